Background: an optimization exercise with open tools, aiming at small area. Do not read the settings as production practice.
In this exercise RTL edits were held to simulation tests only and were not proved equivalent to the original.
The runs stand in the order in which they began. Some may have run side by side, so a run need not build on the results above it, and the first need not be the original design.
The series may have gaps, and a smaller design here may also do less where the tests do not look.
No activity file was given, so power comes from the tool's default toggle rates.

<file path="config.mk">
export PLATFORM = sky130hd
export DESIGN_NAME = data_mem
export DESIGN_NICKNAME = data_mem
export VERILOG_FILES = /design/flow/design.v
export SDC_FILE = /design/flow/constraint.sdc
export NUM_CORES = 4
export LEC_CHECK = 0
export CAP_MARGIN = 20
export CORE_MARGIN = 2
export CORE_UTILIZATION = 40
export SLEW_MARGIN = 20
export SYNTH_HIERARCHICAL = 1
</file>
<file path="run.sh">
#!/bin/bash
# synth_recipe.tcl (not shown) runs the flow's synth.tcl, then flattens the netlist and writes it again
# the make line also repeats each setting of config.mk as NAME=value (left out here)
make -C /OpenROAD-flow-scripts/flow DESIGN_CONFIG=/design/flow/config.mk WORK_HOME=/design/flow/orfs CLKGATE_MAP_FILE= SYNTH_SCRIPT=/design/flow/synth_recipe.tcl finish
</file>
<file path="constraint.sdc">
create_clock -name core_clock -period 8.0 [get_ports {clk}]
set_input_delay 1.6000 -clock core_clock [delete_from_list [all_inputs] [get_ports {clk}]]
set_output_delay 1.6000 -clock core_clock [all_outputs]
set_load 0.01 [all_outputs]
</file>
<file path="design.v">
module dm_oai22 (
  input  logic a1, a2, b1, b2,
  output logic y
);
  assign y = ~((a1 | a2) & (b1 | b2));
endmodule
module dm_predec (
  input  logic [7:0]  addr,
  input  logic        we,
  output logic [15:0] lo,
  output logic [15:0] lo_n,
  output logic [15:0] hi,
  output logic [15:0] hiw_n
);
  always_comb begin
    for (int i = 0; i < 16; i++) begin
      lo[i]    = (addr[3:0] == i[3:0]);
      lo_n[i]  = ~lo[i];
      hi[i]    = (addr[7:4] == i[3:0]);
      hiw_n[i] = ~(hi[i] & we);
    end
  end
endmodule
module dm_nand2 (
  input  logic a, b,
  output logic y
);
  assign y = ~(a & b);
endmodule
module dm_nor2 (
  input  logic a, b,
  output logic y
);
  assign y = ~(a | b);
endmodule
module dm_rdout (
  input  logic [127:0] pn,
  input  logic         phase,
  input  logic         rd,
  output logic         y
);
  assign y = rd & ((~|pn) ^ phase);
endmodule
module data_mem #(
  parameter int W = 8,
  parameter int A = 8
) (
  input  logic         clk,
  input  logic         reset,
  input  logic [A-1:0] DataAddress,
  input  logic         ReadMem,
  input  logic         WriteMem,
  input  logic [W-1:0] DataIn,
  output logic [W-1:0] DataOut
);
  localparam int DEPTH = 1 << A;
  logic [W-1:0] mem_core [DEPTH];
  logic         phase_m  [1];
  logic [DEPTH-1:0][W-1:0] q, d;
  for (genvar r = 0; r < DEPTH; r++) begin : g_q
    assign q[r] = mem_core[r];
  end
  logic phase;
  assign phase = phase_m[0];
  logic [DEPTH-1:0][A-1:0] row_idx;
  logic                    phase_idx;
  for (genvar r = 0; r < DEPTH; r++) begin : g_idx
    assign row_idx[r] = r;
  end
  assign phase_idx = 1'b0;
  always_ff @(posedge clk) begin
    if (phase) phase_m[phase_idx] <= 1'b0;
    else       phase_m[phase_idx] <= 1'b1;
  end
  logic we;
  assign we = WriteMem & ~reset;
  logic [15:0] lo, lo_n, hi, hiw_n;
  dm_predec u_pre (.addr(DataAddress), .we(we), .lo(lo), .lo_n(lo_n), .hi(hi),
                   .hiw_n(hiw_n));
  logic [DEPTH-1:0] seln, wr;
  for (genvar r = 0; r < DEPTH; r++) begin : g_dec
    dm_nand2 u_sel (.a(hi[r/16]), .b(lo[r%16]), .y(seln[r]));
    dm_nor2  u_wr  (.a(hiw_n[r/16]), .b(lo_n[r%16]), .y(wr[r]));
  end
  logic [W-1:0] wcol;
  assign wcol = (DataIn ^ {W{phase}}) | {W{~we}};
  for (genvar r = 0; r < DEPTH; r++) begin : g_row
    for (genvar b = 0; b < W; b++) begin : g_bit
      dm_oai22 u_st (.a1(q[r][b]), .a2(wr[r]), .b1(seln[r]), .b2(wcol[b]), .y(d[r][b]));
    end
  end
  always_ff @(posedge clk) begin
    for (int r = 0; r < DEPTH; r++) mem_core[row_idx[r]] <= d[r];
  end
  for (genvar b = 0; b < W; b++) begin : g_rd
    logic [127:0] pn;
    for (genvar g = 0; g < 128; g++) begin : g_pair
      dm_oai22 u_rd (.a1(seln[2*g]), .a2(q[2*g][b]), .b1(seln[2*g+1]), .b2(q[2*g+1][b]),
                     .y(pn[g]));
    end
    dm_rdout u_out (.pn(pn), .phase(phase), .rd(ReadMem), .y(DataOut[b]));
  end
endmodule
</file>
==> results of run 1 <==
-- worst max-delay path by stage --
stage                         startpoint             end  cells after the start
after global routing      DataAddress[4]      DataOut[6]                     16
final                     DataAddress[4]      DataOut[6]                     14
after global placement    DataAddress[1]      DataOut[0]                     13
after detailed placement  DataAddress[1]      DataOut[5]                     13
after CTS                 DataAddress[5]      DataOut[6]                     15
after floorplan                 WriteMem  mem_core[0][0]                      4
-- logic make-up after synthesis --
kind of cell / after synthesis / synth area share [%]
flip-flops: 2049 / 62.99
XOR/XNOR: 8 / 0.1076
multiplexers: 8 / 0.1230
AO/OA/AOI/OAI: 3072 / 29.51
AND/OR/NAND/NOR: 968 / 7.136
buffers and inverters: 13 / 0.1326
-- metrics by stage --
step           TNS (ns)  setup WS (ns)  hold slack, ns
6_report       -0.05545       -0.05545          0.4413
3_3_place_gp     -5.514        -0.9976          0.4289
5_1_grt        -0.03349       -0.03349          0.4516
2_1_floorplan         0          1.453          0.4220
3_5_place_dp     -4.153        -0.8602          0.4369
4_1_cts               0       0.001258          0.4450
-- area by class of cell --
class,count,share of cell area (%)
multi-input combinational,4056,31.66
inverter,3,0.01440
tap,2175,3.481
clock inverter,75,1.202
sequential,2049,52.46
antenna,3,0.009601
timing repair buffer,319,3.516
clock buffer,296,7.657
-- registers in the layout, indices dropped and copies added (netlist names) --
signal	count
mem_core	2048
phase_m	1
-- where the power goes --
| group | leakage (nW) | internal (W) | switching, W | total, W |
|---|---|---|---|---|
| logic | 6.46 | 0.000366 | 0.000589 | 0.000955 |
| registers | 18.6 | 0.0106 | 0.000214 | 0.0108 |
| clock network | 3.42 | 0.00571 | 0.00410 | 0.00981 |
-- worst max-delay path, cell delays in order --
cell             delay (ns)
clkdlybuf4s50_1        0.59
buf_4                  0.29
nand2b_1               0.22
nor2_1                 0.08
buf_4                  0.27
nand2_1                0.49
o22ai_1                0.20
nor4_1                 0.51
nand4_1                0.46
nor4_4                 0.40
nand2_1                0.18
mux2i_2                0.41
buf_4                  0.18
clkdlybuf4s50_1        0.54
-- timing repair --
action | in CTS | in global routing
endpoints found under the setup margin | 8 | 8
hold endpoints to repair | 0 | 0
gates resized for setup | 43 | 66
setup buffers | 15 | 3
pin swaps | 7 | 8
-- routing by layer --
layer	track usage (%)	wire length, µm	up-vias
li1	-	-	26925
met1	38.86	104200	29194
met2	40.63	102400	2775
met3	5.566	21430	529
met4	11.03	9423	10
met5	0	66	-
-- cell usage in the layout, fill, tap and decap left out, types with 3 or more instances in the layout --
master           count
clkbuf_1            35
buf_12              21
nand3_2              6
clkbuf_8            60
mux2i_1              5
clkbuf_16          201
xnor2_1              8
o22ai_1           3072
clkinv_16            3
nor2_4               8
clkinv_4             3
inv_1                3
clkinvlp_4           7
dfxtp_1           2049
nand3_1              4
bufinv_16           16
nand2_4              9
nor3_2               9
nand2b_1            16
nor2_2               3
clkdlybuf4s50_1     25
nand4_1             65
clkinv_2            36
diode_2              3
nor4_1             228
nor3_4               3
nor2b_1              4
inv_6                8
nor2_1             265
nand2_1            229
nor4_2              37
buf_4              268
nor4_4               9
mux2i_2              3
nand2_2             66
-- per-module statistics from Yosys, one instance, submodules excluded --
module,copies in the design,cell area [µm²]
data_mem,1,41150
dm_nand2,256,3.754
dm_oai22,3072,6.256
dm_predec,1,493.0
dm_rdout,8,292.8
dm_nor2,256,3.754
==> qor.txt, run 1 <==
Iteration-0 DRC Markers = 6608
Core area = 162200 µm²
Setup slack, reg-to-reg = 4.47 ns
Tot Pwr = 0.02159 W
Reg-to-reg startpoint = phase_m[0]
Pleak = 28.52 nW
Vias in the first global route = 55314
Register area = 41020 µm²
Die width = 407.5 µm
Maximum clock insertion buffer count = 3
Clock slew at reported path FFs = 0.06 ns
Die area = 166000 µm²
Final setup fails = 1
Most frequent cell after synthesis = o22ai_1
Slew Viols, Final = 0
Clock Sink Count = 2049
Wirelength, routed = 237500 µm
Vias per inst = 6.621
Hold Buf Count CTS = 0
Dpl cell area = 70550 µm²
Initial antenna violation count = 9
Vias post-DR = 59433
Final Cycle Share = 100.7%
Final #Nets = 6648
Worst Path Max Fanout = 16
Root Buffer = clkbuf_16
Share of layout cells above drive strength 1 = 11.52%
Worst setup path class = in -> out
Pwr Density = 276.2 nW/µm²
Multi-input gate area = 24750 µm²
Placed Instances = 8583
Seq/Total Area, Yosys = 62.99%
Synth Area per Inst = 10.64 µm²
Tightest Pin Transition = 1.146 ns
Post-route DRC = 0
Commonest cells post-synth = o22ai_1, dfxtp_1, nand2_1
Dominant cells by area after synthesis = dfxtp_1, o22ai_1, nor4_1, nand2_1, nor2_1
Primary FF master, synth = dfxtp_1
CP Launch Type = primary input
H-tree levels = 4
Syn_nets = 6138
Fraction of registers with async set/reset = 0%
Filler instances = 14876
Die height = 407.5 µm
YS warnings = 8
Netlist cell types = 21
Gr usage total = 27.40%
EDFF count, synth = 0
Wirelength per Cell = 26.46 µm
Slack of the critical path = -0.05545 ns
Peak supply drop = 159.3 µV
Slew Limit Headroom = 23.62%
Layout Cells excl Fill = 8976
Clk latency of the worst-skew pair = 0.83 ns
Critical Path RT = 6.40 ns
Mapped Cells = 6118
Port buffer count = 27
Status = finished with violations
Yosys top cell by area = dfxtp_1
HP Class = reg -> reg
Min-delay src = mem_core[1][234]
Utilization after layout = 48.20%
Placer Congestion = 0.8892
Hold Path End = mem_core[1][234]
Skew final = 0.02724 ns
Synth Register Bits = 2049
CTS Buf Count = 199
Initial Util = 40.14%
Fin area = 78190 µm²
Cell Rows = 148
Post-DP HPWL = 150000 µm
CTS tree = built
DR pass1 iterations = 7
Arr. time, crit path = 6.46 ns
Endpoints failing hold = 0
Area Growth Syn to Fin = 20.07%
Worst r2r dst = mem_core[0][213]
Fmax = 124.1 MHz
Crit path time final = 8.055 ns
Synth Cell Area = 65120 µm²
CP endpoint kind = output port
Synth top area share = 62.99%
Grt total ovfl = 0
Layout check faults = setup timing
R2R cell count = 6
Final ANT Viol Nets = 0
Num ports = 28
Hold Path Cell Cnt = 1
First-pass GRT wire length = 354400 µm
Max-Cap Viols = 0
Pin count of the biggest net entering global routing = 159
==> inputs of run 2 (changes only) <==
--- a/config.mk
+++ b/config.mk
@@ -10,2 +10,3 @@
 export CORE_UTILIZATION = 40
+export SETUP_SLACK_MARGIN = 0.3
 export SLEW_MARGIN = 20
==> run 2 against run 1 <==
Against the previous run: the run now finishes clean; combinational power rose by 2%; critical path type unchanged; global-route usage is essentially flat; total power about the same; area after synthesis stayed put; largest power group unchanged; synthesized cell count unchanged.
==> qor.txt, run 2 <==
Peak supply drop = 159.2 µV (about the same)
Hold Path Cell Cnt = 1 (unchanged)
EDFF count, synth = 0 (unchanged)
Dominant cells by area after synthesis = dfxtp_1, o22ai_1, nor4_1, nand2_1, nor2_1
HP Class = reg -> reg
Die height = 407.5 µm (unchanged)
Initial antenna violation count = 8 (-1)
Slowest cell on the critical path = clkdlybuf4s50_1
Iteration-0 DRC Markers = 6230 (-5.7%)
Synth top area share = 62.99% (unchanged)
Mapped Cells = 6118 (unchanged)
Slack of the critical path = 0.2912 ns (+0.3466 ns)
Multi-input gate area = 25160 µm² (+1.6%)
Clock Sink Count = 2049 (unchanged)
Arr. time, crit path = 6.11 ns (-0.35 ns)
R2R cell count = 6 (unchanged)
Slew Viols, Final = 0 (unchanged)
Placer Congestion = 0.8892 (unchanged)
Yosys top cell by area = dfxtp_1
Pwr Density = 275.0 nW/µm² (-0.41%)
YS warnings = 8 (unchanged)
Vias per inst = 6.622 (about the same)
Endpoints failing hold = 0 (unchanged)
Slew Limit Headroom = 19.86% (-3.8 points)
Filler instances = 14843 (-0.22%)
Hold Path End = mem_core[1][427]
Syn_nets = 6138 (unchanged)
Wirelength, routed = 238400 µm (+0.37%)
Status = finished clean
Synth Register Bits = 2049 (unchanged)
First-pass GRT wire length = 355000 µm (+0.15%)
Reg-to-reg startpoint = phase_m[0]
Unrepaired setup endpoints after global routing = false
Final setup fails = 0 (-1)
Fmax = 129.7 MHz (+4.5%)
Min-delay src = mem_core[1][427]
Primary FF master, synth = dfxtp_1
DR pass1 iterations = 6 (-1)
CP endpoint kind = output port
Fraction of registers with async set/reset = 0% (unchanged)
Worst path bufs/invs = 7 (+2)
Clock slew at reported path FFs = 0.06 ns (about the same)
Crit path top cell by count = buf_4
Final Cycle Share = 96.36% (-4.3 points)
Area Growth Syn to Fin = 20.66%
Post-route DRC = 0 (unchanged)
Most common cell after layout, fill and taps aside = o22ai_1
Vias in the first global route = 55352 (+0.069%)
Post-DP HPWL = 150000 µm (unchanged)
Netlist cell types = 21 (unchanged)
Pleak = 28.75 nW (+0.80%)
Dpl cell area = 70550 µm² (unchanged)
Setup slack, reg-to-reg = 4.46 ns (about the same)
Final setup TNS = 0 ns (+0.05545 ns)
Max reg flops = 2048 (unchanged)
Utilization after layout = 48.44% (+0.24 points)
Worst path max stage delay = 0.63 ns (+0.04 ns)
Critical Path RT = 6.40 ns (about the same)
CTS tree = built
Wirelength per Cell = 26.56 µm (+0.38%)
Gr usage total = 27.44% (+0.042 points)
Commonest cells post-synth = o22ai_1, dfxtp_1, nand2_1
Tightest Pin Transition = 1.202 ns (+0.05641 ns)
Cell Rows = 148 (unchanged)
Root Buffer = clkbuf_16
Register area = 41020 µm² (unchanged)
Die width = 407.5 µm (unchanged)
CTS Buf Count = 199 (unchanged)
CP delay by family, top = buffers and inverters
Synth Area per Inst = 10.64 µm² (unchanged)
Worst Path Max Fanout = 16 (unchanged)
Grt total ovfl = 0 (unchanged)
Max-Cap Viols = 0 (unchanged)
Synth Cell Area = 65120 µm² (unchanged)
Final #Nets = 6646 (-0.030%)
Final ANT Viol Nets = 0 (unchanged)
Vias post-DR = 59433 (unchanged)
Core area = 162200 µm² (unchanged)
Worst r2r dst = mem_core[0][213]
CP Launch Type = primary input
Fin area = 78580 µm² (+0.49%)
Die area = 166000 µm² (unchanged)
Initial Util = 40.14% (unchanged)
Worst setup path class = in -> out
Maximum clock insertion buffer count = 3 (unchanged)
Seq/Total Area, Yosys = 62.99% (unchanged)
Skew final = 0.03320 ns (+0.005962 ns)
Crit path cell chain = clkdlybuf4s50_1 -> buf_4 -> nor4_4 -> buf_6 -> buf_4 -> nand2_2 -> o22ai_1 -> nor4_1 -> nand4_1 -> nor4_2 -> buf_4 -> nand2_1 -> mux2i_4 -> buf_4 -> clkdlybuf4s50_1
Most frequent cells in the layout = o22ai_1, dfxtp_1, buf_4
Crit path time final = 7.709 ns (-0.3466 ns)
Share of layout cells above drive strength 1 = 12.46% (+0.95 points)
Pin count of the biggest net entering global routing = 159 (unchanged)
Placement Setup Slack = -0.8602 ns (unchanged)
H-tree levels = 4 (unchanged)
Clk latency of the worst-skew pair = 0.83 ns (about the same)
Most frequent cell after synthesis = o22ai_1
Num ports = 28 (unchanged)
Port buffer count = 27 (unchanged)
==> run 2: cell counts after synthesis <==
No cell type changed its count.
==> run 2: metal layers <==
metal  track usage, %  up-vias  routed length (µm)
met1            38.98    29206              105100
met5                0        -                  52
met4            11.20        8                9530
li1                 -    26952                   -
met2            40.63     2746              102600
met3            5.477      521               21120
==> run 2: report_power, final <==
group / switching (W) / internal (W)
combinational: 0.000599 / 0.000375
clock: 0.00410 / 0.00571
sequential: 0.000214 / 0.0106
==> run 2: worst register-to-register path: cells and delay by family (launching register included) <==
kind,cells,cell delay (ns)
AO/OA/AOI/OAI,1,0.32
flip-flops,1,0.75
buffers and inverters,3,2.05
XOR/XNOR,1,0.15
AND/OR/NAND/NOR,1,0.09
==> run 2: repair_timing <==
action,in CTS,in global routing
cloned,0,0
hold buffers,0,0
pin swaps,16,19
setup buffers,14,2
resized for setup,128,67
setup endpoints to repair,8,8
==> run 2: layout make-up <==
type / instances / area share, %
inverters: 3 / 0.01433
clock inverters: 75 / 1.196
flip-flops and latches: 2049 / 52.20
clock buffers: 296 / 7.619
repair buffers: 317 / 3.471
well taps: 2175 / 3.463
diodes: 4 / 0.01274
multi-input cells: 4056 / 32.02
==> run 2: how the worst max path moves through the flow <==
| stage | start | endpoint | depth (start not counted) |
|---|---|---|---|
| 2_1_floorplan | WriteMem | mem_core[0][0] | 4 |
| 3_3_place_gp | DataAddress[1] | DataOut[0] | 13 |
| 3_5_place_dp | DataAddress[1] | DataOut[5] | 13 |
| 4_1_cts | DataAddress[4] | DataOut[5] | 16 |
| 5_1_grt | DataAddress[3] | DataOut[2] | 15 |
| 6_report | DataAddress[3] | DataOut[5] | 15 |
==> run 2: metrics by stage <==
step,power [W],hold WS [ns],cells
3_5_place_dp,0.01194,0.4369,8583
6_report,0.02161,0.4420,8975
3_3_place_gp,0.01191,0.4289,8581
5_1_grt,0.02220,0.4516,8971
2_1_floorplan,0.01149,0.4220,6118
4_1_cts,0.02166,0.4450,8968
==> run 2: modules after synthesis (local to each module, per instance) <==
module     times used  cell area, µm²  flip-flops and latches  cells
dm_oai22         3072           6.256                       0      1
dm_predec           1           493.0                       0     97
data_mem            1           41150                    2049   2069
dm_nand2          256           3.754                       0      1
dm_rdout            8           292.8                       0     46
dm_nor2           256           3.754                       0      1
==> run 2: kinds of logic after synthesis <==
| logic type | Yosys count | synth area share [%] |
|---|---|---|
| compound gates | 3072 | 29.51 |
| flops | 2049 | 62.99 |
| simple gates | 968 | 7.136 |
| buf+inv | 13 | 0.1326 |
| mux | 8 | 0.1230 |
| xor+xnor | 8 | 0.1076 |
==> inputs of run 3 (changes only) <==
--- a/config.mk
+++ b/config.mk
@@ -10,2 +10,5 @@
 export CORE_UTILIZATION = 40
+export CTS_CLUSTER_DIAMETER = 80
+export CTS_CLUSTER_SIZE = 24
+export GPL_TIMING_DRIVEN = 0
 export SETUP_SLACK_MARGIN = 0.3
==> run 3 against run 2 <==
Against the previous run: synthesized cell count stayed put; area after synthesis stayed put; flip-flop and latch count stayed put; count of clock-buffer cells in the layout is 191 lower; clock power is 43% lower.
==> qor.txt, run 3 <==
Status = finished clean
Maximum clock insertion buffer count = 3 (unchanged)
Most frequent cell after synthesis = o22ai_1
Pleak = 26.34 nW (-8.4%)
Diode count = 0 (-4)
Slew Limit Headroom = 23.96% (+4.1 points)
Root Buffer = clkbuf_16
Worst path max stage delay = 0.59 ns (-0.04 ns)
Synth Register Bits = 2049 (unchanged)
Max reg flops = 2048 (unchanged)
Fraction of the mapped netlist area in adder cells = 0% (unchanged)
CP Launch Type = primary input
Clock slew at reported path FFs = 0.09 ns (+0.03 ns)
Unrepaired setup endpoints after global routing = false
Post-route DRC = 0 (unchanged)
Core area = 162200 µm² (unchanged)
Final ANT Viol Nets = 0 (unchanged)
Skew final = 0.03267 ns (-0.0005347 ns)
Worst setup path class = in -> out
Sequential Power Share = 62.2% (+12 points)
Most common cell after layout, fill and taps aside = o22ai_1
Vias per inst = 6.694 (+1.1%)
YS warnings = 8 (unchanged)
Post-DP HPWL = 151000 µm (+0.63%)
Wirelength, routed = 224400 µm (-5.9%)
Commonest cells post-synth = o22ai_1, dfxtp_1, nand2_1
DR pass1 iterations = 6 (unchanged)
Wirelength per Cell = 26.24 µm (-1.2%)
Slew Viols, Final = 0 (unchanged)
Num ports = 28 (unchanged)
Xor/xnor share of the synthesized area = 0.1076% (unchanged)
Clock power frac = 32.1% (-13 points)
Arr. time, crit path = 6.15 ns (+0.04 ns)
Die area = 166000 µm² (unchanged)
Dominant cells by area after synthesis = dfxtp_1, o22ai_1, nor4_1, nand2_1, nor2_1
Final #Nets = 6376 (-4.1%)
Netlist cell types = 21 (unchanged)
Yosys top cell by area = dfxtp_1
Clk latency of the worst-skew pair = 0.74 ns (-0.09 ns)
Vias in the first global route = 51218 (-7.5%)
Combinational share of power = 5.6% (+1.1 points)
Cell Rows = 148 (unchanged)
Crit path time final = 7.746 ns (+0.03687 ns)
Synth top area share = 62.99% (unchanged)
Register area = 41020 µm² (unchanged)
Die width = 407.5 µm (unchanged)
Final setup fails = 0 (unchanged)
Simple-gate share of the synthesized area = 7.136% (unchanged)
Internal power = 0.01333 W (-20%)
Layout Cells excl Fill = 8549 (-4.7%)
Post-synthesis mux area share = 0.1230% (unchanged)
Die height = 407.5 µm (unchanged)
Compound-Gate Fraction of Synth Area = 29.51% (unchanged)
Max-Cap Viols = 0 (unchanged)
Syn_nets = 6138 (unchanged)
Clock Sink Count = 2049 (unchanged)
Area Growth Syn to Fin = 14.05%
Fraction of registers with async set/reset = 0% (unchanged)
EDFF count, synth = 0 (unchanged)
Iteration-0 DRC Markers = 6370 (+2.2%)
HP Class = reg -> reg
Pwr Density = 233.9 nW/µm² (-15%)
Final Cycle Share = 96.82% (+0.46 points)
Port buffer count = 27 (unchanged)
Fmax = 129.1 MHz (-0.48%)
Multi-input gate area = 25550 µm² (+1.6%)
Endpoints failing hold = 0 (unchanged)
CTS Buf Count = 97 (-51%)
Pin count of the biggest net entering global routing = 57 (-64%)
First-pass GRT wire length = 330500 µm (-6.9%)
CP endpoint kind = output port
Tightest Pin Transition = 1.138 ns (-0.06426 ns)
Primary FF master, synth = dfxtp_1
Share of layout cells above drive strength 1 = 8.409% (-4.1 points)
Placement Setup Slack = -1.625 ns (-0.7649 ns)
Largest family of logic cells by synthesized area = compound AO/OA/AOI/OAI gates
Placed Instances = 8431 (-1.8%)
Grt total ovfl = 0 (unchanged)
Placer Congestion = 0.8575 (-3.6%)
Net switching power = 0.004035 W (-18%)
Gr usage total = 25.53% (-1.9 points)
Switch share = 23.23% (+0.49 points)
Worst Path Max Fanout = 16 (unchanged)
Most frequent cells in the layout = o22ai_1, dfxtp_1, nor2_1
Critical Path RT = 6.40 ns (about the same)
Synth Area per Inst = 10.64 µm² (unchanged)
Mapped Cells = 6118 (unchanged)
Filler instances = 15257 (+2.8%)
Slowest cell on the critical path = nor4_4
Vias post-DR = 57228 (-3.7%)
CTS tree = built
Crit path cell chain = dlygate4sd2_1 -> buf_4 -> nand4_1 -> buf_6 -> buf_6 -> buf_6 -> inv_4 -> buf_16 -> nand2_2 -> o22ai_1 -> nor4_2 -> nand4_1 -> nor4_4 -> nand2_1 -> mux2i_4 -> clkdlybuf4s50_1
Slack of the critical path = 0.2543 ns (-0.03687 ns)
Initial Util = 40.14% (unchanged)
Crit path top cell by count = buf_6
Initial antenna violation count = 5 (-3)
Seq/Total Area, Yosys = 62.99% (unchanged)
H-tree levels = 3 (-1)
Peak supply drop = 166.3 µV (+4.4%)
Hold Buf Count CTS = 0 (unchanged)
Synth Cell Area = 65120 µm² (unchanged)
-- run 3: cell counts after synthesis --
No cell type changed its count.
-- run 3: layer usage --
| metal | track usage (%) | wire, µm | up-vias | part of all wire [%] |
|---|---|---|---|---|
| met5 | 0 | 60 | - | 0.027 |
| met4 | 9.457 | 9344 | 8 | 4.2 |
| met3 | 5.034 | 19030 | 459 | 8.5 |
| met2 | 37.75 | 95910 | 2438 | 43 |
| met1 | 36.72 | 100000 | 28065 | 45 |
| li1 | - | - | 26258 | - |
-- run 3: path summary, 6_finish.rpt --
| kind | start | endpoint | slack, ns | depth (start not counted) |
|---|---|---|---|---|
| max | DataAddress[1] | DataOut[2] | 0.25 | 16 |
| min | mem_core[1][954] | mem_core[1][954] | 0.45 | 1 |
| max reg2reg | phase_m[0] | mem_core[0][102] | 4.81 | 8 |
| min reg2reg | mem_core[1][954] | mem_core[1][954] | 0.45 | 1 |
-- run 3: critical path, delay by kind of cell --
kind | cells | cell delay [ns]
compound gates | 1 | 0.14
mux | 1 | 0.27
simple gates | 6 | 2.01
buf+inv | 8 | 2.08
-- run 3: logic make-up (layout without fill, tap and decap cells) --
logic type	count (synthesis)	in the layout
buf+inv	13	269
flops	2049	2049
mux	8	8
xor+xnor	8	8
compound gates	3072	3072
simple gates	968	968
-- run 3: cell type report --
cell class	instances	area share [%]
Buffer	10	0.1061
Clock buffer	105	3.479
Multi-Input combinational cell	4056	34.41
Inverter	3	0.01853
Tap cell	2175	3.664
Clock inverter	12	0.1685
Timing Repair Buffer	139	2.925
Sequential cell	2049	55.23
-- run 3: per-stage QoR --
step                power [W]  hold slack, ns  utilization [%]  TNS [ns]  instance area [µm²]
finish                0.01737          0.4457            45.78         0                74270
global route          0.01789          0.4567            45.78         0                74270
CTS                   0.01740          0.4496            45.52         0                73850
detailed placement    0.01193          0.4369            43.36    -11.74                70340
global placement      0.01185          0.4291            41.99  -6827.43                68110
floorplan             0.01149          0.4220                -         0                65120
-- run 3: power by group through the flow --
stage	clock network, W	logic (W)	registers, W
after floorplan	0	0.000495	0.0110
after global placement	0	0.000813	0.0110
after detailed placement	0	0.000898	0.0110
after CTS	0.00566	0.000944	0.0108
after global routing	0.00602	0.00101	0.0109
final	0.00558	0.000976	0.0108
-- run 3: Yosys stat by module (local to each module, per instance) --
module | flops+latches | cell area [µm²] | cells
dm_rdout | 0 | 292.8 | 46
dm_nand2 | 0 | 3.754 | 1
dm_oai22 | 0 | 6.256 | 1
dm_predec | 0 | 493.0 | 97
data_mem | 2049 | 41150 | 2069
dm_nor2 | 0 | 3.754 | 1
-- run 3: repair_timing --
item | in CTS | in global routing
setup buffers | 1 | 0
hold endpoints to repair | 0 | 0
resized for setup | 155 | 124
gates cloned | 0 | 0
endpoints found under the setup margin | 8 | 7
pin swaps | 31 | 13
==> inputs of run 4 (changes only) <==
--- a/config.mk
+++ b/config.mk
@@ -9,3 +9,3 @@
 export CORE_MARGIN = 2
-export CORE_UTILIZATION = 40
+export CORE_UTILIZATION = 65
 export CTS_CLUSTER_DIAMETER = 80
==> run 4 against run 3 <==
Against the previous run: still clean; combinational power fell by 3.0%; final area fell by 1.8%; flip-flop and latch count did not move; area after synthesis did not move; critical endpoint is now DataOut[7]; largest cell class unchanged.
==> qor.txt, run 4 <==
Largest family of logic cells by synthesized area = compound AO/OA/AOI/OAI gates
Initial antenna violation count = 10 (+5)
Dominant cells by area after synthesis = dfxtp_1, o22ai_1, nor4_1, nand2_1, nor2_1
Port buffer count = 27 (unchanged)
Worst path max stage delay = 0.60 ns (about the same)
YS warnings = 8 (unchanged)
Num ports = 28 (unchanged)
Crit path time final = 7.769 ns (+0.02335 ns)
Filler instances = 7228 (-53%)
Final setup TNS = 0 ns (unchanged)
Syn_nets = 6138 (unchanged)
Initial Util = 65.31% (+25 points)
Clock slew at reported path FFs = 0.09 ns (about the same)
Die height = 320.5 µm (-21%)
Core area = 99710 µm² (-39%)
Pin count of the biggest net entering global routing = 59 (+3.5%)
Endpoints failing hold = 0 (unchanged)
Skew final = 0.02278 ns (-0.009885 ns)
Synth Area per Inst = 10.64 µm² (unchanged)
Gr usage total = 40.36% (+15 points)
Seq/Total Area, Yosys = 62.99% (unchanged)
Max reg flops = 2048 (unchanged)
Commonest cells post-synth = o22ai_1, dfxtp_1, nand2_1
Worst Path Max Fanout = 16 (unchanged)
First-pass GRT wire length = 321400 µm (-2.8%)
Synth Cell Area = 65120 µm² (unchanged)
Post-DP HPWL = 143400 µm (-5.0%)
Die width = 320.5 µm (-21%)
Vias in the first global route = 52033 (+1.6%)
Vias per inst = 7.643 (+14%)
Synth top area share = 62.99% (unchanged)
Final Cycle Share = 97.11% (+0.29 points)
H-tree levels = 3 (unchanged)
Utilization after layout = 73.15% (+27 points)
Placer Congestion = 0.9246 (+7.8%)
Wirelength per Cell = 28.30 µm (+7.8%)
Xor/xnor share of the synthesized area = 0.1076% (unchanged)
DR pass1 iterations = 9 (+3)
Pwr Density = 235.0 nW/µm² (+0.48%)
Status = finished clean
Fraction of the mapped netlist area in adder cells = 0% (unchanged)
Area Growth Syn to Fin = 12.00%
Post-synthesis mux area share = 0.1230% (unchanged)
Worst setup path class = in -> out
Most common cell after layout, fill and taps aside = o22ai_1
Peak supply drop = 193.1 µV (+16%)
Post-route DRC = 0 (unchanged)
EDFF count, synth = 0 (unchanged)
CP endpoint kind = output port
Yosys top cell by area = dfxtp_1
Pleak = 26.42 nW (+0.33%)
Vias post-DR = 58562 (+2.3%)
Slew Viols, Final = 0 (unchanged)
CP Launch Type = primary input
Clock Sink Count = 2049 (unchanged)
Most frequent cells in the layout = o22ai_1, dfxtp_1, nor2_1
Maximum clock insertion buffer count = 3 (unchanged)
Fraction of registers with async set/reset = 0% (unchanged)
Wirelength, routed = 216800 µm (-3.4%)
Synth Register Bits = 2049 (unchanged)
Netlist cell types = 21 (unchanged)
Compound-Gate Fraction of Synth Area = 29.51% (unchanged)
Max-Cap Viols = 0 (unchanged)
Simple-gate share of the synthesized area = 7.136% (unchanged)
Critical Path RT = 6.40 ns (about the same)
Hold Buf Count CTS = 0 (unchanged)
Final ANT Viol Nets = 0 (unchanged)
Primary FF master, synth = dfxtp_1
Iteration-0 DRC Markers = 7081 (+11%)
Final #Nets = 6376 (unchanged)
Placed Instances = 7555 (-10%)
Final setup fails = 0 (unchanged)
Fmax = 128.7 MHz (-0.30%)
Slowest cell on the critical path = clkdlybuf4s50_1
Tightest Pin Transition = 1.157 ns (+0.01879 ns)
Slew Limit Headroom = 22.71% (-1.3 points)
Root Buffer = clkbuf_16
Arr. time, crit path = 6.17 ns (+0.02 ns)
Share of layout cells above drive strength 1 = 7.622% (-0.79 points)
HP Class = reg -> reg
Die area = 102700 µm² (-38%)
Clk latency of the worst-skew pair = 0.72 ns (-0.02 ns)
Layout Cells excl Fill = 7662 (-10%)
Unrepaired setup endpoints after global routing = true
Crit path cell chain = clkdlybuf4s50_1 -> buf_4 -> nand4_1 -> buf_6 -> buf_6 -> inv_2 -> buf_12 -> nand2_2 -> o22ai_1 -> nor4_2 -> nand4_1 -> nor4_4 -> nand2_1 -> mux2i_2 -> clkdlybuf4s50_1
CTS Buf Count = 95 (-2.1%)
Most frequent cell after synthesis = o22ai_1
Cell Rows = 116 (-22%)
Grt total ovfl = 0 (unchanged)
CTS tree = built
Mapped Cells = 6118 (unchanged)
[run 4: cell count changes in the layout (fill, tap and decap cells not counted), moves of 6 or more]
cell	before	now
buf_12	32	26
buf_16	29	37
clkdlybuf4s50_1	18	24
mux2i_1	0	6
mux2i_4	8	1
nand2_1	160	195
nand2_2	131	85
nand2_4	13	24
[run 4: per-module statistics from Yosys (local to each module, per instance)]
module,cell area [µm²],flops+latches,cells,times used
data_mem,41150,2049,2069,1
dm_predec,493.0,0,97,1
dm_rdout,292.8,0,46,8
dm_oai22,6.256,0,1,3072
dm_nand2,3.754,0,1,256
dm_nor2,3.754,0,1,256
[run 4: repair_timing]
item	4_1_cts	5_1_grt
setup endpoints to repair	8	8
resized for setup	102	125
setup buffers	1	0
pin swaps	20	18
[run 4: per-layer routing]
metal	global-route usage, %	vias up	wire length (µm)	part of all wire, %
met3	8.745	625	22970	11
met1	56.14	28436	88020	41
li1	-	26248	-	-
met2	59.95	3235	93950	43
met5	0	-	112	0.052
met4	19.33	18	11750	5.4
[run 4: logic make-up after synthesis]
kind of cell | Yosys count
compound gates | 3072
flops | 2049
simple gates | 968
buf+inv | 13
xor+xnor | 8
mux | 8
[run 4: power by group]
part	internal (W)	switching (W)	leakage, nW	total, W
logic	0.000375	0.000572	6.52	0.000947
clock network	0.00225	0.00313	1.26	0.00538
registers	0.0106	0.000213	18.6	0.0108
total	0.0132	0.00392	26.4	0.0171
[run 4: worst paths after layout]
path	cells after the start	slack, ns	start	end
worst max register to register	8	5.10	phase_m[0]	mem_core[1][254]
worst min register to register	1	0.45	mem_core[1][858]	mem_core[1][858]
worst min-delay path	1	0.45	mem_core[1][858]	mem_core[1][858]
worst max-delay path	15	0.23	DataAddress[3]	DataOut[7]
[run 4: worst max-delay path: cells and delay by family]
kind,cells,cell delay (ns)
AOI/OAI and AO/OA,1,0.16
and+or+nand+nor,6,1.93
buffers and inverters,7,2.12
muxes,1,0.32
[run 4: through the flow]
| step | hold WS [ns] | power, W | worst slack, ns | area, µm² |
|---|---|---|---|---|
| CTS | 0.4479 | 0.01708 | 0.2616 | 72370 |
| finish | 0.4456 | 0.01714 | 0.2310 | 72940 |
| floorplan | 0.4220 | 0.01149 | 1.453 | 65120 |
| global placement | 0.4291 | 0.01182 | -4.930 | 67020 |
| global route | 0.4534 | 0.01757 | 0.2005 | 72930 |
| detailed placement | 0.4369 | 0.01192 | -1.231 | 69300 |
[run 4: cell type report]
cell class              instances  area [µm²]  area share, %
diodes                          1       2.502       0.003431
plain buffers                  10       75.07         0.1029
clock buffers                 101        2516          3.450
clock inverters                 3       41.29        0.05661
inverters                       3       11.26        0.01544
multi-input cells            4056       25370          34.78
flip-flops and latches       2049       41020          56.24
well taps                    1298        1624          2.227
repair buffers                141        2277          3.122
==> inputs of run 5 (changes only) <==
--- a/config.mk
+++ b/config.mk
@@ -7,10 +7,10 @@
 export LEC_CHECK = 0
-export CAP_MARGIN = 20
+export CAP_MARGIN = 0
 export CORE_MARGIN = 2
-export CORE_UTILIZATION = 65
+export CORE_UTILIZATION = 70
 export CTS_CLUSTER_DIAMETER = 80
-export CTS_CLUSTER_SIZE = 24
+export CTS_CLUSTER_SIZE = 28
 export GPL_TIMING_DRIVEN = 0
-export SETUP_SLACK_MARGIN = 0.3
-export SLEW_MARGIN = 20
+export SETUP_SLACK_MARGIN = 0.35
+export SLEW_MARGIN = 0
 export SYNTH_HIERARCHICAL = 1
==> run 5 against run 4 <==
Against the previous run: still clean on timing, DRC and antenna; synthesized cell count is the same; hold slack better by 0.0026 ns; sequential power is essentially flat; flip-flop and latch count unchanged; combinational power hardly changed; clock power fell by 7.4%; utilization increased by 5.5 points; die area down 7.1%; largest cell class unchanged; highest routed layer unchanged.
==> qor.txt, run 5 <==
Most common cell after layout, fill and taps aside = o22ai_1
Worst hold margin = 0.4482 ns (+0.002581 ns)
Yosys top cell by area = dfxtp_1
Vias in the first global route = 52758 (+1.4%)
Max-Cap Viols = 0 (unchanged)
Cell Rows = 111 (-4.3%)
Seq/Total Area, Yosys = 62.99% (unchanged)
Status = finished clean
Worst setup path class = in -> out
Hold Path Cell Cnt = 1 (unchanged)
HP Class = reg -> reg
Core area = 91940 µm² (-7.8%)
Endpoints failing hold = 0 (unchanged)
Internal power = 0.01288 W (-2.6%)
Clock power frac = 29.7% (-1.7 points)
Die height = 309.0 µm (-3.6%)
Mapped Cells = 6118 (unchanged)
Iteration-0 DRC Markers = 7875 (+11%)
Unrepaired setup endpoints after global routing = true
Initial antenna violation count = 10 (unchanged)
Layout Cells excl Fill = 7594 (-0.89%)
Clock slew at reported path FFs = 0.10 ns (about the same)
CTS Buf Count = 83 (-13%)
Fin area = 72300 µm² (-0.87%)
Peak supply drop = 213.4 µV (+10%)
Final setup fails = 0 (unchanged)
Slew Limit Headroom = 22.80% (+0.093 points)
Max reg flops = 2048 (unchanged)
Syn_nets = 6138 (unchanged)
Die area = 95490 µm² (-7.1%)
Clock Sink Count = 2049 (unchanged)
Pin count of the biggest net entering global routing = 77 (+31%)
Final setup TNS = 0 ns (unchanged)
Share of layout cells above drive strength 1 = 7.723% (+0.10 points)
Netlist cell types = 21 (unchanged)
First-pass GRT wire length = 318100 µm (-1.0%)
Most frequent cell after synthesis = o22ai_1
Placed Instances = 7472 (-1.1%)
Fraction of registers with async set/reset = 0% (unchanged)
Combinational share of power = 5.6% (about the same)
Post-DP HPWL = 137600 µm (-4.0%)
Filler instances = 6047 (-16%)
Skew final = 0.02491 ns (+0.002129 ns)
Synth top area share = 62.99% (unchanged)
Vias per inst = 7.811 (+2.2%)
Most frequent cells in the layout = o22ai_1, dfxtp_1, nor2_1
Vias post-DR = 59316 (+1.3%)
Synth Register Bits = 2049 (unchanged)
Num ports = 28 (unchanged)
Final #Nets = 6357 (-0.30%)
Area Growth Syn to Fin = 11.03%
Pleak = 26.01 nW (-1.6%)
Utilization after layout = 78.64% (+5.5 points)
Gr usage total = 42.91% (+2.5 points)
Root Buffer = clkbuf_16
Primary FF master, synth = dfxtp_1
Sequential Power Share = 64.6% (+1.5 points)
Slew Viols, Final = 0 (unchanged)
Final Cycle Share = 97.61% (+0.49 points)
Wirelength per Cell = 28.24 µm (-0.19%)
Final ANT Viol Nets = 0 (unchanged)
Pwr Density = 231.6 nW/µm² (-1.4%)
Die width = 309.0 µm (-3.6%)
R2R cell count = 7 (-1)
YS warnings = 8 (unchanged)
Tightest Pin Transition = 1.154 ns (-0.002681 ns)
Net switching power = 0.003870 W (-1.2%)
H-tree levels = 3 (unchanged)
Switch share = 23.11% (+0.26 points)
Placer Congestion = 0.9082 (-1.8%)
Dpl cell area = 68890 µm² (-0.60%)
CP Launch Type = primary input
Post-route DRC = 0 (unchanged)
Commonest cells post-synth = o22ai_1, dfxtp_1, nand2_1
Clk latency of the worst-skew pair = 0.72 ns (about the same)
Synth Cell Area = 65120 µm² (unchanged)
CP endpoint kind = output port
Arr. time, crit path = 6.21 ns (+0.04 ns)
Synth Area per Inst = 10.64 µm² (unchanged)
Dominant cells by area after synthesis = dfxtp_1, o22ai_1, nor4_1, nand2_1, nor2_1
EDFF count, synth = 0 (unchanged)
Critical Path RT = 6.40 ns (about the same)
Maximum clock insertion buffer count = 3 (unchanged)
Fmax = 128.1 MHz (-0.51%)
Crit path time final = 7.809 ns (+0.03951 ns)
Wirelength, routed = 214500 µm (-1.1%)
Grt total ovfl = 0 (unchanged)
CTS tree = built
Initial Util = 70.83% (+5.5 points)
DR pass1 iterations = 9 (unchanged)
Worst Path Max Fanout = 16 (unchanged)
Port buffer count = 27 (unchanged)
-- run 5: critical path: stages --
cell and delay, ns:
clkdlybuf4s50_1 0.56, buf_2 0.29, nand2_1 0.27, nor2_2 0.21
buf_8 0.23, nand2_2 0.26, o22ai_1 0.16, nor4_2 0.44
nand4_1 0.36, nor4_4 0.70, nand2_1 0.27, mux2i_1 0.25
clkdlybuf4s50_1 0.57
-- run 5: power by group through the flow --
| stage | clock network, W | registers (W) | logic [W] |
|---|---|---|---|
| after global placement | 0 | 0.0110 | 0.000778 |
| final | 0.00498 | 0.0108 | 0.000946 |
| after CTS | 0.00496 | 0.0108 | 0.000885 |
| after global routing | 0.00531 | 0.0109 | 0.000967 |
| after detailed placement | 0 | 0.0110 | 0.000861 |
| after floorplan | 0 | 0.0110 | 0.000495 |
-- run 5: stage by stage --
step	total power, W	setup WS, ns
6_report	0.01675	0.1915
5_1_grt	0.01714	0.2995
4_1_cts	0.01665	0.2769
3_5_place_dp	0.01190	-0.9527
3_3_place_gp	0.01181	-4.072
2_1_floorplan	0.01149	1.453
-- run 5: per-module statistics from Yosys (local to each module, per instance) --
module	area, µm²	cells
data_mem	41150	2069
dm_nand2	3.754	1
dm_nor2	3.754	1
dm_oai22	6.256	1
dm_predec	493.0	97
dm_rdout	292.8	46
-- run 5: path summary, 6_finish.rpt --
check                   start               end  slack [ns]
min          mem_core[0][345]  mem_core[0][345]        0.45
min reg2reg  mem_core[0][345]  mem_core[0][345]        0.45
max            DataAddress[7]        DataOut[4]        0.19
max reg2reg        phase_m[0]  mem_core[1][903]        5.14
-- run 5: cells by family (layout without fill, tap and decap cells) --
group                     count (synthesis)  count (layout)  share of synthesized area (%)
buffers and inverters                    13             240                         0.1326
AOI/OAI and AO/OA                      3072            3072                          29.51
and+or+nand+nor                         968             968                          7.136
DFF                                    2049            2049                          62.99
other                                     0               6                              0
muxes                                     8               8                         0.1230
xor gates and xnor gates                  8               8                         0.1076
-- run 5: repair_timing --
| item | in CTS | in global routing |
|---|---|---|
| hold buffers | 0 | 0 |
| pin swaps | 17 | 18 |
| endpoints found under the setup margin | 8 | 8 |
| setup buffers | 23 | 0 |
| gates resized for setup | 69 | 184 |
-- run 5: cell type report --
class,instances,area [µm²],share of cell area (%)
Buffer,10,75.07,0.1038
Multi-Input combinational cell,4056,25320,35.02
Tap cell,1243,1555,2.151
Antenna cell,6,15.01,0.02077
Clock inverter,9,85.08,0.1177
Clock buffer,84,2091,2.892
Inverter,3,13.76,0.01904
Timing Repair Buffer,134,2127,2.942
Sequential cell,2049,41020,56.73
-- run 5: routing by layer --
layer	up-vias	track usage, %	wire length (µm)
met3	898	10.15	24460
met1	28514	56.89	81830
li1	26210	-	-
met2	3680	63.62	92650
met5	-	0	238
met4	14	26.72	15300
==> inputs of run 6 (changes only) <==
--- a/config.mk
+++ b/config.mk
@@ -9,3 +9,3 @@
 export CORE_MARGIN = 2
-export CORE_UTILIZATION = 70
+export CORE_UTILIZATION = 65
 export CTS_CLUSTER_DIAMETER = 80
@@ -13,3 +13,3 @@
 export GPL_TIMING_DRIVEN = 0
-export SETUP_SLACK_MARGIN = 0.35
+export SETUP_SLACK_MARGIN = 0.3
 export SLEW_MARGIN = 0
==> run 6 against run 5 <==
Against the previous run: critical path depth is 1 higher; critical path type unchanged; die area rose by 7.6%; fmax is 0.25% lower; total power increased by 0.37%; sequential power barely moved; flip-flop and latch count stayed put; synthesized cell count unchanged; via count shrank 1.8%; final cell count is 0.47% higher.
==> qor.txt, run 6 <==
Final setup fails = 0 (unchanged)
Mapped Cells = 6118 (unchanged)
Die width = 320.5 µm (+3.7%)
Placer Congestion = 0.9246 (+1.8%)
Num ports = 28 (unchanged)
Crit path time final = 7.828 ns (+0.01939 ns)
Skew final = 0.01882 ns (-0.006093 ns)
Die area = 102700 µm² (+7.6%)
Unrepaired setup endpoints after global routing = true
Fraction of registers with async set/reset = 0% (unchanged)
Synth Cell Area = 65120 µm² (unchanged)
Root Buffer = clkbuf_16
Sequential Power Share = 64.3% (-0.3 points)
Worst Path Max Fanout = 16 (unchanged)
Setup slack, reg-to-reg = 5.08 ns (-0.06 ns)
Min-delay src = mem_core[0][361]
Worst setup path class = in -> out
Peak supply drop = 244.7 µV (+15%)
Primary FF master, synth = dfxtp_1
Multi-input gate area = 25350 µm² (+0.10%)
Clock Sink Count = 2049 (unchanged)
Synth Area per Inst = 10.64 µm² (unchanged)
Pleak = 26.11 nW (+0.38%)
Most frequent cells in the layout = o22ai_1, dfxtp_1, nor2_1
Pin count of the biggest net entering global routing = 71 (-7.8%)
Vias in the first global route = 51478 (-2.4%)
Fmax = 127.7 MHz (-0.25%)
Worst path bufs/invs = 6 (+2)
Reg-to-reg startpoint = phase_m[0]
Crit path cell chain = clkdlybuf4s50_1 -> buf_4 -> nor3_2 -> buf_6 -> buf_6 -> buf_8 -> nand2_2 -> o22ai_1 -> nor4_2 -> nand4_1 -> nor4_4 -> nand2_1 -> mux2i_1 -> clkdlybuf4s50_1
HP Class = reg -> reg
Slew Viols, Final = 0 (unchanged)
Synth Register Bits = 2049 (unchanged)
Combinational share of power = 5.6% (about the same)
Slowest cell on the critical path = nor4_4
Max-Cap Viols = 0 (unchanged)
Most common cell after layout, fill and taps aside = o22ai_1
Tot Pwr = 0.01681 W (+0.37%)
Clock slew at reported path FFs = 0.10 ns (about the same)
Post-DP HPWL = 141000 µm (+2.5%)
Post-route DRC = 0 (unchanged)
First-pass GRT wire length = 320400 µm (+0.75%)
Cell Rows = 116 (+4.5%)
Clock power frac = 30.1% (+0.4 points)
Tightest Pin Transition = 1.185 ns (+0.03144 ns)
Slew Limit Headroom = 20.75% (-2.0 points)
Maximum clock insertion buffer count = 3 (unchanged)
Area Growth Syn to Fin = 11.17%
Wirelength per Cell = 28.29 µm (+0.17%)
CP startpoint = DataAddress[3]
Dominant cells by area after synthesis = dfxtp_1, o22ai_1, nor4_1, nand2_1, nor2_1
CTS Buf Count = 83 (unchanged)
Seq/Total Area, Yosys = 62.99% (unchanged)
EDFF count, synth = 0 (unchanged)
Wirelength, routed = 215900 µm (+0.64%)
CTS tree = built
Port buffer count = 27 (unchanged)
Internal power = 0.01293 W (+0.38%)
Pwr Density = 232.2 nW/µm² (+0.24%)
Critical Path RT = 6.40 ns (about the same)
Final #Nets = 6340 (-0.27%)
Die height = 320.5 µm (+3.7%)
DR pass1 iterations = 7 (-2)
Most frequent cell after synthesis = o22ai_1
Endpoints failing hold = 0 (unchanged)
Layout Cells excl Fill = 7630 (+0.47%)
Net switching power = 0.003883 W (+0.33%)
CP Launch Type = primary input
Grt total ovfl = 0 (unchanged)
Worst path max stage delay = 0.64 ns (-0.06 ns)
Share of layout cells above drive strength 1 = 7.111% (-0.61 points)
Iteration-0 DRC Markers = 7439 (-5.5%)
Placed Instances = 7532 (+0.80%)
Commonest cells post-synth = o22ai_1, dfxtp_1, nand2_1
YS warnings = 8 (unchanged)
Register area = 41020 µm² (unchanged)
Final Cycle Share = 97.85% (+0.24 points)
Initial Util = 65.31% (-5.5 points)
Synth top area share = 62.99% (unchanged)
Switch share = 23.10% (about the same)
Clk latency of the worst-skew pair = 0.74 ns (+0.02 ns)
CP delay by family, top = simple AND/OR/NAND/NOR gates
Syn_nets = 6138 (unchanged)
Max reg flops = 2048 (unchanged)
Status = finished clean
Initial antenna violation count = 6 (-4)
Vias per inst = 7.635 (-2.3%)
Core area = 99710 µm² (+8.5%)
Fin area = 72400 µm² (+0.13%)
Filler instances = 7377 (+22%)
Arr. time, crit path = 6.23 ns (+0.02 ns)
Yosys top cell by area = dfxtp_1
Final ANT Viol Nets = 0 (unchanged)
Worst hold margin = 0.4472 ns (-0.0009640 ns)
Netlist cell types = 21 (unchanged)
Vias post-DR = 58253 (-1.8%)
Gr usage total = 40.20% (-2.7 points)
CP endpoint kind = output port
Dpl cell area = 69080 µm² (+0.29%)
H-tree levels = 3 (unchanged)
==> run 6: cell counts after synthesis <==
Identical to the previous run, type by type.
==> run 6: logic make-up after synthesis <==
kind of cell / after synthesis / share of synthesized area [%]
and+or+nand+nor: 968 / 7.136
muxes: 8 / 0.1230
DFF: 2049 / 62.99
buffers and inverters: 13 / 0.1326
AOI/OAI and AO/OA: 3072 / 29.51
xor gates and xnor gates: 8 / 0.1076
==> run 6: repair_timing <==
action,in CTS,in global routing
hold buffers,0,0
setup buffers,1,0
pin swaps,17,15
gates resized for setup,122,118
endpoints found under the setup margin,8,8
==> run 6: final timing paths <==
path / endpoint / cells after the start
worst min-delay path: mem_core[0][361] / 1
worst max-delay path: DataOut[2] / 14
worst max register to register: mem_core[1][599] / 6
worst min register to register: mem_core[0][361] / 1
==> run 6: per-stage QoR <==
| step | TNS [ns] | utilization, % | setup WS (ns) |
|---|---|---|---|
| after floorplan | 0 | - | 1.453 |
| after detailed placement | -8.850 | 69.28 | -1.564 |
| final | 0 | 72.61 | 0.1721 |
| after global placement | -6355.74 | 67.21 | -4.930 |
| after CTS | 0 | 72.15 | 0.2294 |
| after global routing | 0 | 72.60 | 0.2516 |
==> run 6: routing by layer <==
layer | share of wire [%] | wire (µm) | up-vias | track usage (%)
met4 | 5.1 | 11090 | 14 | 18.09
met5 | 0.041 | 89 | - | 0
met2 | 43 | 93650 | 3139 | 59.36
met1 | 41 | 88450 | 28292 | 57.28
li1 | - | - | 26202 | -
met3 | 10 | 22580 | 606 | 7.773
==> run 6: cell type report <==
type                            count  share of cell area (%)
Multi-Input combinational cell   4056                   35.01
Clock inverter                      8                  0.1521
Sequential cell                  2049                   56.66
Inverter                            3                 0.02247
Tap cell                         1298                   2.243
Clock buffer                       85                   2.909
Buffer                             10                  0.1037
Timing Repair Buffer              117                   2.886
Antenna cell                        4                 0.01383
==> run 6: per-module statistics from Yosys (local to each module, per instance) <==
module	cell area [µm²]	flops+latches
dm_predec	493.0	0
data_mem	41150	2049
dm_oai22	6.256	0
dm_nand2	3.754	0
dm_rdout	292.8	0
dm_nor2	3.754	0
==> run 6: power groups by stage <==
stage,clock [W],combinational [W],sequential (W)
2_1_floorplan,0,0.000495,0.0110
3_3_place_gp,0,0.000785,0.0110
3_5_place_dp,0,0.000868,0.0110
4_1_cts,0.00505,0.000896,0.0108
5_1_grt,0.00543,0.000969,0.0109
6_report,0.00505,0.000940,0.0108
==> inputs of run 7 (changes only) <==
--- a/design.v
+++ b/design.v
@@ -35,2 +35,16 @@
 endmodule
+module dm_rdl12 (
+  input  logic [15:0] pn,
+  output logic        y
+);
+  assign y = ~&{~|pn[3:0], ~|pn[7:4], ~|pn[11:8], ~|pn[15:12]};
+endmodule
+module dm_rdfin (
+  input  logic [3:0] a,
+  input  logic       phase,
+  input  logic       rd,
+  output logic       y
+);
+  assign y = rd & ((&a) ^ phase);
+endmodule
 module dm_rdout (
@@ -41,3 +55,11 @@
 );
-  assign y = rd & ((~|pn) ^ phase);
+  logic [7:0]  n2;
+  logic [3:0]  a3;
+  for (genvar i = 0; i < 8; i++) begin : g_l12
+    dm_rdl12 u (.pn(pn[16*i +: 16]), .y(n2[i]));
+  end
+  for (genvar i = 0; i < 4; i++) begin : g_l3
+    dm_nor2 u (.a(n2[2*i]), .b(n2[2*i+1]), .y(a3[i]));
+  end
+  dm_rdfin u_fin (.a(a3), .phase(phase), .rd(rd), .y(y));
 endmodule
--- a/config.mk
+++ b/config.mk
@@ -9,3 +9,3 @@
 export CORE_MARGIN = 2
-export CORE_UTILIZATION = 65
+export CORE_UTILIZATION = 70
 export CTS_CLUSTER_DIAMETER = 80
@@ -13,3 +13,3 @@
 export GPL_TIMING_DRIVEN = 0
-export SETUP_SLACK_MARGIN = 0.3
+export SETUP_SLACK_MARGIN = 0.35
 export SLEW_MARGIN = 0
==> run 7 against run 6 <==
Against the previous run: still clean; utilization is 5.6 points higher; register-to-register slack better by 0.09 ns; critical path depth stayed put; highest routed layer unchanged.
==> qor.txt, run 7 <==
Die area = 95470 µm² (-7.1%)
Endpoints failing hold = 0 (unchanged)
Worst Path Max Fanout = 16 (unchanged)
Final Cycle Share = 98.16% (+0.31 points)
Synth Register Bits = 2049 (unchanged)
Primary FF master, synth = dfxtp_1
Most frequent cells in the layout = o22ai_1, dfxtp_1, nor2_1
Skew final = 0.01543 ns (-0.003394 ns)
Clock slew at reported path FFs = 0.10 ns (about the same)
CP endpoint kind = output port
Xor/xnor share of the synthesized area = 0.1076% (about the same)
Arr. time, crit path = 6.25 ns (+0.02 ns)
Layout Cells excl Fill = 7598 (-0.42%)
CTS tree = built
Post-DP HPWL = 136800 µm (-3.0%)
Seq/Total Area, Yosys = 63.00% (about the same)
Netlist cell types = 21 (unchanged)
Worst setup path class = in -> out
CTS Buf Count = 83 (unchanged)
HP Class = reg -> reg
Fraction of the mapped netlist area in adder cells = 0% (unchanged)
Final ANT Viol Nets = 0 (unchanged)
Area Growth Syn to Fin = 10.43%
Initial antenna violation count = 5 (-1)
Share of layout cells above drive strength 1 = 7.103% (-0.0078 points)
Mapped Cells = 6134 (+0.26%)
Critical Path RT = 6.40 ns (about the same)
Syn_nets = 6154 (+0.26%)
Tightest Pin Transition = 1.058 ns (-0.1276 ns)
Slew Viols, Final = 0 (unchanged)
Wirelength per Cell = 27.97 µm (-1.1%)
Port buffer count = 27 (unchanged)
Final setup TNS = 0 ns (unchanged)
Crit path time final = 7.853 ns (+0.02512 ns)
Max-Cap Viols = 0 (unchanged)
Root Buffer = clkbuf_16
Initial Util = 70.82% (+5.5 points)
Iteration-0 DRC Markers = 8001 (+7.6%)
Yosys top cell by area = dfxtp_1
Maximum clock insertion buffer count = 3 (unchanged)
Post-synthesis mux area share = 0.1230% (about the same)
Hold Buf Count CTS = 0 (unchanged)
Gr usage total = 42.60% (+2.4 points)
H-tree levels = 3 (unchanged)
Cell Rows = 111 (-4.3%)
Most frequent cell after synthesis = o22ai_1
Unrepaired setup endpoints after global routing = true
Final #Nets = 6363 (+0.36%)
Dominant cells by area after synthesis = dfxtp_1, o22ai_1, nor4_1, nor2_1, nand2_1
Core area = 91940 µm² (-7.8%)
Pin count of the biggest net entering global routing = 73 (+2.8%)
Grt total ovfl = 0 (unchanged)
Vias in the first global route = 52228 (+1.5%)
Post-route DRC = 0 (unchanged)
Max reg flops = 2048 (unchanged)
Pleak = 25.80 nW (-1.2%)
Compound-Gate Fraction of Synth Area = 29.52% (about the same)
EDFF count, synth = 0 (unchanged)
Placer Congestion = 0.8922 (-3.5%)
Placed Instances = 7488 (-0.58%)
DR pass1 iterations = 8 (+1)
Synth Cell Area = 65110 µm² (about the same)
Num ports = 28 (unchanged)
Final setup fails = 0 (unchanged)
Clock Sink Count = 2049 (unchanged)
Fraction of registers with async set/reset = 0% (unchanged)
CP Launch Type = primary input
Synth top area share = 63.00% (about the same)
Pwr Density = 232.4 nW/µm² (+0.11%)
Fmax = 127.3 MHz (-0.32%)
Die width = 309.0 µm (-3.6%)
Synth Area per Inst = 10.61 µm² (-0.28%)
Peak supply drop = 231.2 µV (-5.5%)
Die height = 309.0 µm (-3.6%)
First-pass GRT wire length = 315800 µm (-1.4%)
YS warnings = 8 (unchanged)
Tot Pwr = 0.01671 W (-0.57%)
Commonest cells post-synth = o22ai_1, dfxtp_1, nor2_1
Vias per inst = 7.752 (+1.5%)
Largest family of logic cells by synthesized area = compound AO/OA/AOI/OAI gates
Clk latency of the worst-skew pair = 0.71 ns (-0.03 ns)
Slew Limit Headroom = 28.95% (+8.2 points)
Simple-gate share of the synthesized area = 7.122% (-0.014 points)
Vias post-DR = 58901 (+1.1%)
Status = finished clean
Most common cell after layout, fill and taps aside = o22ai_1
Wirelength, routed = 212500 µm (-1.6%)
[run 7: cell count changes after synthesis, sizes merged]
cell	delta
nor2	+32
nor4	-16
nand2	-8
nand4	+8
[run 7: critical path, stage by stage]
cell,delay [ns]
clkdlybuf4s50_1,0.59
buf_4,0.28
nand4_1,0.19
buf_8,0.22
buf_16,0.18
inv_4,0.25
nand2_4,0.27
o22ai_1,0.14
nor4_2,0.57
nand4_1,0.34
nor2_2,0.39
nand4_1,0.30
mux2i_1,0.29
clkdlybuf4s50_1,0.58
[run 7: through the flow]
stage	setup slack (ns)	utilization (%)	hold slack [ns]	instance area, µm²
after floorplan	1.453	-	0.4220	65110
after global placement	-4.233	72.80	0.4292	66940
after detailed placement	-0.7449	74.87	0.4369	68840
after CTS	0.3565	77.53	0.4513	71280
after global routing	0.3324	78.19	0.4574	71890
final	0.1469	78.21	0.4489	71900
[run 7: layout make-up]
class                   count  area, µm²
plain buffers              10      77.57
flip-flops and latches   2049      41020
multi-input cells        4072      25040
fillers                  6166      20040
clock inverters             8      91.34
diodes                      6      15.01
clock buffers              83       2077
well taps                1243       1555
repair buffers            124       2019
inverters                   3      13.76
[run 7: path summary, 6_finish.rpt]
| kind | startpoint | slack [ns] | to | cells after the start |
|---|---|---|---|---|
| min | mem_core[0][251] | 0.45 | mem_core[0][251] | 1 |
| min reg2reg | mem_core[0][251] | 0.45 | mem_core[0][251] | 1 |
| max | DataAddress[1] | 0.15 | DataOut[6] | 14 |
| max reg2reg | phase_m[0] | 5.17 | mem_core[0][434] | 6 |
[run 7: logic make-up (layout without fill, tap and decap cells)]
family	Yosys count	in the layout
AOI/OAI and AO/OA	3072	3072
buffers and inverters	13	228
xor gates and xnor gates	8	8
other	0	6
muxes	8	8
and+or+nand+nor	984	984
DFF	2049	2049
[run 7: what timing repair did]
item,4_1_cts,5_1_grt
hold endpoints to repair,0,0
endpoints found under the setup margin,8,8
pin swaps,1,9
gates resized for setup,55,166
setup buffers,6,7
[run 7: where the power goes]
group          switching [W]  leakage [nW]  internal, W  total [W]
sequential          0.000216          18.6       0.0106     0.0108
combinational       0.000579          6.09     0.000355   0.000933
clock                0.00306          1.07      0.00190    0.00496
[run 7: per-module statistics from Yosys (local to each module, per instance), excerpt]
module,cells inside,flip-flops and latches,copies in the design
data_mem,2069,2049,1
dm_nand2,1,0,256
dm_nor2,1,0,288
dm_oai22,1,0,3072
dm_predec,97,0,1
dm_rdfin,4,0,8
dm_rdl12,5,0,64
[run 7: metal layers]
metal | up-vias | part of all wire, % | track usage [%] | wire (µm)
met3 | 774 | 12 | 11.37 | 26490
met1 | 28273 | 40 | 59.44 | 84350
met2 | 3630 | 42 | 60.16 | 88400
met4 | 6 | 6.2 | 23.52 | 13230
li1 | 26218 | - | - | -
met5 | - | 0.015 | 0 | 32
==> inputs of run 8 (changes only) <==
--- a/config.mk
+++ b/config.mk
@@ -9,3 +9,3 @@
 export CORE_MARGIN = 2
-export CORE_UTILIZATION = 70
+export CORE_UTILIZATION = 75
 export CTS_CLUSTER_DIAMETER = 80
==> run 8 against run 7 <==
Against the previous run: register-to-register slack got worse by 0.51 ns; wire length is 2.6% higher; die area shrank 6.6%; area after synthesis did not move; highest routed layer unchanged; count of clock-buffer cells in the layout grew 6.
==> qor.txt, run 8 <==
Max reg flops = 2048 (unchanged)
Maximum clock insertion buffer count = 3 (unchanged)
Worst path bufs/invs = 3 (-3)
Primary FF master, synth = dfxtp_1
Xor/xnor share of the synthesized area = 0.1076% (unchanged)
Fraction of the mapped netlist area in adder cells = 0% (unchanged)
Synth Area per Inst = 10.61 µm² (unchanged)
Dominant cells by area after synthesis = dfxtp_1, o22ai_1, nor4_1, nor2_1, nand2_1
H-tree levels = 3 (unchanged)
First-pass GRT wire length = 322700 µm (+2.2%)
Die area = 89190 µm² (-6.6%)
Post-DP HPWL = 137800 µm (+0.79%)
Syn_nets = 6154 (unchanged)
Netlist cell types = 21 (unchanged)
Die width = 298.6 µm (-3.3%)
Pleak = 25.82 nW (+0.10%)
Most common cell after layout, fill and taps aside = o22ai_1
Tot Pwr = 0.01682 W (+0.63%)
Clock Sink Count = 2049 (unchanged)
Fin area = 71850 µm² (about the same)
Reg-to-reg startpoint = phase_m[0]
Share of layout cells above drive strength 1 = 6.721% (-0.38 points)
Wirelength per Cell = 29.08 µm (+4.0%)
Pin count of the biggest net entering global routing = 75 (+2.7%)
Fmax = 125.3 MHz (-1.6%)
Commonest cells post-synth = o22ai_1, dfxtp_1, nor2_1
Endpoints failing hold = 0 (unchanged)
Slew Limit Headroom = 21.85% (-7.1 points)
Mapped Cells = 6134 (unchanged)
Status = finished clean
CP delay by family, top = simple AND/OR/NAND/NOR gates
Max-Cap Viols = 0 (unchanged)
Synth top area share = 63.00% (unchanged)
DR pass1 iterations = 9 (+1)
Iteration-0 DRC Markers = 8770 (+9.6%)
Most frequent cell after synthesis = o22ai_1
YS warnings = 8 (unchanged)
Fraction of registers with async set/reset = 0% (unchanged)
Peak supply drop = 237.6 µV (+2.8%)
Port buffer count = 27 (unchanged)
Final Cycle Share = 99.72% (+1.6 points)
R2R cell count = 7 (+1)
Initial antenna violation count = 6 (+1)
Clk latency of the worst-skew pair = 0.71 ns (about the same)
Pwr Density = 234.1 nW/µm² (+0.70%)
Arr. time, crit path = 6.38 ns (+0.13 ns)
Crit path cell chain = clkdlybuf4s50_1 -> buf_2 -> nand2b_1 -> nor2_4 -> nand2_1 -> o22ai_1 -> nor4_1 -> nand4_1 -> nor2_1 -> nand4_1 -> mux2i_2 -> clkdlybuf4s50_1
Crit path time final = 7.978 ns (+0.1247 ns)
Min-delay src = mem_core[1][686]
Worst r2r dst = mem_core[1][494]
Gr usage total = 46.02% (+3.4 points)
Placer Congestion = 0.9268 (+3.9%)
Seq/Total Area, Yosys = 63.00% (unchanged)
Post-synthesis mux area share = 0.1230% (unchanged)
Vias post-DR = 60214 (+2.2%)
Root Buffer = clkbuf_16
Critical Path RT = 6.40 ns (about the same)
HP Class = reg -> reg
Grt total ovfl = 0 (unchanged)
Slew Viols, Final = 0 (unchanged)
Core area = 86350 µm² (-6.1%)
Vias in the first global route = 53571 (+2.6%)
Area Growth Syn to Fin = 10.35% (about the same)
Die height = 298.6 µm (-3.3%)
Final #Nets = 6353 (-0.16%)
Skew final = 0.01932 ns (+0.003894 ns)
Hold Path End = mem_core[1][686]
Setup slack, reg-to-reg = 4.66 ns (-0.51 ns)
Slack of the critical path = 0.02222 ns (-0.1247 ns)
Yosys top cell by area = dfxtp_1
CTS tree = built
Vias per inst = 8.033 (+3.6%)
Post-route DRC = 0 (unchanged)
Worst path max stage delay = 0.89 ns (+0.30 ns)
Hold Path Cell Cnt = 1 (unchanged)
Synth Cell Area = 65110 µm² (unchanged)
Compound-Gate Fraction of Synth Area = 29.52% (unchanged)
CTS Buf Count = 83 (unchanged)
CP endpoint kind = output port
Num ports = 28 (unchanged)
Placement Setup Slack = -0.6779 ns (+0.06700 ns)
Clock slew at reported path FFs = 0.10 ns (about the same)
Largest family of logic cells by synthesized area = compound AO/OA/AOI/OAI gates
CP Launch Type = primary input
Initial Util = 75.41% (+4.6 points)
Final ANT Viol Nets = 0 (unchanged)
Slowest cell on the critical path = nor4_1
Wirelength, routed = 218000 µm (+2.6%)
Dpl cell area = 68700 µm² (-0.20%)
Cell Rows = 108 (-2.7%)
Worst setup path class = in -> out
Final setup fails = 0 (unchanged)
EDFF count, synth = 0 (unchanged)
Unrepaired setup endpoints after global routing = true
Simple-gate share of the synthesized area = 7.122% (unchanged)
Synth Register Bits = 2049 (unchanged)
Most frequent cells in the layout = o22ai_1, dfxtp_1, nor2_1
Worst Path Max Fanout = 16 (unchanged)
Tightest Pin Transition = 1.168 ns (+0.1104 ns)
## run 8: modules after synthesis (local to each module, per instance), a selection
module | copies in the design | cells | cell area, µm² | flops+latches
dm_rdl12 | 64 | 5 | 31.28 | 0
dm_oai22 | 3072 | 1 | 6.256 | 0
dm_predec | 1 | 97 | 493.0 | 0
dm_rdfin | 8 | 4 | 26.28 | 0
dm_nor2 | 288 | 1 | 3.754 | 0
dm_nand2 | 256 | 1 | 3.754 | 0
data_mem | 1 | 2069 | 41150 | 2049
## run 8: where the power goes
group	internal [W]	total, W	switching (W)
clock network	0.00200	0.00505	0.00305
logic	0.000355	0.000935	0.000580
registers	0.0106	0.0108	0.000226
total	0.0130	0.0168	0.00386
## run 8: layer usage
layer | global-route usage (%) | part of all wire [%] | vias to the layer above
li1 | - | - | 26148
met1 | 62.43 | 36 | 28709
met2 | 66.63 | 42 | 4336
met3 | 11.65 | 14 | 1017
met4 | 27.87 | 7.5 | 4
met5 | 0 | 0.011 | -
## run 8: timing repair
action,in CTS,in global routing
cloned,0,1
setup buffers,1,4
pin swaps,1,5
endpoints found under the setup margin,8,8
hold buffers,0,0
resized for setup,60,146
## run 8: cell type report
cell class | count | area, µm²
buffer | 10 | 75.07
multi-input combinational | 4073 | 25100
antenna | 3 | 7.507
timing repair buffer | 113 | 1934
tap | 1155 | 1445
clock buffer | 89 | 2227
clock inverter | 1 | 30.03
fill | 4979 | 14500
sequential | 2049 | 41020
inverter | 3 | 16.27
## run 8: cell families (layout without fill, tap and decap cells)
group	count (synthesis)	count (layout)
compound gates	3072	3072
xor+xnor	8	8
buf+inv	13	216
flops	2049	2049
mux	8	8
other cells	0	3
simple gates	984	985
## run 8: worst max-delay path by stage
stage                   start              to  slack (ns)  cells after the start
2_1_floorplan        WriteMem  mem_core[0][0]        1.45                      4
3_3_place_gp   DataAddress[1]      DataOut[4]       -4.35                     11
3_5_place_dp   DataAddress[0]      DataOut[4]       -0.68                     13
4_1_cts        DataAddress[0]      DataOut[4]        0.29                     13
5_1_grt        DataAddress[7]      DataOut[5]        0.01                     12
6_report       DataAddress[7]      DataOut[5]        0.02                     12
## run 8: stage by stage
stage	cells	TNS (ns)	hold slack [ns]	util [%]
2_1_floorplan	6134	0	0.4220	-
3_3_place_gp	7316	-5536.11	0.4293	77.39
3_5_place_dp	7397	-4.764	0.4369	79.56
4_1_cts	7488	0	0.4511	82.52
5_1_grt	7493	0	0.4563	83.20
6_report	7496	0	0.4484	83.21

## static timing again, ports no longer ideal
How much do the figures lean on ideal ports? The routed layouts below were timed once more, with nothing changed but the port constraints.
Step 1: set_driving_cell puts a clkbuf_16 on clk and a buf_2 on each other input, an assumption about the parent block.
Step 2 times the ports against the registers' clock, not the clock port: input delays grow and output delays shrink by t, the midpoint of the rising clock arrivals with the driver on.
Slacks: ideal / step 1 / step 2; pairs: ideal / step 1.
run	shift t [ns]	slack for setup (ns)	hold slack, ns	clock arrival spread, ns	slew at the worst register clock pin (ns)
run 1	0.910	-0.055 / -0.078 / -0.078	0.441 / 0.441 / 0.441	0.048 / 0.048	0.07 / 0.07
run 2	0.904	0.291 / 0.241 / 0.241	0.442 / 0.442 / 0.442	0.051 / 0.050	0.07 / 0.07
run 3	0.814	0.254 / 0.135 / 0.135	0.446 / 0.446 / 0.446	0.049 / 0.049	0.10 / 0.10
run 4	0.785	0.231 / 0.161 / 0.161	0.446 / 0.446 / 0.446	0.030 / 0.030	0.10 / 0.10
run 5	0.770	0.191 / 0.054 / 0.054	0.448 / 0.448 / 0.448	0.035 / 0.035	0.11 / 0.11
run 6	0.804	0.172 / 0.093 / 0.093	0.447 / 0.447 / 0.447	0.036 / 0.036	0.11 / 0.11
run 7	0.784	0.147 / 0.123 / 0.123	0.449 / 0.449 / 0.449	0.031 / 0.030	0.11 / 0.11
run 8	0.772	0.022 / -0.157 / -0.157	0.448 / 0.448 / 0.448	0.033 / 0.033	0.11 / 0.11
Met with ideal ports but missed after step 2: setup timing in run 8. The setup slack of run 8, which loses most, moves by -0.179 ns with the drivers and by -0.179 ns with both steps.
